Context: an optimization exercise on an open-source flow, tuned for small area. The choices shown serve that exercise and are no tape-out recipe. Function was checked by simulation only, so behaviour that the tests miss may differ from the original. Order is by start time. A run may have started before the one above it ended, and the first run may already hold edits. Not every run is shown, and edits may drop behaviour that the tests do not exercise. The clock cells of runs 6 to 10 come from the design's own scripts or RTL, not from TritonCTS. The flow treats the clock pin as an ideal source. Dropping or thinning the clock tree relies on that and would not hold on a real chip.

[design.v]
package mii_arp_pkg;
    typedef struct packed {
        logic       is_lit;
        logic [6:0] dst;
        logic [7:0] src;
    } reply_copy_t;
    typedef struct packed {
        logic       is_lit;
        logic [6:0] dst;
        logic [7:0] value;
    } reply_lit_t;
    typedef union packed {
        reply_copy_t copy;
        reply_lit_t  lit;
    } reply_op_u;
    typedef struct packed {
        logic                  wr;
        logic [6-1:0] addr;
        logic [7:0]            data;
    } tx_wr_t;
    typedef struct packed {
        logic                frame_ready;
        logic [6:0] len;
    } rx_status_t;
endpackage
module mii_rx_capture (
    input  logic                    i_sys_clk,
    input  logic                    i_nreset,
    input  logic                    i_rx_enable,
    input  logic                    i_rx_dv,
    input  logic [3:0]              i_rx_data,
    input  logic                    i_release,
    input  logic [6-1:0]   i_rd_addr,
    output mii_arp_pkg::rx_status_t o_status,
    output logic [7:0]              o_rd_data
);
    logic [7:0]          rx_buf [64];
    logic [3:0]          low_nib;
    logic                last_dv;
    logic                accepting;
    logic                half_q;
    logic [6:0] byte_cnt;
    logic                start;
    logic                take;
    logic                nib_hi;
    logic [6:0] cur_byte;
    assign start = i_rx_dv && !last_dv;
    assign take = i_rx_dv && (start ? (i_rx_enable && !o_status.frame_ready) : accepting);
    assign nib_hi   = !start && half_q;
    assign cur_byte = start ? '0 : byte_cnt;
    always_ff @(posedge i_sys_clk) begin
        if (take && !nib_hi) begin
            low_nib <= i_rx_data;
        end
        if (take && nib_hi && cur_byte < 64) begin
            rx_buf[cur_byte[6-1:0]] <= {i_rx_data, low_nib};
        end
        o_rd_data <= rx_buf[i_rd_addr];
    end
    always_ff @(posedge i_sys_clk) begin
        if (!i_nreset) begin
            last_dv               <= 1'b0;
            accepting             <= 1'b0;
            half_q                <= 1'b0;
            byte_cnt              <= '0;
            o_status.frame_ready  <= 1'b0;
        end else begin
            last_dv   <= i_rx_dv;
            accepting <= take;
            if (take) begin
                half_q   <= ~nib_hi;
                byte_cnt <= cur_byte;
                if (nib_hi && !(&cur_byte)) begin
                    byte_cnt <= cur_byte + 1'b1;
                end
            end
            if (i_release) begin
                o_status.frame_ready <= 1'b0;
            end else if (accepting && !i_rx_dv) begin
                o_status.frame_ready <= 1'b1;
                o_status.len         <= byte_cnt;
            end
        end
    end
endmodule
module arp_reply_rom (
    input  logic [6-1:0]  i_step,
    output mii_arp_pkg::reply_op_u o_op
);
    localparam logic [47:0] OWN_MAC = 48'h1234_5678_9abc;
    localparam logic [31:0] OWN_IP  = {8'd10, 8'd69, 8'd69, 8'd42};
    localparam logic [255:0] LIT_BYTES = {
        {6{8'hff}},
        OWN_MAC,
        8'h08,
        8'h06,
        64'h0001_0800_0604_0002,
        OWN_MAC,
        OWN_IP
    };
    logic [4:0] lit_idx;
    assign lit_idx = 5'(i_step - 6'd8);
    always_comb begin
        o_op.lit.is_lit = 1'b1;
        o_op.lit.dst    = {1'b0, i_step};
        o_op.lit.value  = 8'h00;
        if (i_step < 6'd8) begin
            o_op.copy.is_lit = 1'b0;
            o_op.copy.src    = {2'b00, i_step};
        end else if (i_step < 6'd40) begin
            o_op.lit.value = LIT_BYTES[8'd255 - {lit_idx, 3'b000} -: 8];
        end else if (i_step < 50) begin
            o_op.copy.is_lit = 1'b0;
            o_op.copy.src    = 8'(i_step - 6'd10);
        end
    end
endmodule
module arp_responder (
    input  logic                    i_sys_clk,
    input  logic                    i_nreset,
    input  mii_arp_pkg::rx_status_t i_status,
    input  logic [7:0]              i_rd_data,
    input  logic                    i_tx_busy,
    output logic [6-1:0]   o_rd_addr,
    output logic                    o_release,
    output mii_arp_pkg::tx_wr_t     o_tx_wr,
    output logic                    o_tx_start
);
    typedef enum logic [2:0] {
        S_IDLE,
        S_READ_TYPE,
        S_DISPATCH,
        S_WALK,
        S_SEND,
        S_FINISH
    } state_t;
    state_t                state;
    logic [1:0]            type_cnt;
    logic [15:0]           eth_type;
    logic [6-1:0] step;
    logic                  phase;
    mii_arp_pkg::reply_op_u op;
    arp_reply_rom u_rom (
        .i_step (step),
        .o_op   (op)
    );
    always_comb begin
        o_rd_addr = 6'(21);
        if (state == S_WALK) begin
            o_rd_addr = op.copy.src[6-1:0];
        end else if (state == S_READ_TYPE && type_cnt == 2'd0) begin
            o_rd_addr = 6'(20);
        end
    end
    assign o_release = (state == S_FINISH);
    always_ff @(posedge i_sys_clk) begin
        if (!i_nreset) begin
            state      <= S_IDLE;
            type_cnt   <= 2'd0;
            step       <= '0;
            phase      <= 1'b0;
            o_tx_start <= 1'b0;
            o_tx_wr.wr <= 1'b0;
        end else begin
            o_tx_start <= 1'b0;
            o_tx_wr.wr <= 1'b0;
            case (state)
                S_IDLE: begin
                    if (i_status.frame_ready) begin
                        state    <= S_READ_TYPE;
                        type_cnt <= 2'd0;
                    end
                end
                S_READ_TYPE: begin
                    type_cnt <= type_cnt + 2'd1;
                    if (type_cnt == 2'd1) begin
                        eth_type[15:8] <= i_rd_data;
                    end
                    if (type_cnt == 2'd2) begin
                        eth_type[7:0] <= i_rd_data;
                        state         <= S_DISPATCH;
                    end
                end
                S_DISPATCH: begin
                    if (eth_type == {8'h08, 8'h06}
                            && i_status.len > 21) begin
                        state <= S_WALK;
                        step  <= '0;
                        phase <= 1'b0;
                    end else begin
                        state <= S_FINISH;
                    end
                end
                S_WALK: begin
                    phase <= ~phase;
                    if (phase) begin
                        o_tx_wr.wr   <= 1'b1;
                        o_tx_wr.addr <= op.lit.dst[6-1:0];
                        o_tx_wr.data <= op.lit.is_lit ? op.lit.value : i_rd_data;
                        if (step == 6'(50 - 1)) begin
                            state      <= S_SEND;
                            o_tx_start <= 1'b1;
                        end else begin
                            step <= step + 1'b1;
                        end
                    end
                end
                S_SEND: begin
                    if (!o_tx_start && !i_tx_busy) begin
                        state <= S_FINISH;
                    end
                end
                S_FINISH: begin
                    state <= S_IDLE;
                end
                default: begin
                    state <= S_IDLE;
                end
            endcase
        end
    end
endmodule
module frame_sender (
    input  logic                i_sys_clk,
    input  logic                i_nreset,
    input  mii_arp_pkg::tx_wr_t i_wr,
    input  logic                i_start,
    output logic                o_busy,
    output logic                o_tx_valid,
    output logic [7:0]          o_tx_data
);
    logic [7:0]            tx_buf [50];
    logic [6-1:0] rd_idx;
    always_ff @(posedge i_sys_clk) begin
        if (i_wr.wr) begin
            tx_buf[i_wr.addr] <= i_wr.data;
        end
        if (o_busy) begin
            o_tx_data <= tx_buf[rd_idx];
        end
    end
    always_ff @(posedge i_sys_clk) begin
        if (!i_nreset) begin
            o_busy     <= 1'b0;
            o_tx_valid <= 1'b0;
            rd_idx     <= '0;
        end else begin
            o_tx_valid <= o_busy;
            if (!o_busy) begin
                if (i_start) begin
                    o_busy <= 1'b1;
                    rd_idx <= '0;
                end
            end else begin
                rd_idx <= rd_idx + 1'b1;
                if (rd_idx == 6'(50 - 1)) begin
                    o_busy <= 1'b0;
                end
            end
        end
    end
endmodule
module mii_arp_top (
    input  logic       i_sys_clk,
    input  logic       i_nreset,
    input  logic       i_rx_enable,
    input  logic       i_rx_dv,
    input  logic [3:0] i_rx_data,
    output logic       o_tx_valid,
    output logic [7:0] o_tx_data
);
    mii_arp_pkg::rx_status_t rx_status;
    logic [6-1:0] rd_addr;
    logic [7:0]            rd_data;
    logic                  rx_release;
    mii_arp_pkg::tx_wr_t   tx_wr;
    logic                  tx_start;
    logic                  tx_busy;
    mii_rx_capture u_capture (
        .i_sys_clk   (i_sys_clk),
        .i_nreset    (i_nreset),
        .i_rx_enable (i_rx_enable),
        .i_rx_dv     (i_rx_dv),
        .i_rx_data   (i_rx_data),
        .i_release   (rx_release),
        .i_rd_addr   (rd_addr),
        .o_status    (rx_status),
        .o_rd_data   (rd_data)
    );
    arp_responder u_responder (
        .i_sys_clk  (i_sys_clk),
        .i_nreset   (i_nreset),
        .i_status   (rx_status),
        .i_rd_data  (rd_data),
        .i_tx_busy  (tx_busy),
        .o_rd_addr  (rd_addr),
        .o_release  (rx_release),
        .o_tx_wr    (tx_wr),
        .o_tx_start (tx_start)
    );
    frame_sender u_sender (
        .i_sys_clk  (i_sys_clk),
        .i_nreset   (i_nreset),
        .i_wr       (tx_wr),
        .i_start    (tx_start),
        .o_busy     (tx_busy),
        .o_tx_valid (o_tx_valid),
        .o_tx_data  (o_tx_data)
    );
endmodule
[run.sh]
#!/bin/bash
# synth_recipe.tcl (not shown) runs the flow's synth.tcl, then flattens the netlist and writes it again
# the make line also repeats each setting of config.mk as NAME=value (left out here)
make -C /OpenROAD-flow-scripts/flow DESIGN_CONFIG=/design/flow/config.mk WORK_HOME=/design/flow/orfs CLKGATE_MAP_FILE= SYNTH_SCRIPT=/design/flow/synth_recipe.tcl finish
[config.mk]
export PLATFORM = sky130hd
export DESIGN_NAME = mii_arp_top
export DESIGN_NICKNAME = mii_arp_top
export VERILOG_FILES = /design/flow/design.v
export SDC_FILE = /design/flow/constraint.sdc
export NUM_CORES = 4
export LEC_CHECK = 0
export CAP_MARGIN = 20
export CORE_MARGIN = 2
export CORE_UTILIZATION = 40
export SLEW_MARGIN = 20
[constraint.sdc]
create_clock -name core_clock -period 6.0 [get_ports {i_sys_clk}]
set_input_delay 1.2000 -clock core_clock [delete_from_list [all_inputs] [get_ports {i_sys_clk}]]
set_output_delay 1.2000 -clock core_clock [all_outputs]
set_load 0.01 [all_outputs]
==> impl_metrics.json, run 1 <==
{
  "ys_seq_elements": 987,
  "cts_setup_buffers": 0,
  "regArea_um2": 29200,
  "crit_path_start_kind": "register",
  "htreeDepth": 3,
  "grt-ovfl-total": 0,
  "path_class": "register to register",
  "synthCells": 2105,
  "synth-simple-area-share": 0.0550,
  "synth_compound_area_frac": 0.0362,
  "nets": 2183,
  "rows": 114,
  "multiInputGateArea_um2": 9300,
  "relSlewSlack": 0.224,
  "fmax_mhz": 195,
  "root_buffer": "clkbuf_16",
  "dp_hpwl_um": 54800,
  "num_vias": 19871,
  "antenna_found_initial": 1,
  "async_reset_ff_frac": 0,
  "slew_violations": 0,
  "setup_viol_count_final": 0,
  "avgSynthCellArea_um2": 18.6,
  "avgRoutedWirePerCell_um": 25.2,
  "synthTopCellsByArea": "edfxtp_1, mux4_2, mux2i_1",
  "syn_area_um2": 39100,
  "area_growth_pct": 12.3,
  "cp_max_fo": 67,
  "holdBufCountCts": 0,
  "synthMuxAreaShare": 0.139,
  "netlist.area_leader.share": 0.727,
  "drt_iter0_drc": 2325,
  "die_w_um": 317,
  "fillers": 8228,
  "yosysMostFrequentCell": "edfxtp_1",
  "grt_pass1_vias": 19858,
  "ys_seq_area_frac": 0.748,
  "cts_made_buffers": 99,
  "cts_buffer_depth": 3,
  "min_path_type": "register to register",
  "min-delay-start": "u_capture.byte_cnt[6]$_SDFFE_PN0P_",
  "hold_violations": 0,
  "cap_violations": 0,
  "fin_setup_tns_ns": 0,
  "cts_tree": "built",
  "synth_comb_area_leader": "multiplexers",
  "synth_fa_ha_area_frac": 0.00576,
  "antennaDiodeCount": 0,
  "ant_nets": 0,
  "post_cts_resized": 0,
  "drc": 0,
  "clock-sinks": 987,
  "grt_use_total": 0.178,
  "clk_latency_ns": 0.65,
  "start_util": 0.404,
  "whs_endpoint": "u_capture.o_status[6]$_DFFE_PP_",
  "drive_gt1_frac": 0.184,
  "r2r_start": "u_responder.step[4]$_SDFFE_PN0P_",
  "io_buffers": 16,
  "r2r_slack_ns": 0.88,
  "drtPass1Iterations": 6,
  "synthXorXnorAreaFrac": 0.00179,
  "arrival_ns": 5.64,
  "worstHoldPathCells": 0,
  "cp.required_ns": 6.52,
  "syn_nets": 2131,
  "finalCritPeriodShare": 0.854,
  "core_area_um2": 96700,
  "totalWireLength_um": 88600,
  "ios": 17,
  "synthFlopType": "edfxtp_1",
  "period_needed_ns": 5.12,
  "tightest_slew_ns": 1.16,
  "viasPerCell": 5.65,
  "gp_congestion": 0.877,
  "outcome": "timing/DRC/antenna clean",
  "die-area_um2": 100000,
  "yosysUniqueCellTypes": 71,
  "synth_common_cells": "edfxtp_1, mux4_2, nor2_1, nand2_1, mux2i_1",
  "rsz0062_at_grt": "false",
  "synth-edff-count": 946,
  "r2r_cells": 12,
  "cts.clk_slew.worst_paths_ns": 0.07,
  "end_kind": "register",
  "grt_start_max_net_pins": 68,
  "dieHeight_um": 317,
  "grt_pass1_wl_um": 132000,
  "yosysTopAreaCell": "edfxtp_1",
  "skew_ns": 0.0305,
  "yosys_warnings": 4,
  "r2r-end": "u_capture.o_rd_data[1]$_DFF_P_"
}
metrics by stage:
step / hold slack, ns / worst slack (ns) / util / std cells / area (um^2)
CTS: 0.503 / 0.940 / 0.454 / 3515 / 43900
detailed placement: 0.488 / 0.970 / 0.420 / 3332 / 40700
global route: 0.523 / 0.661 / 0.454 / 3515 / 43900
global placement: 0.456 / 1.10 / 0.420 / 3332 / 40700
finish: 0.506 / 0.877 / 0.454 / 3515 / 43900
floorplan: 0.406 / 2.66 / - / 2105 / 39100
flip-flops by register name (all words and copies together) (netlist names):
signal and cells:
u_sender.o_busy 1, u_sender.o_tx_valid 1, u_responder.state 3, u_sender.tx_buf 400, u_capture.accepting 1, u_capture.half_q 1
u_capture.last_dv 1, u_responder.phase 1, u_responder.o_tx_start 1, u_sender.o_tx_data 8, u_capture.low_nib 4, u_sender.rd_idx 6
u_responder.o_tx_wr 15, u_capture.rx_buf 498, u_capture.o_rd_data 8, u_capture.o_status 7, u_responder.step 6, u_responder.type_cnt 2
u_capture.byte_cnt 7, u_responder.eth_type 16
layer usage:
| metal | wire length, um | vias to the layer above | global-route usage |
|---|---|---|---|
| li1 | - | 8609 | - |
| met1 | 39300 | 10397 | 0.260 |
| met2 | 41200 | 739 | 0.276 |
| met3 | 6410 | 124 | 0.0332 |
| met4 | 1640 | 2 | 0.0428 |
| met5 | 13 | - | 0 |
critical path, stage by stage (launching register included):
cell and delay (ns):
dfxtp_1 0.60, inv_1 0.23, ha_1 0.68, inv_1 0.20
a311o_1 0.42, a221o_4 0.46, nand2_8 0.53, buf_4 0.34
mux4_2 0.51, nand2_1 0.08, o221ai_1 0.14, nor4_1 0.53
nor3_1 0.14
how the worst max path moves through the flow:
stage,start,to
after detailed placement,u_responder.step[4]$_SDFFE_PN0P_,u_capture.o_rd_data[1]$_DFF_P_
after CTS,u_responder.step[4]$_SDFFE_PN0P_,u_capture.o_rd_data[1]$_DFF_P_
after global placement,u_responder.step[4]$_SDFFE_PN0P_,u_capture.o_rd_data[1]$_DFF_P_
after floorplan,u_responder.step[4]$_SDFFE_PN0P_,u_capture.o_rd_data[5]$_DFF_P_
after global routing,u_responder.step[4]$_SDFFE_PN0P_,u_capture.o_rd_data[2]$_DFF_P_
final,u_responder.step[4]$_SDFFE_PN0P_,u_capture.o_rd_data[1]$_DFF_P_
kinds of logic (layout without fill, tap and decap cells):
kind of cell | after synthesis | count (layout)
compound gates | 208 | 208
buf+inv | 122 | 256
simple gates | 466 | 466
mux | 296 | 296
fa+ha+maj | 18 | 18
flops | 987 | 987
xor+xnor | 8 | 8
layout by cell type (no fill, tap or decap), types with 7 or more instances in the layout:
cell type,instances
o21ai_0,23
nand2b_1,14
nor3b_1,7
clkbuf_1,17
nor3_1,23
nor2b_1,15
clkdlybuf4s50_1,12
o22ai_1,31
o221ai_1,14
nor4_1,16
clkbuf_16,99
dfxtp_1,37
clkinv_2,22
clkinvlp_4,9
bufinv_16,11
buf_4,37
nor2_1,168
a21oi_1,52
ha_1,18
nand4_1,13
mux2_2,9
nand2_1,142
nand3_1,29
mux2i_1,92
and2_1,7
inv_1,19
a311o_1,9
xnor2_1,7
o21ai_1,10
mux4_2,195
a211oi_1,9
a22oi_1,9
clkinv_1,18
edfxtp_1,946
layout make-up:
class                   count  area share
multi-input cells         996       0.212
inverters                  19     0.00162
well taps                1276      0.0364
repair buffers             54      0.0103
clock buffers             119      0.0588
clock inverters            64      0.0149
flip-flops and latches    987       0.666
Power of run 1 is not shown: the default activity estimate is doubtful for this run.
==> run 2: changes to the inputs <==
==> design.v (replaced) <==
module mii_arp_top (
    input  logic       i_sys_clk,
    input  logic       i_nreset,
    input  logic       i_rx_enable,
    input  logic       i_rx_dv,
    input  logic [3:0] i_rx_data,
    output logic       o_tx_valid,
    output logic [7:0] o_tx_data
);
    localparam logic [7:0] CNT_END   = 8'd21;
    localparam logic [7:0] CNT_FREE  = 8'd26;
    localparam logic [7:0] CNT_COPY2 = 8'd168;
    localparam logic [7:0] CNT_DONE  = 8'd178;
    logic       last_dv;
    logic       acc;       
    logic       busy;      
    logic       arp;       
    logic [7:0] cnt;
    logic [3:0] low_nib;
    logic [7:0] pre_q [8];    
    logic [7:0] snd_q [10];   
    logic [3:0] ofs;
    logic       start_acc;
    logic       frame_end;
    logic       wr;
    logic [6:0] bidx;
    logic [7:0] rx_byte;
    logic       wr_pre;
    logic       wr_snd;
    logic       tx_on;
    logic       kick;
    logic       rot;
    logic       shift_snd;
    logic [5:0] idx;
    logic [7:0] lit;
    assign start_acc = i_rx_dv && !last_dv && i_rx_enable && !busy;
    assign frame_end = acc && !i_rx_dv;
    assign wr        = acc && i_rx_dv && cnt[0];
    assign bidx      = cnt[7:1];
    assign rx_byte   = {i_rx_data, low_nib};
    assign wr_pre    = wr && bidx < 7'd8;
    assign wr_snd    = wr && bidx >= 7'd30 && bidx < 7'd40;
    assign tx_on     = busy && cnt[7];
    assign kick      = busy && cnt == CNT_COPY2;
    assign rot       = ofs != 4'd0 && !(acc && cnt >= 8'd60);
    assign shift_snd = wr_snd || kick || rot;
    always_ff @(posedge i_sys_clk) begin
        low_nib <= i_rx_data;
        if (wr_pre || tx_on) begin
            for (int k = 0; k < 7; k++) pre_q[k] <= pre_q[k+1];
            pre_q[7] <= rx_byte;
        end
        if (shift_snd) begin
            for (int k = 0; k < 9; k++) snd_q[k] <= snd_q[k+1];
            snd_q[9] <= wr_snd ? rx_byte : snd_q[0];
            if ((wr_snd && bidx == 7'd30) || kick) begin
                ofs <= 4'd1;
            end else begin
                ofs <= (ofs == 4'd9) ? 4'd0 : ofs + 4'd1;
            end
        end
        if (start_acc) begin
            arp <= 1'b1;
        end else if (acc && i_rx_dv && cnt[7:2] == 6'd10) begin
            case (cnt[1:0])
                2'd0: arp <= arp && i_rx_data == 4'h8;
                2'd2: arp <= arp && i_rx_data == 4'h6;
                default: arp <= arp && i_rx_data == 4'h0;
            endcase
        end else if (frame_end) begin
            arp <= arp && cnt >= 8'd44;
        end
        if (start_acc) begin
            cnt <= 8'd1;
        end else if (frame_end) begin
            cnt <= CNT_END;
        end else if (busy || !cnt[7]) begin
            cnt <= cnt + 8'd1;
        end
    end
    always_ff @(posedge i_sys_clk) begin
        if (!i_nreset) begin
            last_dv <= 1'b0;
            acc     <= 1'b0;
            busy    <= 1'b0;
        end else begin
            last_dv <= i_rx_dv;
            acc     <= start_acc || (acc && i_rx_dv);
            if (frame_end) begin
                busy <= 1'b1;
            end else if ((cnt == CNT_FREE && !arp) || cnt == CNT_DONE) begin
                busy <= 1'b0;
            end
        end
    end
    localparam logic [255:0] LIT_BYTES = {
        48'hffff_ffff_ffff,
        48'h1234_5678_9abc,
        16'h0806,
        64'h0001_0800_0604_0002,
        48'h1234_5678_9abc,
        32'h0a45_452a
    };
    assign idx = cnt[5:0];
    always_comb begin
        lit = 8'h00;
        for (int k = 0; k < 32; k++) begin
            if (idx == 6'(k + 8)) lit = LIT_BYTES[255 - 8*k -: 8];
        end
    end
    assign o_tx_valid = busy && arp && cnt[7] && cnt != CNT_DONE;
    assign o_tx_data  = (idx < 6'd8) ? pre_q[0] : (idx < 6'd40) ? lit : snd_q[0];
endmodule
==> run 2 against run 1 <==
Compared with the run above:
- setup slack gained 0.34 ns
- routed wire length fell by 86%
- synthesized area fell by 83%
- first-iteration DRC count is 82% lower
- final area is 83% lower
- sequential share of layout area shrank 2.5 points
- via count decreased by 82%
- critical path type is now register to primary output
- largest cell class unchanged
- highest routed layer is now met4
==> impl_metrics.json, run 2 <==
{
  "path_class": "register to primary output",
  "gp_congestion": 0.872,
  "drive_gt1_frac": 0.108,
  "ant_nets": 0,
  "yosysUniqueCellTypes": 61,
  "period_needed_ns": 4.78,
  "grt_start_max_net_pins": 85,
  "viasPerCell": 5.28,
  "r2r_slack_ns": 2.73,
  "skew_ns": 0.00679,
  "rsz0062_at_grt": "false",
  "cts.clk_slew.worst_paths_ns": 0.06,
  "setup_viol_count_final": 0,
  "core_area_um2": 15800,
  "yosys_warnings": 3,
  "fmax_mhz": 209,
  "synth_common_cells": "edfxtp_1, nor2_1, nand2_1, a21oi_1, dfxtp_1",
  "arrival_ns": 3.58,
  "die-area_um2": 17200,
  "cts_setup_buffers": 0,
  "fillers": 1375,
  "drc": 0,
  "ios": 17,
  "async_reset_ff_frac": 0,
  "nets": 467,
  "yosysTopAreaCell": "edfxtp_1",
  "crit_path_start_kind": "register",
  "yosysMostFrequentCell": "edfxtp_1",
  "drtPass1Iterations": 5,
  "post_cts_resized": 0,
  "grt_use_total": 0.152,
  "synth_fa_ha_area_frac": 0.0136,
  "antennaDiodeCount": 0,
  "ys_seq_elements": 164,
  "cp.required_ns": 4.80,
  "syn_area_um2": 6450,
  "dp_hpwl_um": 7730,
  "avgSynthCellArea_um2": 14.8,
  "root_buffer": "clkbuf_16",
  "grt-ovfl-total": 0,
  "io_buffers": 16,
  "slew_violations": 0,
  "avgRoutedWirePerCell_um": 17.7,
  "holdBufCountCts": 0,
  "antenna_found_initial": 0,
  "mostFrequentLayoutCells": "edfxtp_1, nor2_1, nand2_1, a21oi_1, clkbuf_16",
  "clock-sinks": 164,
  "cts_tree": "built",
  "rows": 46,
  "synth_compound_area_frac": 0.0925,
  "synthFlopType": "edfxtp_1",
  "die_w_um": 131,
  "synth-simple-area-share": 0.107,
  "tightest_slew_ns": 0.875,
  "cap_violations": 0,
  "num_vias": 3590,
  "setup_slack_ns": 1.22,
  "end_kind": "primary output",
  "min_path_type": "register to register",
  "cts_buffer_depth": 2,
  "pre_cts_slack_ns": 1.68,
  "htreeDepth": 4,
  "cts_made_buffers": 17,
  "syn_nets": 452,
  "outcome": "timing/DRC/antenna clean",
  "cp_max_fo": 25,
  "layout_commonest_cell": "edfxtp_1",
  "totalWireLength_um": 12100,
  "hold_violations": 0,
  "grt_pass1_vias": 3542,
  "synth-edff-count": 148,
  "dp.cells": 648,
  "synthCells": 437,
  "drt_iter0_drc": 427,
  "ys_seq_area_frac": 0.738,
  "clk_latency_ns": 0.41,
  "start_util": 0.408,
  "fin_setup_tns_ns": 0,
  "whs_ns": 0.417,
  "synthMuxAreaShare": 0.0157,
  "largest_register_ff_count": 80,
  "netlist.area_leader.share": 0.689,
  "synthXorXnorAreaFrac": 0.0109,
  "layout.cells.non_filler": 680,
  "dieHeight_um": 131,
  "finalCritPeriodShare": 0.797,
  "area_growth_pct": 15.2,
  "synthTopCellsByArea": "edfxtp_1, dfxtp_1, nor2_1",
  "grt_pass1_wl_um": 19300,
  "synth_comb_area_leader": "simple AND/OR/NAND/NOR gates",
  "relSlewSlack": 0.416
}
## run 2: through the flow
stage,utilization,instance area (um^2)
5_1_grt,0.470,7440
6_report,0.470,7440
3_5_place_dp,0.431,6820
4_1_cts,0.468,7410
3_3_place_gp,0.431,6820
2_1_floorplan,-,6450
## run 2: final timing paths
check,startpoint,endpoint,cells past startpoint
worst max-delay path,cnt[0]$_SDFFE_PP1P_,o_tx_data[6],7
worst min-delay path,snd_q[7][2]$_DFFE_PP_,snd_q[6][2]$_DFFE_PP_,0
worst max register to register,cnt[5]$_SDFFE_PP0P_,snd_q[9][1]$_DFFE_PP_,7
worst min register to register,snd_q[7][2]$_DFFE_PP_,snd_q[6][2]$_DFFE_PP_,0
## run 2: kinds of logic after synthesis
family / after synthesis
xor+xnor: 8
fa+ha+maj: 7
compound gates: 86
simple gates: 128
mux: 9
flops: 164
buf+inv: 35
## run 2: critical path, stage by stage, from the launching register on
cell	delay [ns]
dfxtp_1	0.48
ha_1	0.79
nor4_1	0.19
a2111oi_2	0.58
nand3b_1	0.23
and2_1	0.19
o21ai_0	0.15
clkdlybuf4s50_1	0.56
## run 2: final cells by class
cell class	count	area, um^2	area share
sequential	164	4760	0.641
clock buffer	17	425	0.0572
tap	216	270	0.0363
clock inverter	14	160	0.0215
inverter	9	33.8	0.00454
multi-input combinational	238	1560	0.209
timing repair buffer	22	225	0.0303
## run 2: routing by layer
layer / share of wire / wire, um / global-route usage
met5: 0 / 0 / 0
met4: 0.017 / 203 / 0.0588
met3: 0.034 / 411 / 0.0387
met2: 0.47 / 5670 / 0.227
met1: 0.48 / 5770 / 0.214
Power of run 2 is not shown: the default activity estimate is doubtful for this run.
==> run 3: changes to the inputs <==
--- a/config.mk
+++ b/config.mk
@@ -5,7 +5,11 @@
 export SDC_FILE = /design/flow/constraint.sdc
 export NUM_CORES = 4
 export LEC_CHECK = 0
+export ABC_AREA = 1
 export CAP_MARGIN = 20
 export CORE_MARGIN = 2
 export CORE_UTILIZATION = 40
+export CTS_BUF_LIST = sky130_fd_sc_hd__clkbuf_8
+export CTS_CLUSTER_DIAMETER = 100
+export CTS_CLUSTER_SIZE = 40
 export SLEW_MARGIN = 20
==> run 3 against run 2 <==
Compared with the run above:
- die area is 4.1% lower
- hold slack worse by 0.0070 ns
- count of clock-buffer cells in the layout stayed put
- core utilization is 0.51 points lower
- final cell count is 1.6% higher
- sequential cell count stayed put
- setup slack better by 0.35 ns
- critical endpoint is now o_tx_data[1]
- largest cell class unchanged
- highest routed layer unchanged
==> impl_metrics.json, run 3 <==
{
  "cpMostUsedCell": "nand2_1",
  "synth-edff-count": 148,
  "yosys_warnings": 3,
  "holdBufCountCts": 0,
  "regArea_um2": 4760,
  "grt_start_max_net_pins": 85,
  "grt-ovfl-total": 0,
  "cts_made_buffers": 17,
  "ios": 17,
  "end_kind": "primary output",
  "syn_nets": 472,
  "relSlewSlack": 0.466,
  "viasPerCell": 4.87,
  "cp.required_ns": 4.80,
  "nets": 505,
  "finalCritPeriodShare": 0.738,
  "r2r_slack_ns": 3.28,
  "die_w_um": 128,
  "start_util": 0.408,
  "clock-sinks": 164,
  "synth_common_cells": "edfxtp_1, nand2_1, nor2_1, inv_1, nand3_1",
  "num_vias": 3363,
  "post_cts_resized": 0,
  "slowest_stage": "clkdlybuf4s50_1",
  "yosysUniqueCellTypes": 38,
  "htreeDepth": 4,
  "io_buffers": 16,
  "avgSynthCellArea_um2": 13.5,
  "core_area_um2": 15100,
  "fillers": 1316,
  "dieHeight_um": 128,
  "largest_register_ff_count": 80,
  "area_growth_pct": 13.9,
  "drc": 0,
  "dp_hpwl_um": 7260,
  "async_reset_ff_frac": 0,
  "outcome": "timing/DRC/antenna clean",
  "fmax_mhz": 226,
  "clk_latency_ns": 0.44,
  "antennaDiodeCount": 0,
  "totalWireLength_um": 10700,
  "synthCells": 457,
  "cap_violations": 0,
  "mostFrequentLayoutCells": "edfxtp_1, nand2_1, nor2_1, inv_1, nand3_1",
  "grt_pass1_wl_um": 17100,
  "gp_congestion": 0.865,
  "drtPass1Iterations": 7,
  "ant_nets": 0,
  "tightest_slew_ns": 0.801,
  "cp_max_fo": 7,
  "root_buffer": "clkbuf_8",
  "drive_gt1_frac": 0.107,
  "cts_setup_buffers": 0,
  "grt_pass1_vias": 3237,
  "setup_slack_ns": 1.57,
  "arrival_ns": 3.23,
  "die-area_um2": 16500,
  "hold_violations": 0,
  "cts_tree": "built",
  "pre_cts_slack_ns": 2.04,
  "antenna_found_initial": 0,
  "path_class": "register to primary output",
  "cts.clk_slew.worst_paths_ns": 0.08,
  "grt_use_total": 0.139,
  "period_needed_ns": 4.43,
  "layout_commonest_cell": "edfxtp_1",
  "syn_area_um2": 6180,
  "ys_seq_area_frac": 0.771,
  "slew_violations": 0,
  "min_path_type": "register to register",
  "crit_chain": "inv_1, ha_1, nand2_1, nor2_1, inv_2, nand2_1, nand2_1, nand2_1, nand2_1, nand2_1, nand2_1, nand2_1, nand2_1, nand2_1, nand2_1, nand2_1, nand2_1, nand2_1, nand2_1, nand4_1, clkdlybuf4s50_1",
  "setup_viol_count_final": 0,
  "rows": 45,
  "yosysTopAreaCell": "edfxtp_1",
  "ys_seq_elements": 164,
  "synthFlopType": "edfxtp_1",
  "multiInputGateArea_um2": 1240,
  "synthTopCellsByArea": "edfxtp_1, nand2_1, dfxtp_1",
  "crit_path_start_kind": "register",
  "drt_iter0_drc": 264,
  "cts_buffer_depth": 2,
  "skew_ns": 0.00997,
  "rsz0062_at_grt": "false",
  "netlist.area_leader.share": 0.719,
  "fin_setup_tns_ns": 0,
  "yosysMostFrequentCell": "edfxtp_1",
  "slowest_delay_ns": 0.54,
  "avgRoutedWirePerCell_um": 15.5
}
[run 3: stage by stage]
stage	cells	area (um^2)	utilization	hold slack (ns)
2_1_floorplan	457	6180	-	0.400
3_3_place_gp	659	6580	0.435	0.400
3_5_place_dp	659	6580	0.435	0.405
4_1_cts	691	7030	0.464	0.412
5_1_grt	691	7040	0.465	0.410
6_report	691	7040	0.465	0.410
[run 3: final cells by class]
type	count	share of cell area
Multi-Input combinational cell	242	0.177
Clock inverter	15	0.0302
Clock buffer	17	0.0332
Timing Repair Buffer	17	0.0238
Sequential cell	164	0.677
Tap cell	188	0.0334
Inverter	48	0.0256
[run 3: logic make-up after synthesis]
group                      count (synthesis)  share of synthesized area
DFF                                      164                      0.771
and+or+nand+nor                          201                      0.147
xor gates and xnor gates                   3                    0.00425
buffers and inverters                     51                     0.0324
adders and majority gates                  7                     0.0142
AOI/OAI and AO/OA                         31                     0.0312
[run 3: path summary, 6_finish.rpt]
check             depth (start not counted)                    end                   from
setup / recovery                         21           o_tx_data[1]    cnt[0]$_SDFFE_PP1P_
hold / removal                            0  pre_q[4][4]$_DFFE_PP_  pre_q[5][4]$_DFFE_PP_
setup reg to reg                          6  snd_q[9][2]$_DFFE_PP_    cnt[5]$_SDFFE_PP0P_
hold reg to reg                           0  pre_q[4][4]$_DFFE_PP_  pre_q[5][4]$_DFFE_PP_
[run 3: critical path: cells and delay by family, from the launching register on]
kind	cells	cell delay (ns)
buffers and inverters	3	0.78
adder cells (fa/ha/maj)	1	0.38
flip-flops	1	0.36
AND/OR/NAND/NOR	17	1.25
[run 3: per-layer routing]
metal,global-route usage,share of wire,wire length [um],vias up
met3,0.0413,0.035,373,11
met1,0.203,0.50,5410,1623
met2,0.197,0.45,4820,63
met4,0.0511,0.013,136,0
met5,0,0,0,-
li1,-,-,-,1666
Power of run 3 is not shown: the default activity estimate is doubtful for this run.
==> run 4: changes to the inputs <==
==> flow/run.sh (new file) <==
#!/bin/bash
set -o pipefail
export BUFFER_PORTS_ARGS="-buffer_cell sky130_fd_sc_hd__buf_1"
export CTS_ARGS="-sink_clustering_enable -repair_clock_nets -dont_use_dummy_load -buf_list sky130_fd_sc_hd__clkbuf_8"
cp standard.sh standard.sh.txt
bash standard.sh > standard.log 2>&1
==> standard.sh (new file) <==
#!/bin/bash
# synth_recipe.tcl (not shown) runs the flow's synth.tcl, then flattens the netlist and writes it again
# the make line also repeats each setting of config.mk as NAME=value (left out here)
make -C /OpenROAD-flow-scripts/flow DESIGN_CONFIG=/design/flow/config.mk WORK_HOME=/design/flow/orfs CLKGATE_MAP_FILE= SYNTH_SCRIPT=/design/flow/synth_recipe.tcl "${@:-finish}"
--- a/config.mk
+++ b/config.mk
@@ -9,7 +9,4 @@
 export CAP_MARGIN = 20
 export CORE_MARGIN = 2
 export CORE_UTILIZATION = 40
-export CTS_BUF_LIST = sky130_fd_sc_hd__clkbuf_8
-export CTS_CLUSTER_DIAMETER = 100
-export CTS_CLUSTER_SIZE = 40
 export SLEW_MARGIN = 20
removed: run.sh
==> run 4 against run 3 <==
Compared with the run above:
- maximum frequency is 6.7% higher
- final area is 4.5% lower
- die area unchanged
- critical path depth is the same
- sequential share of layout area rose by 3.2 points
- still clean on timing, DRC and antenna
==> impl_metrics.json, run 4 <==
{
  "drive_gt1_frac": 0.0879,
  "cts_made_buffers": 17,
  "cts_tree": "built",
  "end_kind": "primary output",
  "min-delay-start": "pre_q[4][1]$_DFFE_PP_",
  "synthFlopType": "edfxtp_1",
  "yosysMostFrequentCell": "edfxtp_1",
  "hold_violations": 0,
  "r2r-end": "ofs[3]$_SDFFCE_PP0P_",
  "finalCritPeriodShare": 0.692,
  "cpLargestDelayFamily": "simple AND/OR/NAND/NOR gates",
  "utilization": 0.444,
  "setup_slack_ns": 1.85,
  "grt_pass1_wl_um": 17000,
  "r2r_cells": 7,
  "post_cts_resized": 0,
  "avgRoutedWirePerCell_um": 15.9,
  "rows": 45,
  "die-area_um2": 16500,
  "largest_register_ff_count": 80,
  "die_w_um": 128,
  "cts_buffer_depth": 2,
  "antennaDiodeCount": 0,
  "holdBufCountCts": 0,
  "relSlewSlack": 0.465,
  "arrival_ns": 2.95,
  "cts_setup_buffers": 0,
  "r2r_slack_ns": 2.72,
  "antenna_found_initial": 0,
  "dp_hpwl_um": 7210,
  "grt_start_max_net_pins": 65,
  "whs_ns": 0.412,
  "io_buffers": 16,
  "start_util": 0.408,
  "drt_iter0_drc": 214,
  "yosysUniqueCellTypes": 38,
  "cts.clk_slew.worst_paths_ns": 0.07,
  "path_class": "register to primary output",
  "clock-sinks": 164,
  "slew_violations": 0,
  "cap_violations": 0,
  "cp_max_fo": 7,
  "fin_setup_tns_ns": 0,
  "grt_use_total": 0.139,
  "synth_common_cells": "edfxtp_1, nand2_1, nor2_1, inv_1, nand3_1",
  "dieHeight_um": 128,
  "drc": 0,
  "avgSynthCellArea_um2": 13.5,
  "htreeDepth": 4,
  "syn_nets": 472,
  "rsz0062_at_grt": "false",
  "period_needed_ns": 4.15,
  "drtPass1Iterations": 6,
  "layout_commonest_cell": "edfxtp_1",
  "crit_path_start_kind": "register",
  "clk_latency_ns": 0.44,
  "ys_seq_area_frac": 0.771,
  "synthCells": 457,
  "pre_cts_slack_ns": 2.31,
  "synth-edff-count": 148,
  "viasPerCell": 5.02,
  "grt_pass1_vias": 3296,
  "tightest_slew_ns": 0.803,
  "root_buffer": "clkbuf_8",
  "gp_congestion": 0.872,
  "core_area_um2": 15100,
  "slowest_stage": "ha_1",
  "crit_chain": "inv_1, ha_1, nand2_1, nor2_1, inv_2, nand2_1, nand2_1, nand2_1, nand2_1, nand2_1, nand2_1, nand2_1, nand2_1, nand2_1, nand2_1, nand2_1, nand2_1, nand2_1, nand2_1, nand4_1, buf_1",
  "whs_endpoint": "pre_q[3][1]$_DFFE_PP_",
  "syn_area_um2": 6180,
  "yosys_warnings": 3,
  "synthTopCellsByArea": "edfxtp_1, nand2_1, dfxtp_1",
  "min_path_type": "register to register",
  "ys_seq_elements": 164,
  "ant_nets": 0,
  "mostFrequentLayoutCells": "edfxtp_1, nand2_1, nor2_1, inv_1, nand3_1",
  "setup_viol_count_final": 0,
  "totalWireLength_um": 10800,
  "slowest_delay_ns": 0.41,
  "outcome": "timing/DRC/antenna clean",
  "cpMostUsedCell": "nand2_1",
  "cp.required_ns": 4.80,
  "area_growth_pct": 8.83,
  "critical_path.n_buffers_inverters": 3,
  "nets": 506,
  "worstHoldPathCells": 0,
  "fmax_mhz": 241,
  "ios": 17,
  "num_vias": 3397,
  "yosysTopAreaCell": "edfxtp_1",
  "r2r_start": "cnt[5]$_SDFFE_PP0P_",
  "netlist.area_leader.share": 0.719,
  "grt-ovfl-total": 0,
  "async_reset_ff_frac": 0,
  "skew_ns": 0.0201
}
## run 4: cell counts after synthesis
No cell type changed its count.
## run 4: cell type report
class	instances	area (um^2)
sequential	164	4760
clock buffer	17	234
tap	188	235
timing repair buffer	18	75.1
fill	1349	8420
inverter	48	180
multi-input combinational	242	1240
## run 4: metal layers
| metal | global-route usage | wire, um |
|---|---|---|
| met1 | 0.196 | 5350 |
| met2 | 0.199 | 4670 |
| met5 | 0 | 0 |
| met3 | 0.0392 | 524 |
| met4 | 0.0640 | 204 |
## run 4: cell families after synthesis
kind of cell	after synthesis	synth area share
DFF	164	0.771
adders and majority gates	7	0.0142
buffers and inverters	51	0.0324
AOI/OAI and AO/OA	31	0.0312
and+or+nand+nor	201	0.147
xor gates and xnor gates	3	0.00425
## run 4: worst reg2reg max path, cell delays in order, from the launching register on
cell	delay [ns]
dfxtp_1	0.60
inv_1	0.10
nor2_1	0.26
inv_1	0.23
nor4_1	0.59
nor2_1	0.15
nand2_4	0.59
buf_4	0.44
## run 4: worst max-delay path by stage
stage | slack, ns | end | cells after the start | from
after floorplan | 1.27 | pre_q[0][0]$_DFFE_PP_ | 4 | i_rx_dv
after CTS | 1.82 | o_tx_data[1] | 21 | cnt[0]$_SDFFE_PP1P_
after detailed placement | 2.31 | o_tx_data[1] | 21 | cnt[0]$_SDFFE_PP1P_
after global placement | 2.34 | o_tx_data[1] | 21 | cnt[0]$_SDFFE_PP1P_
after global routing | 1.53 | o_tx_data[1] | 21 | cnt[0]$_SDFFE_PP1P_
final | 1.85 | o_tx_data[1] | 21 | cnt[0]$_SDFFE_PP1P_
## run 4: metrics by stage
stage	instances	cell area, um^2
finish	677	6730
global route	677	6730
CTS	677	6730
detailed placement	660	6490
global placement	660	6490
floorplan	457	6180
Power of run 4 is not shown: the default activity estimate is doubtful for this run.
==> run 5: changes to the inputs <==
==> design.v (replaced) <==
module mii_arp_top (
    input  logic       i_sys_clk,
    input  logic       i_nreset,
    input  logic       i_rx_enable,
    input  logic       i_rx_dv,
    input  logic [3:0] i_rx_data,
    output logic       o_tx_valid,
    output logic [7:0] o_tx_data
);
    localparam int V = 13;
    localparam int R_PRE_END = V + 15;     
    localparam int R_SND0    = V + 60;     
    localparam int R_SND_END = V + 79;     
    localparam int R_BLOCK   = V + 32;     
    localparam int R_ET_HI   = V + 40;     
    localparam int R_ET_LO   = V + 42;     
    localparam int R_SAT     = V + 127;    
    localparam int T_FREE = V + 5;         
    localparam int T_PRE  = V + 107;       
    localparam int T_LIT  = V + 115;       
    localparam int T_SND  = V + 147;       
    localparam int T_DONE = V + 157;       
    logic       last_dv;
    logic       acc;       
    logic       busy;      
    logic       arp;       
    logic [7:0] cnt;
    logic [3:0] low_nib;
    logic [7:0] pre_q [8];    
    logic [7:0] snd_q [10];   
    logic [3:0] ofs;
    logic       start_acc;
    logic       frame_end;
    logic       wr;
    logic [7:0] rx_byte;
    logic       wr_pre;
    logic       wr_snd;
    logic       wr_snd0;
    logic       kick;
    logic       rot;
    logic       shift_snd;
    logic [7:0] lit;
    assign start_acc = i_rx_dv && !last_dv && i_rx_enable && !busy;
    assign frame_end = acc && !i_rx_dv;
    assign wr        = acc && i_rx_dv && (cnt[0] == V[0]);
    assign rx_byte   = {i_rx_data, low_nib};
    assign wr_pre    = wr && cnt < 8'(R_PRE_END);
    assign wr_snd    = wr && cnt >= 8'(R_SND0) && cnt < 8'(R_SND_END);
    assign wr_snd0   = wr && cnt == 8'(R_SND0);
    assign kick      = busy && cnt == 8'(T_SND);
    assign rot       = ofs != 4'd0 && !(acc && cnt >= 8'(R_BLOCK));
    assign shift_snd = wr_snd || kick || rot;
    always_ff @(posedge i_sys_clk) begin
        low_nib <= i_rx_data;
        if (wr_pre || (busy && cnt >= 8'(T_PRE))) begin
            for (int k = 0; k < 7; k++) pre_q[k] <= pre_q[k+1];
            pre_q[7] <= rx_byte;
        end
        if (shift_snd) begin
            for (int k = 0; k < 9; k++) snd_q[k] <= snd_q[k+1];
            snd_q[9] <= wr_snd ? rx_byte : snd_q[0];
            if (wr_snd0 || kick) begin
                ofs <= 4'd1;
            end else begin
                ofs <= (ofs == 4'd9) ? 4'd0 : ofs + 4'd1;
            end
        end
        if (start_acc) begin
            arp <= 1'b1;
        end else if (wr && cnt == 8'(R_ET_HI)) begin
            arp <= arp && rx_byte == 8'h08;
        end else if (wr && cnt == 8'(R_ET_LO)) begin
            arp <= arp && rx_byte == 8'h06;
        end else if (frame_end) begin
            arp <= arp && cnt > 8'(R_ET_LO);
        end
        if (start_acc || frame_end) begin
            cnt <= 8'(V);
        end else if (busy || cnt < 8'(R_SAT)) begin
            cnt <= cnt + 8'd1;
        end
    end
    always_ff @(posedge i_sys_clk) begin
        if (!i_nreset) begin
            last_dv <= 1'b0;
            acc     <= 1'b0;
            busy    <= 1'b0;
        end else begin
            last_dv <= i_rx_dv;
            acc     <= start_acc || (acc && i_rx_dv);
            if (frame_end) begin
                busy <= 1'b1;
            end else if ((cnt == 8'(T_FREE) && !arp) || cnt == 8'(T_DONE)) begin
                busy <= 1'b0;
            end
        end
    end
    localparam logic [255:0] LIT_BYTES = {
        48'hffff_ffff_ffff,
        48'h1234_5678_9abc,
        16'h0806,
        64'h0001_0800_0604_0002,
        48'h1234_5678_9abc,
        32'h0a45_452a
    };
    function automatic logic [7:0] lit_at(input logic [4:0] a);
        logic [4:0] j;
        j = a - 5'(T_LIT);
        lit_at = LIT_BYTES[8'd255 - {j, 3'b000} -: 8];
    endfunction
    always_comb begin
        lit = 8'h00;
        for (int a = 0; a < 32; a++) begin
            if (cnt[4:0] == 5'(a)) lit = lit_at(5'(a));
        end
    end
    assign o_tx_valid = busy && arp && cnt >= 8'(T_PRE) && cnt != 8'(T_DONE);
    assign o_tx_data  = (cnt < 8'(T_LIT)) ? pre_q[0] : (cnt < 8'(T_SND)) ? lit : snd_q[0];
endmodule
==> flow/run.sh (replaced) <==
#!/bin/bash
# Standard layout, with: the combinational logic resynthesized for area after
# synthesis, single-size port buffers, and a clock tree without dummy loads.
set -o pipefail
W=$(pwd)
export BUFFER_PORTS_ARGS="-buffer_cell sky130_fd_sc_hd__buf_1"
export CTS_ARGS="-sink_clustering_enable -repair_clock_nets -dont_use_dummy_load -buf_list sky130_fd_sc_hd__clkbuf_4 -root_buf sky130_fd_sc_hd__clkbuf_8"
export RMP_LIB=$W/rmp.lib
export RMP_DIR=$W/rmp
export POST_SYNTH_TCL=$W/flow/post_synth.tcl
export POST_CTS_TCL=$W/flow/post_cts.tcl
python3 $W/flow/filter_lib.py $FLOW_HOME/platforms/sky130hd/lib/sky130_fd_sc_hd__tt_025C_1v80.lib $RMP_LIB > $W/filter_lib.log 2>&1 || exit 1
bash $W/standard.sh "$@" > $W/standard.log 2>&1
==> flow/filter_lib.py (new file) <==
# Copy a liberty file without the cells the platform marks don't-use, so that
# the resynthesis in post_synth.tcl cannot pick them.
import re
import sys

src, dst = sys.argv[1], sys.argv[2]
dont_use = re.compile(r'sky130_fd_sc_hd__(probe|lpflow_)')
text = open(src).read()
out = []
pos = 0
for m in re.finditer(r'\n\s*cell\s*\(\s*"?([\w]+)"?\s*\)\s*\{', text):
    if m.start() < pos:
        continue
    if not dont_use.match(m.group(1)):
        continue
    depth = 0
    i = m.end() - 1
    while True:
        c = text[i]
        if c == '{':
            depth += 1
        elif c == '}':
            depth -= 1
            if depth == 0:
                break
        i += 1
    out.append(text[pos:m.start()])
    pos = i + 1
    print('dropped', m.group(1))
out.append(text[pos:])
open(dst, 'w').write(''.join(out))
==> flow/post_cts.tcl (new file) <==
# Upsize the clock tree's leaf buffers whose flip-flops would see a slow clock edge.
estimate_parasitics -placement
set upsized 0
foreach inst [get_cells -filter "ref_name == sky130_fd_sc_hd__clkbuf_4"] {
  set name [get_full_name $inst]
  set net [get_nets -of_objects [get_pins $name/X]]
  set worst 0
  foreach p [get_pins -of_objects $net -filter "direction==input"] {
    foreach e {rise fall} {
      set s [get_property $p slew_max_$e]
      if {$s > $worst} { set worst $s }
    }
  }
  puts "clock buffer $name worst sink slew $worst"
  if {$worst > 0.112} {
    replace_cell $inst sky130_fd_sc_hd__clkbuf_8
    incr upsized
  }
}
puts "upsized $upsized clock buffers"
if {$upsized} {
  detailed_placement
  check_placement -verbose
}
==> flow/post_synth.tcl (new file) <==
# Resynthesize the combinational logic for area; registers are left as they are.
report_design_area
file mkdir $::env(RMP_DIR)
for {set pass 0} {$pass < 2} {incr pass} {
  restructure -target area -liberty_file $::env(RMP_LIB) \
    -tielo_port sky130_fd_sc_hd__conb_1/LO -tiehi_port sky130_fd_sc_hd__conb_1/HI \
    -work_dir $::env(RMP_DIR) -abc_logfile $::env(RMP_DIR)/abc_$pass.log
  report_design_area
}
==> run 5 against run 4 <==
Compared with the run above:
- die area down 8.9%
- final area down 8.8%
- sequential share of layout area rose by 6.8 points
- final cell count is 21% lower
==> impl_metrics.json, run 5 <==
{
  "dp_hpwl_um": 5830,
  "grt_pass1_vias": 2649,
  "cap_violations": 0,
  "ant_nets": 0,
  "viasPerCell": 5.20,
  "end_kind": "primary output",
  "antennaDiodeCount": 0,
  "drtPass1Iterations": 4,
  "area_growth_pct": 9.32,
  "die-area_um2": 15000,
  "drc": 0,
  "drt_iter0_drc": 374,
  "crit_path_start_kind": "register",
  "largest_register_ff_count": 80,
  "layout_commonest_cell": "edfxtp_1",
  "syn_nets": 326,
  "finalCritPeriodShare": 0.672,
  "setup_viol_count_final": 0,
  "cts.clk_slew.worst_paths_ns": 0.08,
  "antenna_found_initial": 0,
  "hold_violations": 0,
  "dp.cells": 517,
  "gp_congestion": 0.873,
  "arrival_ns": 2.83,
  "fmax_mhz": 248,
  "rows": 43,
  "fin_setup_tns_ns": 0,
  "core_area_um2": 13800,
  "clock-sinks": 164,
  "clk_latency_ns": 0.42,
  "period_needed_ns": 4.03,
  "avgRoutedWirePerCell_um": 16.7,
  "grt_pass1_wl_um": 14200,
  "avgSynthCellArea_um2": 17.6,
  "grt-ovfl-total": 0,
  "yosys_warnings": 3,
  "drive_gt1_frac": 0.0621,
  "syn_area_um2": 5610,
  "cp.required_ns": 4.80,
  "grt_use_total": 0.131,
  "totalWireLength_um": 8930,
  "dieHeight_um": 122,
  "cts_tree": "built",
  "path_class": "register to primary output",
  "tightest_slew_ns": 1.00,
  "io_buffers": 16,
  "ios": 17,
  "rsz0062_at_grt": "false",
  "slew_violations": 0,
  "relSlewSlack": 0.332,
  "outcome": "timing/DRC/antenna clean",
  "synthCells": 318,
  "die_w_um": 122,
  "whs_ns": 0.399,
  "cp_max_fo": 11,
  "mostFrequentLayoutCells": "edfxtp_1, clkinv_1, nor2_1",
  "start_util": 0.407,
  "min_path_type": "register to register",
  "nets": 364,
  "num_vias": 2776,
  "layout.cells.non_filler": 534,
  "skew_ns": 0.0251,
  "grt_start_max_net_pins": 85
}
==> run 5: critical path, stage by stage (launching register included) <==
cell	delay [ns]
dfxtp_1	0.39
clkinv_1	0.24
nor2_1	0.60
nand2_1	0.26
o22ai_1	0.44
o22a_1	0.22
o22a_1	0.13
buf_1	0.16
==> run 5: area by class of cell <==
class | count | area, um^2
Fill cell | 1203 | 7640
Tap cell | 180 | 225
Clock buffer | 17 | 190
Inverter | 26 | 97.6
Sequential cell | 164 | 4760
Multi-Input combinational cell | 128 | 773
Timing Repair Buffer | 19 | 82.6
==> run 5: path summary, 6_finish.rpt <==
path,startpoint,end,slack (ns),depth (start not counted)
hold / removal,snd_q[2][5]$_DFFE_PP_,snd_q[1][5]$_DFFE_PP_,0.40,0
hold reg to reg,snd_q[2][5]$_DFFE_PP_,snd_q[1][5]$_DFFE_PP_,0.40,0
setup / recovery,cnt[2]$_SDFFE_PP1P_,o_tx_data[5],1.97,7
setup reg to reg,cnt[5]$_SDFFE_PP0P_,cnt[7]$_SDFFE_PP0P_,2.58,11
==> run 5: per-stage QoR <==
stage          worst slack (ns)   util  area [um^2]
2_1_floorplan             0.301      -         5620
3_3_place_gp               2.36  0.432         5940
3_5_place_dp               2.32  0.432         5940
5_1_grt                    1.69  0.445         6130
6_report                   1.97  0.445         6130
==> run 5: layer usage <==
| metal | share of wire | GRT usage | up-vias | wire, um |
|---|---|---|---|---|
| li1 | - | - | 1319 | - |
| met4 | 0.038 | 0.0805 | 0 | 338 |
| met1 | 0.48 | 0.181 | 1352 | 4250 |
| met2 | 0.44 | 0.180 | 79 | 3910 |
| met5 | 0 | 0 | - | 0 |
| met3 | 0.049 | 0.0395 | 26 | 435 |
Power of run 5 is not shown: the default activity estimate is doubtful for this run.
==> run 6: changes to the inputs <==
--- a/flow/run.sh
+++ b/flow/run.sh
@@ -9,5 +9,7 @@
 export RMP_DIR=$W/rmp
 export POST_SYNTH_TCL=$W/flow/post_synth.tcl
 export POST_CTS_TCL=$W/flow/post_cts.tcl
+export CLK_LEAF_CELL=sky130_fd_sc_hd__clkbuf_8
+export CLK_GROUP_MAX=17
 python3 $W/flow/filter_lib.py $FLOW_HOME/platforms/sky130hd/lib/sky130_fd_sc_hd__tt_025C_1v80.lib $RMP_LIB > $W/filter_lib.log 2>&1 || exit 1
 bash $W/standard.sh "$@" > $W/standard.log 2>&1
==> flow/post_cts.tcl (replaced) <==
# Rebuild the clock tree's leaf level: the flip-flops are split into compact
# groups of about the same size by recursive bisection, each group is driven
# by one buffer next to its centre, and every group buffer hangs off the tree's
# root buffer, so each flip-flop sees root buffer, wire, one group buffer.
set leaf_cell $::env(CLK_LEAF_CELL)
set group_max $::env(CLK_GROUP_MAX)
set block [ord::get_db_block]
set db [ord::get_db]

# the root buffer that CTS placed on the clock port's net
set root [$block findInst clkbuf_0_i_sys_clk]
set root_net [[$root findITerm X] getNet]

# every flip-flop clock pin
set sinks {}
foreach pin [all_registers -clock_pins] {
  set it [sta::sta_to_db_pin $pin]
  set inst [$it getInst]
  set box [$inst getBBox]
  lappend sinks [list [expr {([$box xMin] + [$box xMax]) / 2}] [expr {([$box yMin] + [$box yMax]) / 2}] $it]
}
puts "clock sinks: [llength $sinks]"

# remove the leaf buffers CTS made, and their nets
foreach it [$root_net getITerms] {
  set inst [$it getInst]
  if {$inst eq $root} { continue }
  set out [[$inst findITerm X] getNet]
  foreach s [$out getITerms] { $s disconnect }
  $it disconnect
  odb::dbInst_destroy $inst
  odb::dbNet_destroy $out
}

proc bisect {items nmax} {
  if {[llength $items] <= $nmax} { return [list $items] }
  set xs [lsort -integer [lmap s $items {lindex $s 0}]]
  set ys [lsort -integer [lmap s $items {lindex $s 1}]]
  set dx [expr {[lindex $xs end] - [lindex $xs 0]}]
  set dy [expr {[lindex $ys end] - [lindex $ys 0]}]
  set k [expr {$dx >= $dy ? 0 : 1}]
  set sorted [lsort -integer -index $k $items]
  set n [llength $sorted]
  # split so both halves need the same number of groups
  set groups [expr {int(ceil(double($n) / $nmax))}]
  set left [expr {int(round(double($n) * ($groups / 2) / $groups))}]
  if {$left < 1} { set left [expr {$n / 2}] }
  return [concat [bisect [lrange $sorted 0 [expr {$left - 1}]] $nmax] \
                 [bisect [lrange $sorted $left end] $nmax]]
}

set master [$db findMaster $leaf_cell]
set g 0
foreach grp [bisect $sinks $group_max] {
  set sx 0; set sy 0
  foreach s $grp { incr sx [lindex $s 0]; incr sy [lindex $s 1] }
  set cx [expr {$sx / [llength $grp]}]
  set cy [expr {$sy / [llength $grp]}]
  set inst [odb::dbInst_create $block $master "clkleaf_$g"]
  $inst setLocation $cx $cy
  $inst setPlacementStatus PLACED
  set net [odb::dbNet_create $block "clkleafnet_$g"]
  $net setSigType CLOCK
  [$inst findITerm A] connect $root_net
  [$inst findITerm X] connect $net
  foreach s $grp { [lindex $s 2] connect $net }
  puts "clock group $g: [llength $grp] flip-flops at $cx $cy"
  incr g
}
puts "clock groups: $g"
detailed_placement
check_placement -verbose
estimate_parasitics -placement
set worst 0
foreach p [all_registers -clock_pins] {
  foreach e {rise fall} {
    set s [get_property $p slew_max_$e]
    if {$s > $worst} { set worst $s }
  }
}
puts "worst flip-flop clock slew estimate: $worst"
report_worst_slack -max
report_worst_slack -min
==> run 6 against run 5 <==
Compared with the run above:
- still clean on timing, DRC and antenna
- synthesized area is the same
- final cell count shrank 1.1%
- synthesized cell count is the same
- global-route usage shrank 0.13 points
- routed wire length shrank 0.36%
- core utilization shrank 0.28 points
- via count shrank 1.7%
- sequential cell count is the same
- die area is the same
- critical path type unchanged
- largest cell class unchanged
==> impl_metrics.json, run 6 <==
{
  "antennaDiodeCount": 0,
  "mostFrequentLayoutCells": "edfxtp_1, clkinv_1, nor2_1",
  "fin_setup_tns_ns": 0,
  "cts.clk_slew.worst_paths_ns": 0.10,
  "outcome": "timing/DRC/antenna clean",
  "syn_area_um2": 5610,
  "setup_viol_count_final": 0,
  "grt-ovfl-total": 0,
  "min-delay-start": "snd_q[2][2]$_DFFE_PP_",
  "start_util": 0.407,
  "fmax_mhz": 247,
  "tightest_slew_ns": 1.01,
  "num_vias": 2730,
  "area_growth_pct": 8.63,
  "antenna_found_initial": 0,
  "die-area_um2": 15000,
  "cpLargestDelayFamily": "simple AND/OR/NAND/NOR gates",
  "drc": 0,
  "avgRoutedWirePerCell_um": 16.9,
  "arrival_ns": 2.85,
  "clock-sinks": 164,
  "viasPerCell": 5.17,
  "grt_use_total": 0.129,
  "die_w_um": 122,
  "clk_latency_ns": 0.41,
  "totalWireLength_um": 8900,
  "cp_max_fo": 11,
  "rsz0062_at_grt": "false",
  "crit_chain": "clkinv_1, nor2_1, nand2_1, o22ai_1, o22a_1, o22a_1, buf_1",
  "slew_violations": 0,
  "hold_violations": 0,
  "dp_hpwl_um": 5830,
  "startpoint": "cnt[2]$_SDFFE_PP1P_",
  "syn_nets": 326,
  "grt_pass1_vias": 2603,
  "met3_usage": 0.0386,
  "r2r_start": "cnt[5]$_SDFFE_PP0P_",
  "avgSynthCellArea_um2": 17.6,
  "relSlewSlack": 0.326,
  "grt_pass1_wl_um": 13800,
  "period_needed_ns": 4.05,
  "nets": 358,
  "cp.required_ns": 4.80,
  "drive_gt1_frac": 0.0460,
  "rows": 43,
  "use_met2": 0.181,
  "slowest_delay_ns": 0.60,
  "ios": 17,
  "dieHeight_um": 122,
  "gp_congestion": 0.873,
  "grt_use_met1": 0.176,
  "min_path_type": "register to register",
  "skew_ns": 0.0149,
  "crit_path_start_kind": "register",
  "ant_nets": 0,
  "yosys_warnings": 3,
  "path_class": "register to primary output",
  "end_kind": "primary output",
  "largest_register_ff_count": 80,
  "core_area_um2": 13800,
  "drtPass1Iterations": 4,
  "busiest_layer": "met2",
  "layout_commonest_cell": "edfxtp_1",
  "drt_iter0_drc": 370,
  "cap_violations": 0,
  "slowest_stage": "nor2_1",
  "synthCells": 318,
  "io_buffers": 16,
  "finalCritPeriodShare": 0.674,
  "cpMostUsedCell": "o22a_1",
  "grt_start_max_net_pins": 85,
  "critical_path.n_buffers_inverters": 2
}
==> run 6: changes by cell type in the layout (fill, tap and decap cells not counted), sizes merged <==
cell	before	now
clkbuf	17	11
==> run 6: path summary, 6_finish.rpt <==
path	endpoint	slack [ns]	cells past startpoint
setup / recovery	o_tx_data[5]	1.95	7
hold / removal	snd_q[1][2]$_DFFE_PP_	0.41	0
setup reg to reg	cnt[7]$_SDFFE_PP0P_	2.54	11
hold reg to reg	snd_q[1][2]$_DFFE_PP_	0.41	0
==> run 6: layout make-up, clock buffers not listed <==
type                    count  area (um^2)
well taps                 180          225
inverters                  26         97.6
multi-input cells         128          773
plain buffers              10          138
flip-flops and latches    164         4760
repair buffers             19         82.6
fillers                  1204         7680
==> run 6: metrics by stage <==
step | hold WS (ns) | utilization | worst slack [ns] | std cells | cell area, um^2
after floorplan | 0.400 | - | 0.301 | 318 | 5620
after detailed placement | 0.405 | 0.432 | 2.32 | 517 | 5940
final | 0.412 | 0.442 | 1.95 | 528 | 6090
after global placement | 0.401 | 0.432 | 2.36 | 517 | 5940
after global routing | 0.431 | 0.442 | 1.67 | 528 | 6090
==> run 6: layer usage <==
metal	wire, um	vias to the layer above
met5	0	-
met4	331	0
met3	353	26
met2	3950	55
met1	4260	1348
li1	-	1301
==> run 6: worst reg2reg max path, stage by stage, from the launching register on <==
cell      delay [ns]
dfxtp_1         0.40
nor2_1          0.51
clkinv_1        0.35
o311ai_0        0.79
clkinv_1        0.27
nor2_1          0.26
clkinv_1        0.13
nor2_1          0.18
nand2_1         0.11
nor2_1          0.17
o21ai_0         0.10
a21oi_1         0.12
Power of run 6 is not shown: the default activity estimate is doubtful for this run.
==> run 7: changes to the inputs <==
--- a/flow/run.sh
+++ b/flow/run.sh
@@ -10,6 +10,6 @@
 export POST_SYNTH_TCL=$W/flow/post_synth.tcl
 export POST_CTS_TCL=$W/flow/post_cts.tcl
 export CLK_LEAF_CELL=sky130_fd_sc_hd__clkbuf_8
-export CLK_GROUP_MAX=17
+export CLK_GROUP_MAX=19
 python3 $W/flow/filter_lib.py $FLOW_HOME/platforms/sky130hd/lib/sky130_fd_sc_hd__tt_025C_1v80.lib $RMP_LIB > $W/filter_lib.log 2>&1 || exit 1
 bash $W/standard.sh "$@" > $W/standard.log 2>&1
==> run 7 against run 6 <==
Compared with the run above:
- setup slack better by 0.0046 ns
- synthesized cell count is the same
- still clean
- maximum frequency grew 0.11%
- via count unchanged
- core utilization shrank 0.10 points
- first-iteration DRC count rose by 3.8%
- die area did not move
- largest cell class unchanged
- global-route usage grew 0.051 points
- sequential share of layout area grew 0.18 points
- critical path depth unchanged
- clock skew up 0.0061 ns
- synthesized area unchanged
==> impl_metrics.json, run 7 <==
{
  "outcome": "timing/DRC/antenna clean",
  "drive_gt1_frac": 0.0432,
  "rows": 43,
  "yosys_warnings": 3,
  "multiInputGateArea_um2": 773,
  "fmax_mhz": 247,
  "slowest_stage": "nor2_1",
  "cp_max_fo": 11,
  "cts.clk_slew.worst_paths_ns": 0.12,
  "avgRoutedWirePerCell_um": 16.9,
  "gp_congestion": 0.873,
  "ios": 17,
  "finalCritPeriodShare": 0.674,
  "cp.required_ns": 4.80,
  "grt_start_max_net_pins": 85,
  "clock-sinks": 164,
  "nets": 357,
  "setup_viol_count_final": 0,
  "syn_area_um2": 5610,
  "crit_path_start_kind": "register",
  "viasPerCell": 5.18,
  "totalWireLength_um": 8910,
  "synthCells": 318,
  "area_growth_pct": 8.39,
  "slowest_delay_ns": 0.60,
  "tightest_slew_ns": 0.995,
  "period_needed_ns": 4.04,
  "skew_ns": 0.0210,
  "dieHeight_um": 122,
  "num_vias": 2730,
  "grt_use_total": 0.130,
  "arrival_ns": 2.84,
  "relSlewSlack": 0.337,
  "largest_register_ff_count": 80,
  "antennaDiodeCount": 0,
  "mostFrequentLayoutCells": "edfxtp_1, clkinv_1, nor2_1",
  "met3_usage": 0.0428,
  "drt_iter0_drc": 384,
  "avgSynthCellArea_um2": 17.6,
  "grt-ovfl-total": 0,
  "clk_latency_ns": 0.41,
  "slew_violations": 0,
  "die_w_um": 122,
  "min_path_type": "register to register",
  "layout_commonest_cell": "edfxtp_1",
  "fin_setup_tns_ns": 0,
  "fillers": 1204,
  "cpLargestDelayFamily": "simple AND/OR/NAND/NOR gates",
  "grt_pass1_wl_um": 13900,
  "core_area_um2": 13800,
  "die-area_um2": 15000,
  "path_class": "register to primary output",
  "whs_ns": 0.408,
  "drtPass1Iterations": 4,
  "busiest_layer": "met2",
  "rsz0062_at_grt": "false",
  "dp_hpwl_um": 5830,
  "grt_pass1_vias": 2582,
  "hold_violations": 0,
  "use_met2": 0.181,
  "drc": 0,
  "cap_violations": 0,
  "antenna_found_initial": 0,
  "cpMostUsedCell": "o22a_1",
  "start_util": 0.407,
  "ant_nets": 0,
  "syn_nets": 326,
  "io_buffers": 16,
  "critical_path.n_buffers_inverters": 2,
  "end_kind": "primary output",
  "crit_chain": "clkinv_1, nor2_1, nand2_1, o22ai_1, o22a_1, o22a_1, buf_1",
  "grt_use_met1": 0.177,
  "regArea_um2": 4760
}
-- run 7: cell types whose count changed in the layout (fill, tap and decap cells not counted) --
cell | before | now
clkbuf_8 | 11 | 10
-- run 7: layout make-up, clock buffers not listed --
| cell class | instances | share of cell area |
|---|---|---|
| inverters | 26 | 0.0160 |
| multi-input cells | 128 | 0.127 |
| repair buffers | 19 | 0.0136 |
| flip-flops and latches | 164 | 0.784 |
| plain buffers | 9 | 0.0204 |
| well taps | 180 | 0.0370 |
-- run 7: worst paths after layout --
kind,from,cells after the start,end,slack (ns)
worst max-delay path,cnt[2]$_SDFFE_PP1P_,7,o_tx_data[5],1.96
worst min-delay path,snd_q[2][2]$_DFFE_PP_,0,snd_q[1][2]$_DFFE_PP_,0.41
worst max register to register,cnt[5]$_SDFFE_PP0P_,11,cnt[7]$_SDFFE_PP0P_,2.55
worst min register to register,snd_q[2][2]$_DFFE_PP_,0,snd_q[1][2]$_DFFE_PP_,0.41
-- run 7: metal layers --
| metal | wire length [um] | vias to the layer above |
|---|---|---|
| li1 | - | 1294 |
| met1 | 4160 | 1342 |
| met2 | 4030 | 68 |
| met3 | 431 | 26 |
| met4 | 288 | 0 |
| met5 | 0 | - |
-- run 7: through the flow --
stage | utilization | setup WS, ns | area [um^2] | instances
finish | 0.441 | 1.96 | 6080 | 527
global route | 0.441 | 1.66 | 6080 | 527
detailed placement | 0.432 | 2.32 | 5940 | 517
global placement | 0.432 | 2.36 | 5940 | 517
floorplan | - | 0.301 | 5620 | 318
Power of run 7 is not shown: the default activity estimate is doubtful for this run.
==> run 8: changes to the inputs <==
==> flow/run.sh (replaced) <==
#!/bin/bash
# Standard layout, with: the combinational logic of the standard synthesis
# re-mapped for area (flip-flops untouched), single-size port buffers, and a
# clock tree whose leaf level is rebuilt as a few balanced groups.
set -o pipefail
W=$(pwd)
R=$W/orfs/results/sky130hd/mii_arp_top/base
export BUFFER_PORTS_ARGS="-buffer_cell sky130_fd_sc_hd__buf_1"
export CTS_ARGS="-sink_clustering_enable -repair_clock_nets -dont_use_dummy_load -buf_list sky130_fd_sc_hd__clkbuf_4 -root_buf sky130_fd_sc_hd__clkbuf_8"
export RMP_LIB=$W/rmp.lib
export POST_CTS_TCL=$W/flow/post_cts.tcl
export CLK_LEAF_CELL=sky130_fd_sc_hd__clkbuf_8
export CLK_GROUP_MAX=19
python3 $W/flow/filter_lib.py $FLOW_HOME/platforms/sky130hd/lib/sky130_fd_sc_hd__tt_025C_1v80.lib $RMP_LIB > $W/filter_lib.log 2>&1 || exit 1
bash $W/standard.sh synth > $W/standard_synth.log 2>&1 || exit 1
cp $R/1_2_yosys.v $W/standard_synth.v
export REOPT_IN=$W/standard_synth.v REOPT_OUT=$W/reopt.v REOPT_ABC=$W/flow/reopt.abc
$FLOW_HOME/../tools/install/yosys/bin/yosys -c $W/flow/reopt.tcl > $W/reopt.log 2>&1 || exit 1
cp $W/reopt.v $R/1_2_yosys.v
rm -f $R/1_synth.odb
bash $W/standard.sh "$@" > $W/standard.log 2>&1
==> flow/reopt.abc (new file) <==
&get -n
&deepsyn -T 20
&put
dch -f
amap
==> flow/reopt.tcl (new file) <==
# Re-map the combinational logic of the standard synthesis for area with a
# deeper ABC search. The flip-flops stay as they are: same cells, same names.
set lib $::env(RMP_LIB)
set net $::env(REOPT_IN)
yosys read_liberty -ignore_miss_func $lib
yosys blackbox sky130_fd_sc_hd__edfxtp_1 sky130_fd_sc_hd__dfxtp_1
yosys read_verilog $net
yosys hierarchy -top $::env(FLOW_TOP)
yosys flatten
yosys opt -purge
yosys stat -liberty $lib
yosys abc -liberty $lib -script $::env(REOPT_ABC)
yosys opt_clean -purge
yosys hilomap -singleton -hicell sky130_fd_sc_hd__conb_1 HI -locell sky130_fd_sc_hd__conb_1 LO
yosys splitnets
yosys opt_clean -purge
yosys insbuf -buf sky130_fd_sc_hd__buf_4 A X
yosys stat -liberty $lib
yosys write_verilog -noattr -noexpr -nohex -nodec $::env(REOPT_OUT)
# read the result back against the cell interfaces and check it
yosys design -reset
yosys read_liberty -lib $lib
yosys read_verilog $::env(REOPT_OUT)
yosys hierarchy -check -top $::env(FLOW_TOP)
yosys check -assert
yosys stat -liberty $lib
removed: flow/post_synth.tcl
==> run 8 against run 7 <==
Compared with the run above:
- register-to-register slack better by 0.27 ns
- synthesized area is 1.2% lower
- first-iteration DRC count is 0.26% higher
- final area is 0.68% lower
- global-route usage shrank 0.081 points
- maximum frequency rose by 3.6%
- critical path depth increased by 1
- routed wire length rose by 1.2%
- die area shrank 1.1%
- still clean on timing, DRC and antenna
- final cell count rose by 0.38%
- core utilization shrank 0.13 points
- via count down 0.95%
- highest routed layer unchanged
==> impl_metrics.json, run 8 <==
{
  "grt-ovfl-total": 0,
  "largest_register_ff_count": 80,
  "drive_gt1_frac": 0.0458,
  "fin_setup_tns_ns": 0,
  "clock-sinks": 164,
  "crit_path_start_kind": "register",
  "cp_max_fo": 7,
  "viasPerCell": 5.11,
  "avgSynthCellArea_um2": 17.4,
  "path_class": "register to primary output",
  "core_area_um2": 13700,
  "grt_pass1_wl_um": 13600,
  "die-area_um2": 14800,
  "clk_latency_ns": 0.41,
  "r2r_slack_ns": 2.82,
  "antenna_found_initial": 0,
  "nets": 359,
  "dieHeight_um": 122,
  "min-delay-start": "snd_q[5][4]$_DFFE_PP_",
  "grt_start_max_net_pins": 85,
  "avgRoutedWirePerCell_um": 17.1,
  "r2r-end": "snd_q[9][3]$_DFFE_PP_",
  "synthCells": 319,
  "relSlewSlack": 0.328,
  "num_vias": 2704,
  "drc": 0,
  "syn_area_um2": 5540,
  "period_needed_ns": 3.90,
  "utilization": 0.440,
  "worstHoldPathCells": 0,
  "start_util": 0.404,
  "grt_use_total": 0.129,
  "dp_hpwl_um": 5900,
  "hold_violations": 0,
  "end_kind": "primary output",
  "rsz0062_at_grt": "false",
  "io_buffers": 16,
  "yosys_warnings": 3,
  "finalCritPeriodShare": 0.650,
  "antennaDiodeCount": 0,
  "tightest_slew_ns": 1.01,
  "r2r_start": "cnt[3]$_SDFFE_PP1P_",
  "syn_nets": 327,
  "cts.clk_slew.worst_paths_ns": 0.11,
  "die_w_um": 122,
  "ant_nets": 0,
  "arrival_ns": 2.70,
  "area_growth_pct": 8.94,
  "layout_commonest_cell": "edfxtp_1",
  "mostFrequentLayoutCells": "edfxtp_1, nor2_1, clkinv_1, dfxtp_1, buf_1",
  "slew_violations": 0,
  "ios": 17,
  "whs_endpoint": "snd_q[4][4]$_DFFE_PP_",
  "drt_iter0_drc": 385,
  "gp_congestion": 0.889,
  "rows": 43,
  "outcome": "timing/DRC/antenna clean",
  "cp.required_ns": 4.80,
  "min_path_type": "register to register",
  "r2r_cells": 9,
  "totalWireLength_um": 9020,
  "setup_viol_count_final": 0,
  "fmax_mhz": 256,
  "skew_ns": 0.0159,
  "grt_pass1_vias": 2513,
  "cap_violations": 0,
  "drtPass1Iterations": 5
}
-- run 8: layout make-up, clock buffers not listed --
type	instances	area [um^2]
tap	180	225
buffer	9	124
inverter	23	86.3
sequential	164	4760
multi-input combinational	132	716
timing repair buffer	20	110
fill	1229	7680
-- run 8: through the flow --
stage	instance area [um^2]	cells	setup slack (ns)	hold WS [ns]
3_5_place_dp	5870	518	2.11	0.405
3_3_place_gp	5870	518	2.16	0.401
5_1_grt	6040	529	1.83	0.431
6_report	6040	529	2.10	0.420
2_1_floorplan	5540	319	0.0894	0.400
-- run 8: routing by layer --
metal / track usage / part of all wire / up-vias
met3: 0.0412 / 0.067 / 18
li1: - / - / 1263
met1: 0.171 / 0.45 / 1334
met4: 0.0740 / 0.028 / 0
met5: 0 / 0 / -
met2: 0.188 / 0.46 / 89
-- run 8: how the worst max path moves through the flow --
stage,from,to,slack (ns),cells after the start
2_1_floorplan,i_rx_dv,ofs[0]$_SDFFCE_PP1P_,0.09,5
3_3_place_gp,i_rx_dv,snd_q[5][7]$_DFFE_PP_,2.16,8
3_5_place_dp,i_rx_dv,snd_q[8][7]$_DFFE_PP_,2.11,8
5_1_grt,cnt[1]$_SDFFE_PP0P_,o_tx_data[2],1.83,8
6_report,cnt[1]$_SDFFE_PP0P_,o_tx_data[2],2.10,8
-- run 8: critical path, stage by stage, from the launching register on --
cell	delay (ns)
dfxtp_1	0.47
clkinv_1	0.25
nor2_1	0.23
clkinv_1	0.11
a211oi_1	0.57
nand2_1	0.20
a211oi_1	0.24
a21oi_1	0.09
buf_1	0.13
Power of run 8 is not shown: the default activity estimate is doubtful for this run.
==> run 9: changes to the inputs <==
--- a/flow/run.sh
+++ b/flow/run.sh
@@ -9,6 +9,7 @@
 export CTS_ARGS="-sink_clustering_enable -repair_clock_nets -dont_use_dummy_load -buf_list sky130_fd_sc_hd__clkbuf_4 -root_buf sky130_fd_sc_hd__clkbuf_8"
 export RMP_LIB=$W/rmp.lib
 export POST_CTS_TCL=$W/flow/post_cts.tcl
+export POST_SYNTH_TCL=$W/flow/post_synth.tcl
 export CLK_LEAF_CELL=sky130_fd_sc_hd__clkbuf_8
 export CLK_GROUP_MAX=19
 python3 $W/flow/filter_lib.py $FLOW_HOME/platforms/sky130hd/lib/sky130_fd_sc_hd__tt_025C_1v80.lib $RMP_LIB > $W/filter_lib.log 2>&1 || exit 1
==> flow/post_synth.tcl (new file) <==
# Drive the two shift-enable nets (64 and 84 loads) with the strongest size of
# their driving gate, instead of letting repair hang buffer trees on them.
foreach net [get_nets *] {
  set loads [get_pins -of_objects $net -filter "direction==input"]
  if {[llength $loads] < 32 || [llength $loads] > 120} { continue }
  set drv [get_pins -of_objects $net -filter "direction==output"]
  if {[llength $drv] != 1} { continue }
  set inst [get_cells -of_objects $drv]
  set ref [get_property $inst ref_name]
  if {![regexp {^(sky130_fd_sc_hd__\w+)_\d+$} $ref -> base]} { continue }
  foreach size {4 2} {
    set cell [get_lib_cells -quiet */${base}_$size]
    if {[llength $cell]} {
      puts "upsize [get_full_name $inst] $ref -> ${base}_$size ([llength $loads] loads)"
      replace_cell $inst $cell
      break
    }
  }
}
==> run 9 against run 8 <==
Compared with the run above:
- final cell count down 0.19%
- critical path depth unchanged
- maximum frequency down 0.58%
- global-route usage down 0.12 points
- final area down 0.46%
- routed wire length down 2.3%
- synthesized cell count unchanged
- synthesized area up 0.41%
- sequential cell count unchanged
- first-iteration DRC count up 0.26%
- sequential share of layout area up 0.36 points
- clock skew up 0.0022 ns
- critical endpoint unchanged
==> impl_metrics.json, run 9 <==
{
  "outcome": "timing/DRC/antenna clean",
  "io_buffers": 16,
  "antennaDiodeCount": 0,
  "drt_iter0_drc": 386,
  "rows": 43,
  "gp_congestion": 0.927,
  "arrival_ns": 2.72,
  "drc": 0,
  "crit_path_start_kind": "register",
  "ant_nets": 0,
  "cts.clk_slew.worst_paths_ns": 0.12,
  "rsz0062_at_grt": "false",
  "grt_pass1_vias": 2572,
  "dp_hpwl_um": 5760,
  "cap_violations": 0,
  "clock-sinks": 164,
  "syn_nets": 327,
  "synthCells": 319,
  "avgSynthCellArea_um2": 17.5,
  "yosys_warnings": 3,
  "die_w_um": 122,
  "avgRoutedWirePerCell_um": 16.7,
  "grt_use_total": 0.128,
  "num_vias": 2720,
  "mostFrequentLayoutCells": "edfxtp_1, nor2_1, clkinv_1, dfxtp_1, buf_1",
  "ios": 17,
  "min_path_type": "register to register",
  "skew_ns": 0.0181,
  "hold_violations": 0,
  "whs_ns": 0.411,
  "fin_setup_tns_ns": 0,
  "relSlewSlack": 0.392,
  "syn_area_um2": 5570,
  "viasPerCell": 5.15,
  "slew_violations": 0,
  "core_area_um2": 13700,
  "cp.required_ns": 4.80,
  "tightest_slew_ns": 0.903,
  "largest_register_ff_count": 80,
  "grt_start_max_net_pins": 65,
  "fmax_mhz": 255,
  "setup_viol_count_final": 0,
  "end_kind": "primary output",
  "grt-ovfl-total": 0,
  "period_needed_ns": 3.92,
  "nets": 358,
  "layout_commonest_cell": "edfxtp_1",
  "drive_gt1_frac": 0.0431,
  "drtPass1Iterations": 5,
  "area_growth_pct": 8.00,
  "grt_pass1_wl_um": 13800,
  "path_class": "register to primary output",
  "cp_max_fo": 7,
  "clk_latency_ns": 0.41,
  "r2r_slack_ns": 2.69,
  "antenna_found_initial": 0,
  "dieHeight_um": 122,
  "finalCritPeriodShare": 0.654,
  "start_util": 0.406,
  "die-area_um2": 14900,
  "totalWireLength_um": 8810
}
-- run 9: changes by cell type in the layout (fill, tap and decap cells not counted) --
cell / before / now
buf_16: 1 / 0
-- run 9: per-stage QoR --
stage          cell area, um^2  worst slack (ns)   util  instances
2_1_floorplan             5570              1.98      -        319
3_3_place_gp              5870              2.02  0.428        518
3_5_place_dp              5870              1.96  0.428        518
5_1_grt                   6010              1.82  0.438        528
6_report                  6010              2.08  0.438        528
-- run 9: layout make-up, clock buffers not listed --
class                   instances  area (um^2)
fillers                      1217         7710
flip-flops and latches        164         4760
multi-input cells             132          716
well taps                     180          225
plain buffers                   9          124
inverters                      23         86.3
repair buffers                 19         82.6
-- run 9: worst paths after layout --
check,start,cells after the start,end
setup / recovery,cnt[1]$_SDFFE_PP0P_,8,o_tx_data[2]
hold / removal,snd_q[1][3]$_DFFE_PP_,0,snd_q[0][3]$_DFFE_PP_
setup reg to reg,cnt[3]$_SDFFE_PP1P_,10,snd_q[1][4]$_DFFE_PP_
hold reg to reg,snd_q[1][3]$_DFFE_PP_,0,snd_q[0][3]$_DFFE_PP_
-- run 9: worst max-delay path, stage by stage, from the launching register on --
cell and delay [ns]:
dfxtp_1 0.50, clkinv_1 0.27, nor2_1 0.24, clkinv_1 0.13
a211oi_1 0.51, nand2_1 0.19, a211oi_1 0.24, a21oi_1 0.11
buf_1 0.13
-- run 9: metal layers --
metal | up-vias | GRT usage | routed length (um) | share of wire
met1 | 1342 | 0.181 | 4110 | 0.47
met5 | - | 0 | 0 | 0
met2 | 90 | 0.175 | 3790 | 0.43
met3 | 27 | 0.0440 | 628 | 0.071
li1 | 1261 | - | - | -
met4 | 0 | 0.0632 | 285 | 0.032
Power of run 9 is not shown: the default activity estimate is doubtful for this run.
==> run 10: changes to the inputs <==
--- a/flow/run.sh
+++ b/flow/run.sh
@@ -6,7 +6,7 @@
 W=$(pwd)
 R=$W/orfs/results/sky130hd/mii_arp_top/base
 export BUFFER_PORTS_ARGS="-buffer_cell sky130_fd_sc_hd__buf_1"
-export CTS_ARGS="-sink_clustering_enable -repair_clock_nets -dont_use_dummy_load -buf_list sky130_fd_sc_hd__clkbuf_4 -root_buf sky130_fd_sc_hd__clkbuf_8"
+export CTS_ARGS="-sink_clustering_enable -repair_clock_nets -dont_use_dummy_load -buf_list sky130_fd_sc_hd__clkbuf_4 -root_buf sky130_fd_sc_hd__clkbuf_4"
 export RMP_LIB=$W/rmp.lib
 export POST_CTS_TCL=$W/flow/post_cts.tcl
 export POST_SYNTH_TCL=$W/flow/post_synth.tcl
==> flow/reopt.abc (replaced) <==
&get -n
&deepsyn -T 20
&put
dch -f
amap
strash
&get -n
&deepsyn -T 20
&put
dch -f
amap
==> run 10 against run 9 <==
Compared with the run above:
- clock skew shrank 0.011 ns
- register-to-register slack got worse by 0.14 ns
- still clean
- sequential cell count stayed put
- synthesized area is 0.11% lower
- largest cell class unchanged
- highest routed layer unchanged
==> impl_metrics.json, run 10 <==
{
  "grt_use_total": 0.130,
  "finalCritPeriodShare": 0.779,
  "r2r_cells": 10,
  "syn_nets": 328,
  "antenna_found_initial": 0,
  "crit_chain": "clkinv_1, nor2_1, clkinv_1, o21ai_0, nor2_1, o311ai_0, clkinv_1, o21ai_0, nor2_1, nor3_1, buf_1",
  "rsz0062_at_grt": "false",
  "tightest_slew_ns": 0.848,
  "io_buffers": 16,
  "path_class": "register to primary output",
  "viasPerCell": 5.01,
  "arrival_ns": 3.47,
  "rows": 43,
  "fin_setup_tns_ns": 0,
  "area_growth_pct": 7.85,
  "setup_viol_count_final": 0,
  "gp_congestion": 0.854,
  "hold_violations": 0,
  "mostFrequentLayoutCells": "edfxtp_1, nor2_1, clkinv_1, dfxtp_1, buf_1",
  "layout_commonest_cell": "edfxtp_1",
  "largest_register_ff_count": 80,
  "min_path_type": "register to register",
  "die_w_um": 122,
  "cap_violations": 0,
  "outcome": "timing/DRC/antenna clean",
  "drc": 0,
  "avgSynthCellArea_um2": 17.4,
  "dieHeight_um": 122,
  "start_util": 0.405,
  "slowest_delay_ns": 0.67,
  "relSlewSlack": 0.435,
  "worst-path-stages": 11,
  "worstHoldPathCells": 0,
  "grt_start_max_net_pins": 71,
  "clock-sinks": 164,
  "cpLargestDelayFamily": "compound AO/OA/AOI/OAI gates",
  "die-area_um2": 14900,
  "antennaDiodeCount": 0,
  "crit_path_start_kind": "register",
  "end_kind": "primary output",
  "drt_iter0_drc": 319,
  "core_area_um2": 13700,
  "grt-ovfl-total": 0,
  "skew_ns": 0.00700,
  "dp.cells": 518,
  "period_needed_ns": 4.67,
  "num_vias": 2646,
  "avgRoutedWirePerCell_um": 16.7,
  "syn_area_um2": 5560,
  "ios": 17,
  "cts.clk_slew.worst_paths_ns": 0.11,
  "drive_gt1_frac": 0.0431,
  "grt_pass1_vias": 2548,
  "yosys_warnings": 3,
  "dpl_cell_area_um2": 5860,
  "fillers": 1224,
  "grt_pass1_wl_um": 13900,
  "slew_violations": 0,
  "slowest_stage": "o311ai_0",
  "final_cell_area_um2": 6000,
  "drtPass1Iterations": 6,
  "synthCells": 320,
  "clk_latency_ns": 0.49,
  "fmax_mhz": 214,
  "ant_nets": 0,
  "dp_hpwl_um": 5750,
  "critical_path.n_buffers_inverters": 4,
  "cp_max_fo": 6,
  "nets": 358,
  "cp.required_ns": 4.80,
  "totalWireLength_um": 8840,
  "layout.cells.non_filler": 528
}
[run 10: worst paths after layout]
check             slack, ns                     to                   from
setup reg to reg       2.55  snd_q[8][0]$_DFFE_PP_    cnt[4]$_SDFFE_PP0P_
setup / recovery       1.33           o_tx_data[3]    cnt[2]$_SDFFE_PP1P_
hold reg to reg        0.42  pre_q[3][1]$_DFFE_PP_  pre_q[4][1]$_DFFE_PP_
hold / removal         0.42  pre_q[3][1]$_DFFE_PP_  pre_q[4][1]$_DFFE_PP_
[run 10: cell type report, clock buffers not listed]
type | count | area [um^2] | area share
Buffer | 9 | 124 | 0.0207
Inverter | 26 | 97.6 | 0.0163
Multi-Input combinational cell | 130 | 703 | 0.117
Sequential cell | 164 | 4760 | 0.794
Tap cell | 180 | 225 | 0.0376
Timing Repair Buffer | 18 | 75.1 | 0.0125
[run 10: metrics by stage]
stage               hold WS [ns]  utilization  setup slack (ns)
floorplan                  0.400            -              2.42
global placement           0.400        0.427              1.72
detailed placement         0.405        0.427              1.58
global route               0.429        0.437             0.885
finish                     0.422        0.437              1.33
[run 10: worst register-to-register path, delay by kind of cell (launching register included)]
kind	cells	cell delay, ns
AO/OA/AOI/OAI	4	0.83
AND/OR/NAND/NOR	3	0.52
buffers and inverters	3	1.15
flip-flops	1	0.53
[run 10: routing by layer]
layer	routed length [um]	vias up	global-route usage
li1	-	1260	-
met1	4300	1307	0.184
met2	3910	65	0.184
met3	450	14	0.0435
met4	184	0	0.0553
met5	0	-	0
Power of run 10 is not shown: the default activity estimate is doubtful for this run.

## static timing again, ports no longer ideal
No port has a modelled driver above. Below, the same layouts with a new extraction and two added sets of constraints. Step 1, drivers: a clkbuf_16 drives i_sys_clk and a buf_2 each remaining input, both assumed. Step 2 adds t to the input delays and takes it off the output delays; t is the mean of the earliest and latest rising clock arrival at the registers after step 1. Input paths then give back, and output paths get back, about the clock's delay inside the block. a / b / c = ideal / step 1 / step 2; a / b = the first two.
run	t (ns)	setup slack, ns	hold slack, ns	worst register clock-pin slew, ns
run 1	0.703	0.877 / 0.877 / 0.877	0.506 / 0.506 / 0.506	0.07 / 0.07
run 2	0.447	1.219 / 1.181 / 1.628	0.417 / 0.417 / 0.417	0.06 / 0.06
run 3	0.466	1.571 / 1.536 / 2.002	0.410 / 0.410 / 0.410	0.08 / 0.08
run 4	0.461	1.850 / 1.817 / 2.277	0.412 / 0.412 / 0.412	0.08 / 0.08
run 5	0.440	1.966 / 1.932 / 2.308	0.399 / 0.399 / 0.399	0.09 / 0.09
run 6	0.439	1.953 / 1.919 / 2.304	0.412 / 0.412 / 0.412	0.10 / 0.10
run 7	0.435	1.958 / 1.923 / 2.322	0.408 / 0.408 / 0.408	0.12 / 0.12
run 8	0.435	2.098 / 2.066 / 2.101	0.420 / 0.420 / 0.420	0.12 / 0.12
run 9	0.433	2.076 / 2.043 / 1.940	0.411 / 0.411 / 0.411	0.12 / 0.12
run 10	0.514	1.329 / 1.298 / 1.812	0.422 / 0.422 / 0.422	0.11 / 0.11
After both steps setup and hold are still met in every run listed. For run 9, which loses most, drivers alone change the setup slack by -0.033 ns; drivers and shift together by -0.136 ns.
